Context: an optimization exercise on an open-source flow, tuned for a short achievable clock period and few clock cycles. The choices shown serve that exercise and are no tape-out recipe. RTL that was checked went through simulation tests only; none was proved equivalent to the original. The runs stand in the order in which they began. Some may have run side by side, so a run need not build on the results above it, and the first need not be the original design. Some runs may be left out. An edit can pass the tests and still lose a function that they never use. The RTL of run 2 was laid out without a check of its function.

$ cat design.v
package fetch_pkg;
  typedef enum logic [1:0] {
    IDLE = 2'd0,
    LOAD = 2'd1,
    RUN  = 2'd2,
    HALT = 2'd3
  } state_t;
  localparam int ADDR_W_DEF = 8;
  localparam int OP_HI   = 7;
  localparam int OP_LO   = 4;
  localparam int RD_HI   = 3;
  localparam int RD_LO   = 2;
  localparam int RS_HI   = 1;
  localparam int RS_LO   = 0;
  localparam int IMM4_HI = 3;
  localparam int IMM2_HI = 1;
endpackage
module fetch_queue #(
  parameter int AW    = 8,
  parameter int DEPTH = 2,
  localparam int CW   = $clog2(DEPTH + 1),
  localparam int PW   = $clog2(DEPTH)
) (
  input  logic          clk,
  input  logic          rst,
  input  logic          push,
  input  logic          pop,
  input  logic          flush,
  input  logic [AW-1:0] push_addr,
  input  logic [7:0]    push_instr,
  output logic [AW-1:0] head_addr,
  output logic [7:0]    head_instr,
  output logic [CW-1:0] count,
  output logic          full,
  output logic          empty
);
  logic [AW-1:0] addr_mem  [DEPTH];
  logic [7:0]    instr_mem [DEPTH];
  logic [PW-1:0] wr_ptr_reg, rd_ptr_reg;
  logic [CW-1:0] count_reg;
  logic          do_push, do_pop;
  assign full    = (count_reg == CW'(DEPTH));
  assign empty   = (count_reg == '0);
  assign do_push = push && (!full || pop);
  assign do_pop  = pop && !empty;
  always_ff @(posedge clk or posedge rst) begin
    if (rst) begin
      wr_ptr_reg <= '0;
      rd_ptr_reg <= '0;
      count_reg  <= '0;
    end else if (flush) begin
      wr_ptr_reg <= '0;
      rd_ptr_reg <= '0;
      count_reg  <= '0;
    end else begin
      if (do_push) wr_ptr_reg <= wr_ptr_reg + 1'b1;
      if (do_pop)  rd_ptr_reg <= rd_ptr_reg + 1'b1;
      case ({do_push, do_pop})
        2'b10:   count_reg <= count_reg + 1'b1;
        2'b01:   count_reg <= count_reg - 1'b1;
        default: count_reg <= count_reg;
      endcase
    end
  end
  always_ff @(posedge clk) begin
    if (do_push && !flush) begin
      addr_mem[wr_ptr_reg]  <= push_addr;
      instr_mem[wr_ptr_reg] <= push_instr;
    end
  end
  assign head_addr  = addr_mem[rd_ptr_reg];
  assign head_instr = instr_mem[rd_ptr_reg];
  assign count      = count_reg;
endmodule
module fetch_unit #(
  parameter int ADDR_W = fetch_pkg::ADDR_W_DEF,
  parameter int QDEPTH = 2
) (
  input  logic              clk,
  input  logic              rst,
  input  logic              load_en,
  input  logic              load_we,
  input  logic [15:0]       load_data,
  input  logic              run,
  input  logic              redirect_en,
  input  logic [ADDR_W-1:0] redirect_addr,
  input  logic              issue_ready,
  output logic              issue_valid,
  output logic [3:0]        opcode,
  output logic [1:0]        rd,
  output logic [1:0]        rs,
  output logic [1:0]        imm2,
  output logic [3:0]        imm4,
  output logic [ADDR_W-1:0] pc_out,
  output logic              halted,
  output logic              busy
);
  localparam int DEPTH = 2 ** ADDR_W;
  localparam int CW    = $clog2(QDEPTH + 1);
  fetch_pkg::state_t state_reg, state_next;
  logic [ADDR_W-1:0] end_addr_reg;
  logic              prog_valid_reg;
  logic              first_wr_reg;
  logic [ADDR_W:0]   fpc_reg, fpc_next;
  logic              inflight_reg, inflight_next;
  logic [ADDR_W-1:0] inflight_addr_reg;
  logic [7:0]        mem [DEPTH];
  logic [7:0]        rd_data_reg;
  logic              load_wr, fetch_en, slot_free, fpc_in_range, pipe_empty;
  logic [ADDR_W-1:0] load_addr;
  logic              q_push, q_pop, q_flush, q_full, q_empty;
  logic [CW-1:0]     q_count;
  logic [ADDR_W-1:0] head_addr;
  logic [7:0]        head_instr;
  assign load_addr    = load_data[8 +: ADDR_W];
  assign fpc_in_range = (fpc_reg <= {1'b0, end_addr_reg});
  assign pipe_empty   = q_empty && !inflight_reg;
  always_comb begin
    state_next    = state_reg;
    fpc_next      = fpc_reg;
    inflight_next = 1'b0;
    fetch_en      = 1'b0;
    q_flush       = 1'b0;
    q_push        = 1'b0;
    load_wr       = (state_reg == fetch_pkg::LOAD) && load_we;
    issue_valid   = (state_reg == fetch_pkg::RUN) && !q_empty;
    q_pop         = issue_valid && issue_ready;
    slot_free     = (int'(q_count) + int'(inflight_reg)) < (QDEPTH + int'(q_pop));
    case (state_reg)
      fetch_pkg::IDLE: begin
        if (load_en)  state_next = fetch_pkg::LOAD;
        else if (run) state_next = prog_valid_reg ? fetch_pkg::RUN : fetch_pkg::HALT;
      end
      fetch_pkg::LOAD: begin
        if (!load_en) state_next = fetch_pkg::IDLE;
      end
      fetch_pkg::RUN: begin
        if (redirect_en) begin
          q_flush  = 1'b1;
          fpc_next = {1'b0, redirect_addr};
        end else begin
          q_push = inflight_reg && (!q_full || q_pop);
          if (!fpc_in_range && pipe_empty) begin
            state_next = fetch_pkg::HALT;
          end else begin
            fetch_en      = fpc_in_range && slot_free;
            inflight_next = fetch_en;
            if (fetch_en) fpc_next = fpc_reg + 1'b1;
          end
        end
      end
      fetch_pkg::HALT: begin
        if (load_en)  state_next = fetch_pkg::LOAD;
        else if (run) state_next = fetch_pkg::RUN;
      end
      default: state_next = fetch_pkg::IDLE;
    endcase
    if (state_next == fetch_pkg::RUN && state_reg != fetch_pkg::RUN) begin
      fpc_next = '0;
      q_flush  = 1'b1;
    end
  end
  always_ff @(posedge clk or posedge rst) begin
    if (rst) begin
      state_reg         <= fetch_pkg::IDLE;
      end_addr_reg      <= '0;
      prog_valid_reg    <= 1'b0;
      first_wr_reg      <= 1'b0;
      fpc_reg           <= '0;
      inflight_reg      <= 1'b0;
      inflight_addr_reg <= '0;
    end else begin
      state_reg    <= state_next;
      fpc_reg      <= fpc_next;
      inflight_reg <= inflight_next;
      if (fetch_en) inflight_addr_reg <= fpc_reg[ADDR_W-1:0];
      if (state_next == fetch_pkg::LOAD && state_reg != fetch_pkg::LOAD) first_wr_reg <= 1'b1;
      if (load_wr) begin
        prog_valid_reg <= 1'b1;
        first_wr_reg   <= 1'b0;
        if (first_wr_reg || load_addr > end_addr_reg) end_addr_reg <= load_addr;
      end
    end
  end
  always_ff @(posedge clk) begin
    if (load_wr)  mem[load_addr] <= load_data[7:0];
    if (fetch_en) rd_data_reg <= mem[fpc_reg[ADDR_W-1:0]];
  end
  fetch_queue #(
    .AW    (ADDR_W),
    .DEPTH (QDEPTH)
  ) u_queue (
    .clk        (clk),
    .rst        (rst),
    .push       (q_push),
    .pop        (q_pop),
    .flush      (q_flush),
    .push_addr  (inflight_addr_reg),
    .push_instr (rd_data_reg),
    .head_addr  (head_addr),
    .head_instr (head_instr),
    .count      (q_count),
    .full       (q_full),
    .empty      (q_empty)
  );
  assign opcode = issue_valid ? head_instr[fetch_pkg::OP_HI:fetch_pkg::OP_LO]  : '0;
  assign rd     = issue_valid ? head_instr[fetch_pkg::RD_HI:fetch_pkg::RD_LO]  : '0;
  assign rs     = issue_valid ? head_instr[fetch_pkg::RS_HI:fetch_pkg::RS_LO]  : '0;
  assign imm2   = issue_valid ? head_instr[fetch_pkg::IMM2_HI:0]    : '0;
  assign imm4   = issue_valid ? head_instr[fetch_pkg::IMM4_HI:0]    : '0;
  assign pc_out = issue_valid ? head_addr : '0;
  assign halted = (state_reg == fetch_pkg::HALT);
  assign busy   = (state_reg == fetch_pkg::LOAD) || (state_reg == fetch_pkg::RUN);
endmodule
$ cat run.sh
#!/bin/bash
# synth_recipe.tcl (not shown) runs the flow's synth.tcl, then flattens the netlist and writes it again
# the make line also repeats each setting of config.mk as NAME=value (left out here)
make -C /OpenROAD-flow-scripts/flow DESIGN_CONFIG=/design/flow/config.mk WORK_HOME=/design/flow/orfs CLKGATE_MAP_FILE= SYNTH_SCRIPT=/design/flow/synth_recipe.tcl finish
$ cat constraint.sdc
create_clock -name core_clock -period 4.0 [get_ports {clk}]
set_input_delay 0.8000 -clock core_clock [delete_from_list [all_inputs] [get_ports {clk}]]
set_output_delay 0.8000 -clock core_clock [all_outputs]
set_load 0.01 [all_outputs]
$ cat config.mk
export PLATFORM = sky130hd
export DESIGN_NAME = fetch_unit
export DESIGN_NICKNAME = fetch_unit
export VERILOG_FILES = /design/flow/design.v
export SDC_FILE = /design/flow/constraint.sdc
export NUM_CORES = 4
export LEC_CHECK = 0
export CAP_MARGIN = 20
export CORE_MARGIN = 2
export CORE_UTILIZATION = 40
export SLEW_MARGIN = 20
==> summary.txt, run 1 <==
r2r worst-path depth=8; DRC=0; Period Utilization, post-route=between 90% and 100%; EDFF count, synth=~2100; Synth top area share=between 70% and 80%; routed vias/inst=between 5 and 6; TNS Setup=0 ps; largest net degree at the start of global routing=131; unrepaired setup endpoints after global routing=no; FFs w/ async S/R, synth=1.60%; DR pass1 iterations=6; DP Cell Count=~7400; Clock Tree Buf Depth=3; Reg-to-Reg Start=fpc_reg[0]; DP HPWL=roughly 140000 um; most common flop cell mapped by yosys=edfxtp_1; # fillers=17500; Hold Crit Class=in2async; crit path launch type=flip-flop; Mapped Avg Cell Area=just under 20 um^2; # setup viols final=0; std cell rows=roughly 170; antenna viol nets, final=0; number of flip-flops under the largest register name=around 2000; max cap viols=0; Post-Syn Instances=around 4300; Worst Path Required=around 4600 ps; Final Util=a little under half; Final WS setup=~33 ps; post-synthesis sequential area ratio=75.2%; Reg with most FFs=mem; Fmax=252 MHz; DP Worst Slack=-69.7 ps; CP Class=reg2reg; CTS HTree Levels=4; Synthesis Warnings=2; reg2reg setup slack=30 ps; GPL Wtd Cong=0.873; die width=464 um; worst-path fanout max=33; Worst Setup End Kind=flip-flop; skew final=between 20 and 30 ps; later-pin clock latency in the skew report=~850 ps; Area Overhead vs Synth=15.7%; multi-input logic area=~0.019 mm^2; core area=0.210 mm^2; cells taking the most area after synthesis=edfxtp_1 74%, mux4_2 8.4%, mux2i_1 4.5%; CTS Root Cell=clkbuf_16; Initial Util=between 40% and 50%; vias in the first global route=between 40000 and 50000; Worst Setup EP=rd_data_reg[6]; Final Non-Filler Cells=roughly 8000; Synth top cells by count=2088 x edfxtp_1, 380 x mux2i_1, 328 x nor2_1; die footprint=about 0.21 mm^2; I/O Pins=56; worst rel slew slack=between 10% and 20%; DR vias=roughly 45000; post-synth cell types=approximately 80; slowest stage delay, CP=roughly 980 ps; slowest library cell on the worst path=nor4_1; status=no timing/DRC/antenna violations; wire per inst=about 29 um; Reg-to-Reg End=rd_data_reg[6]; global-route wire length before repair=between 300000 and 400000 um; Worst EP arrival=around 4600 ps; Yosys top cell by area=edfxtp_1; top-count cell post-synth=edfxtp_1; Worst Setup SP=fpc_reg[0]; Fin. Hold Viols=0; I/O Buffers=55; measured slew at the worst slew-check pin=between 1000 and 1500 ps; Num Clock Sinks=roughly 2100; Post-Syn Area=between 0.08 and 0.09 mm^2; CTS Buf Count=200; Total GRT Usage=between 20% and 30%; Final min period=approximately 4000 ps; cell mode on critical path=buf_12; FF+latch count, synth=2122; final net count=a little under 5000; layout cell share with drive strength beyond 1=24.0%; cell chain of the critical path=buf_12 > buf_12 > mux4_1 > mux2i_1 > o311ai_0 > nor4_1 > or4_1 > a31oi_1; Iter 0 DRT Violations=5625; final slew viol count=0; GRT overflow=0; Seq. cell area=0.0636 mm^2; initial antenna violation count=12; CTS tree=done; Routed WL=around 220000 um; clk slew on worst S/H paths=around 70 ps; die height=~460 um
==> per-stage QoR <==
step	hold WS, ps	area (um^2)
3_5_place_dp	460	91200
6_report	409	97700
2_1_floorplan	421	84500
3_3_place_gp	451	91200
4_1_cts	386	97700
5_1_grt	425	97700
==> critical path, delay by kind of cell (launching register included) <==
family / cells / cell delay [ps]
AND/OR/NAND/NOR: 2 / 1210
multiplexers: 2 / 890
flip-flops: 1 / 750
buffers and inverters: 2 / 550
AO/OA/AOI/OAI: 2 / 240
==> layer usage <==
metal  up-vias  track usage (%)  share of wire (%)
li1      18800                -                  -
met1     23500             29.5                 42
met2      1924             31.8                 47
met3       320             3.87                8.2
met4         4             6.46                2.9
met5         -                0              0.012
==> logic make-up (layout without fill, tap and decap cells) <==
kind of cell               Yosys count  count (layout)  synth area share (%)
buffers and inverters              299             965                  2.53
adders and majority gates           25              25                 0.370
DFF                               2122            2122                  75.2
AOI/OAI and AO/OA                  456             456                  3.90
muxes                              753             753                  14.4
xor gates and xnor gates             4               4                0.0415
and+or+nand+nor                    648             648                  3.50
other                                0               5                     0
==> cell type report <==
| class | count | area share, % |
|---|---|---|
| flip-flops and latches | 2122 | 65.0 |
| diodes | 5 | 0.0128 |
| clock buffers | 245 | 5.43 |
| repair buffers | 579 | 5.30 |
| multi-input cells | 1886 | 19.3 |
| clock inverters | 118 | 1.22 |
| well taps | 2805 | 3.59 |
| inverters | 23 | 0.0960 |
==> placed cells by master (no fill, tap or decap), drive strengths merged, types with 13 or more instances in the layout <==
cell / Yosys / routed
clkbuf: 125 / 247
edfxtp: 2088 / 2088
buf: 151 / 530
o21ai: 40 / 40
o221ai: 145 / 145
inv: 23 / 31
nand2: 82 / 82
mux2: 17 / 17
nor3: 85 / 85
clkinv: 0 / 80
nor4: 26 / 26
mux2i: 380 / 380
o22ai: 69 / 69
nand4: 19 / 19
a21oi: 85 / 85
clkdlybuf4s50: 0 / 47
nor2b: 13 / 13
nand3: 40 / 40
a22oi: 17 / 17
nor2: 328 / 328
dfrtp: 34 / 34
bufinv: 0 / 22
mux4: 356 / 356
o211ai: 13 / 13
ha: 25 / 25
==> repair_timing <==
action / 4_1_cts / 5_1_grt
setup buffers: 0 / 0
setup endpoints to repair: 1 / 3
hold buffers: 0 / 0
gates resized for setup: 1 / 3
==> how the worst min path moves through the flow <==
stage                         startpoint                 endpoint  slack, ps  cells after the start
finish                               rst     inflight_addr_reg[3]        410                      2
global route                load_data[7]               mem[63][7]        420                      1
CTS                                  rst     inflight_addr_reg[1]        390                      2
detailed placement        prog_valid_reg           prog_valid_reg        460                      1
global placement    inflight_addr_reg[3]   u_queue.addr_mem[0][3]        450                      0
floorplan                 rd_data_reg[0]  u_queue.instr_mem[0][0]        420                      0
Testbench counts, summed over its fixed seeds: cycles 27,683.
Power of run 1 is not shown: the default activity estimate is doubtful for this run.
==> run 2: changes to the inputs <==
==> design.v (replaced) <==
package fetch_pkg;
  typedef enum logic [1:0] {
    IDLE = 2'd0,
    LOAD = 2'd1,
    RUN  = 2'd2,
    HALT = 2'd3
  } state_t;
  localparam int ADDR_W_DEF = 8;
  localparam int OP_HI   = 7;
  localparam int OP_LO   = 4;
  localparam int RD_HI   = 3;
  localparam int RD_LO   = 2;
  localparam int RS_HI   = 1;
  localparam int RS_LO   = 0;
  localparam int IMM4_HI = 3;
  localparam int IMM2_HI = 1;
endpackage
module fetch_queue #(
  parameter int AW = 8,
  localparam int DEPTH = 2 ** AW
) (
  input  logic          clk,
  input  logic          we,
  input  logic [AW-1:0] waddr,
  input  logic [7:0]    wdata,
  input  logic [AW-1:0] raddr_a,
  output logic [7:0]    rdata_a,
  input  logic [AW-1:0] raddr_b,
  output logic [7:0]    rdata_b,
  output logic [7:0]    rdata_0
);
  logic [7:0] mem [DEPTH];
  always_ff @(posedge clk) begin
    if (we) mem[waddr] <= wdata;
  end
  assign rdata_a = mem[raddr_a];
  assign rdata_b = mem[raddr_b];
  assign rdata_0 = mem[0];
endmodule
module fetch_unit #(
  parameter int ADDR_W = fetch_pkg::ADDR_W_DEF,
  parameter int QDEPTH = 2
) (
  input  logic              clk,
  input  logic              rst,
  input  logic              load_en,
  input  logic              load_we,
  input  logic [15:0]       load_data,
  input  logic              run,
  input  logic              redirect_en,
  input  logic [ADDR_W-1:0] redirect_addr,
  input  logic              issue_ready,
  output logic              issue_valid,
  output logic [3:0]        opcode,
  output logic [1:0]        rd,
  output logic [1:0]        rs,
  output logic [1:0]        imm2,
  output logic [3:0]        imm4,
  output logic [ADDR_W-1:0] pc_out,
  output logic              halted,
  output logic              busy
);
  fetch_pkg::state_t state_reg, state_next;
  logic [ADDR_W-1:0] end_addr_reg;
  logic              prog_valid_reg;
  logic              first_wr_reg;
  logic              valid_reg, valid_next;
  logic [7:0]        instr_reg, instr_next;
  logic [ADDR_W-1:0] pc_reg, pc_next;
  logic [ADDR_W-1:0] pcn_reg, pcn_next;
  logic              last_reg, last_next;    
  logic              halted_reg, busy_reg;
  logic              load_wr;
  logic [ADDR_W-1:0] load_addr;
  logic [7:0]        seq_data, red_data, zero_data;
  logic              red_in_range;
  assign load_addr    = load_data[8 +: ADDR_W];
  assign load_wr      = (state_reg == fetch_pkg::LOAD) && load_we;
  assign red_in_range = (redirect_addr <= end_addr_reg);
  fetch_queue #(.AW(ADDR_W)) u_mem (
    .clk     (clk),
    .we      (load_wr),
    .waddr   (load_addr),
    .wdata   (load_data[7:0]),
    .raddr_a (pcn_reg),
    .rdata_a (seq_data),
    .raddr_b (redirect_addr),
    .rdata_b (red_data),
    .rdata_0 (zero_data)
  );
  always_comb begin
    state_next = state_reg;
    valid_next = valid_reg;
    instr_next = instr_reg;
    pc_next    = pc_reg;
    pcn_next   = pcn_reg;
    last_next  = last_reg;
    case (state_reg)
      fetch_pkg::IDLE: begin
        if (load_en)  state_next = fetch_pkg::LOAD;
        else if (run) state_next = prog_valid_reg ? fetch_pkg::RUN : fetch_pkg::HALT;
      end
      fetch_pkg::LOAD: begin
        if (!load_en) state_next = fetch_pkg::IDLE;
      end
      fetch_pkg::RUN: begin
        if (redirect_en) begin
          valid_next = red_in_range;
          instr_next = red_in_range ? red_data : '0;
          pc_next    = red_in_range ? redirect_addr : '0;
          pcn_next   = redirect_addr + 1'b1;
          last_next  = (redirect_addr == end_addr_reg);
          if (!red_in_range) state_next = fetch_pkg::HALT;
        end else if (issue_ready) begin
          if (last_reg) begin
            valid_next = 1'b0;
            instr_next = '0;
            pc_next    = '0;
            state_next = fetch_pkg::HALT;
          end else begin
            valid_next = 1'b1;
            instr_next = seq_data;
            pc_next    = pcn_reg;
          end
          pcn_next  = pcn_reg + 1'b1;
          last_next = (pcn_reg == end_addr_reg);
        end
      end
      fetch_pkg::HALT: begin
        if (load_en)  state_next = fetch_pkg::LOAD;
        else if (run) state_next = fetch_pkg::RUN;
      end
      default: state_next = fetch_pkg::IDLE;
    endcase
    if (state_next == fetch_pkg::RUN && state_reg != fetch_pkg::RUN) begin
      valid_next = 1'b1;
      instr_next = zero_data;
      pc_next    = '0;
      pcn_next   = {{(ADDR_W-1){1'b0}}, 1'b1};
      last_next  = (end_addr_reg == '0);
    end
  end
  always_ff @(posedge clk or posedge rst) begin
    if (rst) begin
      state_reg      <= fetch_pkg::IDLE;
      end_addr_reg   <= '0;
      prog_valid_reg <= 1'b0;
      first_wr_reg   <= 1'b0;
      valid_reg      <= 1'b0;
      instr_reg      <= '0;
      pc_reg         <= '0;
      pcn_reg        <= '0;
      last_reg       <= 1'b0;
      halted_reg     <= 1'b0;
      busy_reg       <= 1'b0;
    end else begin
      state_reg  <= state_next;
      valid_reg  <= valid_next;
      instr_reg  <= instr_next;
      pc_reg     <= pc_next;
      pcn_reg    <= pcn_next;
      last_reg   <= last_next;
      halted_reg <= (state_next == fetch_pkg::HALT);
      busy_reg   <= (state_next == fetch_pkg::LOAD) || (state_next == fetch_pkg::RUN);
      if (state_next == fetch_pkg::LOAD && state_reg != fetch_pkg::LOAD) first_wr_reg <= 1'b1;
      if (load_wr) begin
        prog_valid_reg <= 1'b1;
        first_wr_reg   <= 1'b0;
        if (first_wr_reg || load_addr > end_addr_reg) end_addr_reg <= load_addr;
      end
    end
  end
  assign issue_valid = valid_reg;
  assign opcode      = instr_reg[fetch_pkg::OP_HI:fetch_pkg::OP_LO];
  assign rd          = instr_reg[fetch_pkg::RD_HI:fetch_pkg::RD_LO];
  assign rs          = instr_reg[fetch_pkg::RS_HI:fetch_pkg::RS_LO];
  assign imm2        = instr_reg[fetch_pkg::IMM2_HI:0];
  assign imm4        = instr_reg[fetch_pkg::IMM4_HI:0];
  assign pc_out      = pc_reg;
  assign halted      = halted_reg;
  assign busy        = busy_reg;
endmodule
--- a/config.mk
+++ b/config.mk
@@ -5,7 +5,9 @@
 export SDC_FILE = /design/flow/constraint.sdc
 export NUM_CORES = 4
 export LEC_CHECK = 0
+export ABC_CLOCK_PERIOD_IN_PS = 2000
 export CAP_MARGIN = 20
 export CORE_MARGIN = 2
 export CORE_UTILIZATION = 40
+export SETUP_SLACK_MARGIN = 1.8
 export SLEW_MARGIN = 20
==> run 2 against run 1 <==
  * Still clean on timing, DRC and antenna
  * Largest cell class unchanged
  * Final area up 25%
  * First-iteration DRC count rose by 100%
  * Count of clock-buffer cells in the layout rose by 4
  * Critical path type unchanged
==> summary.txt, run 2 <==
most common flop cell mapped by yosys=edfxtp_1; final slew viol count=0 (unchanged); commonest non-fill, non-tap cell in the layout=edfxtp_1; Worst Setup SP=pcn_reg[5]; Total GRT Usage=30.8% (+10 points); antenna viol nets, final=0 (unchanged); DRC=0 (unchanged); reg2reg setup slack=420 ps (+390 ps); Seq. cell area=0.0625 mm^2 (-1.6%); global-route wire length before repair=532000 um (+66%); DP HPWL=264000 um (+86%); Reg-to-Reg Start=pcn_reg[5]; Final Cell Area=0.122 mm^2 (+25%); CTS tree=done; Reg with most FFs=u_mem.mem; Routed WL=395000 um (+77%); initial antenna violation count=24 (+12); layout cell share with drive strength beyond 1=42.8% (+19 points); FFs w/ async S/R, synth=1.92% (+0.31 points); GPL Wtd Cong=1.02 (+16%); Hold WS=443 ps (+34.4 ps); CTS HTree Levels=4 (unchanged); later-pin clock latency in the skew report=920 ps (+70 ps); Area Overhead vs Synth=23.3%; DP Cell Count=9215 (+24%); most frequent cells in the layout=2048 x edfxtp_1, 936 x mux4_2, 744 x buf_4; Iter 0 DRT Violations=11400 (+100%); crit path launch type=flip-flop; # setup viols final=0 (unchanged); placed inst area=0.110 mm^2 (+20%); CTS Buf Count=217 (+8.5%); CP Class=reg2reg; skew final=50.5 ps (+20.8 ps); Post-Syn Area=0.0991 mm^2 (+17%); XOR/XNOR Fraction of Synth Area=0.124% (+0.082 points); max cap viols=0 (unchanged); Num Clock Sinks=2088 (-1.6%); Worst Setup End Kind=flip-flop; Reg-to-Reg End=instr_reg[4]; I/O Buffers=55 (unchanged); measured slew at the worst slew-check pin=1180 ps (-51.6 ps); status=no timing/DRC/antenna violations; largest net degree at the start of global routing=122 (-6.9%); std cell rows=182 (+8.3%); routed vias/inst=6.75 (+18%); clk slew on worst S/H paths=70 ps (about the same); Clock Tree Buf Depth=3 (unchanged); multiplexer share of the synthesized area=25.0% (+11 points); DR pass1 iterations=7 (+1); die height=502 um (+8.2%); Period Utilization, post-route=89.4% (-9.8 points); DR vias=66500 (+49%); CTS Root Cell=clkbuf_16; wire per inst=40.1 um (+39%); final net count=6391 (+31%); Compound-Gate Fraction of Synth Area=4.72% (+0.82 points); Mapped Avg Cell Area=18.2 um^2 (-7.4%); largest family of logic cells by synthesized area=multiplexers; Worst EP arrival=4410 ps (-140 ps); cells taking the most area after synthesis=edfxtp_1 62%, mux4_2 21%, mux2i_1 3.4%; Fin. Hold Viols=0 (unchanged); multi-input logic area=0.0361 mm^2 (+91%); worst-path fanout max=18 (-45%); Initial Util=40.2% (about the same); core area=0.246 mm^2 (+17%); Synth top area share=62.1% (-12 points); post-synth cell types=72 (-7.7%); GRT overflow=0 (unchanged); number of flip-flops under the largest register name=2048 (unchanged); EDFF count, synth=2048 (-1.9%); die footprint=0.252 mm^2 (+17%); Fmax=280 MHz (+11%); worst rel slew slack=21.6% (+4.2 points); Hold Crit Class=in2async; FF+latch count, synth=2088 (-1.6%); vias in the first global route=63800 (+46%); # fillers=20100 (+14%); adder-cell share of the synthesized area=0.253% (-0.12 points); Synthesis Warnings=2 (unchanged); top-count cell post-synth=edfxtp_1; Synth top cells by count=2048 x edfxtp_1, 936 x mux4_2, 354 x nor2_1; unrepaired setup endpoints after global routing=yes; Post-Syn Instances=5457 (+27%); Final min period=3580 ps (-392 ps); die width=502 um (+8.2%); Final Non-Filler Cells=9861 (+27%); Simple-Gate Fraction of Synth Area=4.08% (+0.57 points); r2r worst-path depth=8 (unchanged); I/O Pins=56 (unchanged); Worst Path Required=4840 ps (+250 ps); Yosys top cell by area=edfxtp_1; Hold Buf Count CTS=0 (unchanged); post-synthesis sequential area ratio=63.1% (-12 points); TNS Setup=0 ps (unchanged)
[run 2: cell types whose count changed after synthesis, sizes merged, moves of 31 or more]
| cell | change |
|---|---|
| nor3 | -44 |
| a21oi | +35 |
| buf | +126 |
| edfxtp | -40 |
| mux4 | +580 |
| mux2i | -48 |
| nand2 | +177 |
| a22oi | +68 |
| a211oi | +31 |
| a221oi | +37 |
| o221ai | -70 |
| nand3 | +38 |
[run 2: final cells by class]
| class | instances | area share (%) |
|---|---|---|
| flip-flops and latches | 2088 | 51.2 |
| multi-input cells | 2909 | 29.6 |
| repair buffers | 1091 | 9.45 |
| clock buffers | 249 | 4.65 |
| well taps | 3312 | 3.39 |
| clock inverters | 161 | 1.54 |
| inverters | 33 | 0.141 |
| diodes | 18 | 0.0369 |
[run 2: layer usage]
metal	routed length, um	global-route usage (%)	vias up
li1	-	-	25000
met1	142000	41.2	34900
met2	173000	44.9	5546
met3	54400	9.33	1089
met4	26100	17.5	8
met5	53	0	-
[run 2: per-stage QoR]
step	setup WS, ps	util, %
floorplan	234	-
global placement	-260	44.6
detailed placement	-397	44.6
CTS	767	48.8
global route	636	49.6
finish	425	49.6
[run 2: worst max-delay path by stage]
stage / end / slack [ps]
5_1_grt: instr_reg[4] / 640
3_5_place_dp: instr_reg[3] / -400
3_3_place_gp: instr_reg[1] / -260
2_1_floorplan: instr_reg[1] / 230
4_1_cts: instr_reg[4] / 770
6_report: instr_reg[4] / 420
[run 2: kinds of logic (layout without fill, tap and decap cells)]
logic type / count (synthesis) / in the layout
buf+inv: 460 / 1534
flops: 2088 / 2088
compound gates: 662 / 662
fa+ha+maj: 20 / 20
mux: 1303 / 1303
xor+xnor: 14 / 14
simple gates: 910 / 910
other cells: 0 / 18
[run 2: what timing repair did]
action / CTS / global route
setup buffers: 119 / 80
pin swaps: 44 / 91
setup endpoints to repair: 2042 / 1377
resized for setup: 360 / 285
gates cloned: 15 / 4
[run 2: critical path: stages, from the launching register on]
cell       delay, ps
dfrtp_2          760
clkinv_1         440
nor2_1           440
nand2_1          600
o2bb2ai_2        530
a21oi_1          130
nand4_1          300
a31oi_4           80
o211ai_1         200
Power of run 2 is not shown: the default activity estimate is doubtful for this run.
==> run 3: changes to the inputs <==
==> design.v (replaced) <==
package fetch_pkg;
  typedef enum logic [1:0] {
    IDLE = 2'd0,
    LOAD = 2'd1,
    RUN  = 2'd2,
    HALT = 2'd3
  } state_t;
  localparam int ADDR_W_DEF = 8;
  localparam int OP_HI   = 7;
  localparam int OP_LO   = 4;
  localparam int RD_HI   = 3;
  localparam int RD_LO   = 2;
  localparam int RS_HI   = 1;
  localparam int RS_LO   = 0;
  localparam int IMM4_HI = 3;
  localparam int IMM2_HI = 1;
endpackage
module fetch_dec2 (
  input  logic [1:0] a,
  output logic [3:0] y
);
  always_comb begin
    for (int i = 0; i < 4; i++) y[i] = (a == 2'(i));
  end
endmodule
module fetch_dec4 (
  input  logic        en,
  input  logic [3:0]  a,
  output logic [15:0] y
);
  logic [3:0] lo, hi;
  fetch_dec2 u_lo (.a(a[1:0]), .y(lo));
  fetch_dec2 u_hi (.a(a[3:2]), .y(hi));
  always_comb begin
    for (int i = 0; i < 16; i++) y[i] = en && hi[i / 4] && lo[i % 4];
  end
endmodule
module fetch_dec8 (
  input  logic         en,
  input  logic [7:0]   a,
  output logic [255:0] y
);
  logic [15:0] lo, hi;
  fetch_dec4 u_lo (.en(en),   .a(a[3:0]), .y(lo));
  fetch_dec4 u_hi (.en(1'b1), .a(a[7:4]), .y(hi));
  always_comb begin
    for (int i = 0; i < 256; i++) y[i] = hi[i / 16] && lo[i % 16];
  end
endmodule
module fetch_nor2 (
  input  logic [7:0] a,
  input  logic [7:0] b,
  output logic [7:0] y
);
  assign y = ~(a | b);
endmodule
module fetch_nand2 (
  input  logic [7:0] a,
  input  logic [7:0] b,
  output logic [7:0] y
);
  assign y = ~(a & b);
endmodule
module fetch_or16 (
  input  logic [15:0][7:0] d,
  output logic [7:0]       y
);
  logic [7:0][7:0] l1;
  logic [3:0][7:0] l2;
  logic [1:0][7:0] l3;
  for (genvar i = 0; i < 8; i++) begin : g_l1
    fetch_nor2 u (.a(d[2*i]), .b(d[2*i+1]), .y(l1[i]));
  end
  for (genvar i = 0; i < 4; i++) begin : g_l2
    fetch_nand2 u (.a(l1[2*i]), .b(l1[2*i+1]), .y(l2[i]));
  end
  for (genvar i = 0; i < 2; i++) begin : g_l3
    fetch_nor2 u (.a(l2[2*i]), .b(l2[2*i+1]), .y(l3[i]));
  end
  fetch_nand2 u_l4 (.a(l3[0]), .b(l3[1]), .y(y));
endmodule
module fetch_sel #(
  parameter int N = 16
) (
  input  logic [N-1:0]      sel,
  input  logic [N-1:0][7:0] d,
  output logic [7:0]        y
);
  always_comb begin
    y = '0;
    for (int j = 0; j < N; j++) y |= d[j] & {8{sel[j]}};
  end
endmodule
module fetch_oreg #(
  parameter int W = 1
) (
  input  logic         clk,
  input  logic         rst,
  input  logic [W-1:0] d,
  output logic [W-1:0] q
);
  always_ff @(posedge clk or posedge rst) begin
    if (rst) q <= '0;
    else     q <= d;
  end
endmodule
module fetch_queue #(
  parameter int AW = 8,
  localparam int DEPTH = 2 ** AW
) (
  input  logic                 clk,
  input  logic                 we,
  input  logic [AW-1:0]        waddr,
  input  logic [7:0]           wdata,
  input  logic [DEPTH-1:0]     rsel,
  output logic [DEPTH/16-1:0][7:0] grp_data,
  input  logic [DEPTH-1:0]     roh,
  output logic [DEPTH/16-1:0][7:0] off_data,
  output logic [7:0]           rdata_0,
  output logic [7:0]           rdata_1
);
  logic [DEPTH-1:0][7:0] mem;
  logic [DEPTH-1:0]      wsel;
  fetch_dec8 u_wdec (.en(we), .a(waddr), .y(wsel));
  always_ff @(posedge clk) begin
    for (int i = 0; i < DEPTH; i++)
      if (wsel[i]) mem[i] <= wdata;
  end
  for (genvar g = 0; g < DEPTH / 16; g++) begin : g_seq
    fetch_sel #(.N(16)) u_sel (.sel(rsel[g*16 +: 16]), .d(mem[g*16 +: 16]), .y(grp_data[g]));
  end
  for (genvar g = 0; g < DEPTH / 16; g++) begin : g_red
    fetch_sel #(.N(16)) u_sel (.sel(roh[g*16 +: 16]), .d(mem[g*16 +: 16]), .y(off_data[g]));
  end
  assign rdata_0 = mem[0];
  assign rdata_1 = mem[1];
endmodule
module fetch_unit #(
  parameter int ADDR_W = fetch_pkg::ADDR_W_DEF,
  parameter int QDEPTH = 2
) (
  input  logic              clk,
  input  logic              rst,
  input  logic              load_en,
  input  logic              load_we,
  input  logic [15:0]       load_data,
  input  logic              run,
  input  logic              redirect_en,
  input  logic [ADDR_W-1:0] redirect_addr,
  input  logic              issue_ready,
  output logic              issue_valid,
  output logic [3:0]        opcode,
  output logic [1:0]        rd,
  output logic [1:0]        rs,
  output logic [1:0]        imm2,
  output logic [3:0]        imm4,
  output logic [ADDR_W-1:0] pc_out,
  output logic              halted,
  output logic              busy
);
  localparam int DEPTH = 2 ** ADDR_W;
  localparam int SG    = DEPTH / 16;          
  localparam int RG    = DEPTH / 16;          
  logic              st_load_reg, st_run_reg, st_halt_reg;
  logic              halted_next, busy_next;
  logic [ADDR_W-1:0] end_addr_reg;
  logic              prog_valid_reg;
  logic              first_wr_reg;
  logic              valid_next;
  logic [7:0]        instr_reg, instr_next;
  logic [ADDR_W-1:0] pc_reg, pc_next;
  logic              pend_reg;               
  logic [ADDR_W-1:0]  pcn_reg, pcn_next;     
  logic               last_reg, last_next;   
  logic [SG-1:0][7:0] grp_reg, grp_next;     
  logic [DEPTH-1:0]   oh_reg, oh_next;       
  logic [ADDR_W-1:0]  tgt_reg;               
  logic [RG-1:0][7:0] cand_reg;              
  logic               load_wr;
  logic [ADDR_W-1:0]  load_addr;
  logic [SG-1:0][7:0] grp_data;
  logic [RG-1:0][7:0] off_data;
  logic [7:0]         rdata_0, rdata_1, grp_or, cand_or;
  logic [DEPTH-1:0]   red_oh;
  logic               red_in_range;
  logic st_idle, enter_load, start, idle_to_halt, red, red_out, fin;
  logic s_start, s_pend, s_seq, s_hold, s_adv;
  assign load_addr    = load_data[8 +: ADDR_W];
  assign load_wr      = st_load_reg && load_we;
  assign red_in_range = (redirect_addr <= end_addr_reg);
  assign st_idle      = !st_load_reg && !st_run_reg && !st_halt_reg;
  assign enter_load   = load_en && (st_idle || st_halt_reg);
  assign start        = !load_en && run && (st_halt_reg || (st_idle && prog_valid_reg));
  assign idle_to_halt = st_idle && !load_en && run && !prog_valid_reg;
  assign red          = st_run_reg && redirect_en;
  assign red_out      = red && !red_in_range;
  assign fin          = st_run_reg && !redirect_en && !pend_reg && issue_ready && last_reg;
  assign s_start = start;
  assign s_pend  = st_run_reg && !redirect_en && pend_reg;
  assign s_adv   = st_run_reg && !redirect_en && !pend_reg && issue_ready;
  assign s_seq   = s_adv && !last_reg;
  assign s_hold  = st_run_reg && !redirect_en && !pend_reg && !issue_ready;
  fetch_dec8 u_rdec (.en(1'b1), .a(redirect_addr), .y(red_oh));
  fetch_queue #(.AW(ADDR_W)) u_mem (
    .clk      (clk),
    .we       (load_wr),
    .waddr    (load_addr),
    .wdata    (load_data[7:0]),
    .rsel     (oh_reg),
    .grp_data (grp_data),
    .roh      (red_oh),
    .off_data (off_data),
    .rdata_0  (rdata_0),
    .rdata_1  (rdata_1)
  );
  fetch_or16 u_grp_or  (.d(grp_reg),  .y(grp_or));
  fetch_or16 u_cand_or (.d(cand_reg), .y(cand_or));
  always_comb begin
    instr_next = '0;
    pc_next    = '0;
    if (s_start) begin
      instr_next = rdata_0;
      pc_next    = '0;
    end else if (s_pend) begin
      instr_next = cand_or;
      pc_next    = tgt_reg;
    end else if (s_seq) begin
      instr_next = grp_or;
      pc_next    = pcn_reg;
    end else if (s_hold) begin
      instr_next = instr_reg;
      pc_next    = pc_reg;
    end
  end
  always_comb begin
    pcn_next  = pcn_reg;
    last_next = last_reg;
    grp_next  = grp_reg;
    oh_next   = oh_reg;
    if (!st_run_reg) begin
      pcn_next    = ADDR_W'(1);
      last_next   = (end_addr_reg == '0);
      grp_next    = '0;
      grp_next[0] = rdata_1;
      oh_next     = DEPTH'(4);
    end else if (redirect_en) begin
      oh_next   = {red_oh[DEPTH-2:0], 1'b0};
    end else if (pend_reg) begin
      pcn_next  = tgt_reg + 1'b1;
      last_next = (tgt_reg == end_addr_reg);
      grp_next  = grp_data;
      oh_next   = {oh_reg[DEPTH-2:0], 1'b0};
    end else if (issue_ready) begin
      pcn_next  = pcn_reg + 1'b1;
      last_next = (pcn_reg == end_addr_reg);
      grp_next  = grp_data;
      oh_next   = {oh_reg[DEPTH-2:0], 1'b0};
    end
  end
  always_ff @(posedge clk or posedge rst) begin
    if (rst) begin
      st_load_reg    <= 1'b0;
      st_run_reg     <= 1'b0;
      st_halt_reg    <= 1'b0;
      end_addr_reg   <= '0;
      prog_valid_reg <= 1'b0;
      first_wr_reg   <= 1'b0;
      instr_reg      <= '0;
      pc_reg         <= '0;
      pend_reg       <= 1'b0;
    end else begin
      st_load_reg <= enter_load || (st_load_reg && load_en);
      st_run_reg  <= start || (st_run_reg && !red_out && !fin);
      st_halt_reg <= idle_to_halt || (st_halt_reg && !load_en && !run) || red_out || fin;
      instr_reg   <= instr_next;
      pc_reg      <= pc_next;
      pend_reg    <= red && red_in_range;
      if (enter_load) first_wr_reg <= 1'b1;
      if (load_wr) begin
        prog_valid_reg <= 1'b1;
        first_wr_reg   <= 1'b0;
        if (first_wr_reg || load_addr > end_addr_reg) end_addr_reg <= load_addr;
      end
    end
  end
  always_ff @(posedge clk) begin
    pcn_reg     <= pcn_next;
    last_reg    <= last_next;
    grp_reg     <= grp_next;
    oh_reg      <= oh_next;
    tgt_reg     <= redirect_addr;
    cand_reg    <= off_data;
  end
  assign halted_next = idle_to_halt || (st_halt_reg && !load_en && !run) || red_out || fin;
  assign busy_next   = enter_load || (st_load_reg && load_en) ||
                       start || (st_run_reg && !red_out && !fin);
  assign valid_next  = start || (st_run_reg && !redirect_en && (pend_reg || !issue_ready || !last_reg));
  fetch_oreg #(.W(1)) u_valid  (.clk(clk), .rst(rst), .d(valid_next),  .q(issue_valid));
  fetch_oreg #(.W(4)) u_opcode (.clk(clk), .rst(rst), .d(instr_next[fetch_pkg::OP_HI:fetch_pkg::OP_LO]), .q(opcode));
  fetch_oreg #(.W(2)) u_rd     (.clk(clk), .rst(rst), .d(instr_next[fetch_pkg::RD_HI:fetch_pkg::RD_LO]), .q(rd));
  fetch_oreg #(.W(2)) u_rs     (.clk(clk), .rst(rst), .d(instr_next[fetch_pkg::RS_HI:fetch_pkg::RS_LO]), .q(rs));
  fetch_oreg #(.W(2)) u_imm2   (.clk(clk), .rst(rst), .d(instr_next[fetch_pkg::IMM2_HI:0]), .q(imm2));
  fetch_oreg #(.W(4)) u_imm4   (.clk(clk), .rst(rst), .d(instr_next[fetch_pkg::IMM4_HI:0]), .q(imm4));
  fetch_oreg #(.W(ADDR_W)) u_pc (.clk(clk), .rst(rst), .d(pc_next), .q(pc_out));
  fetch_oreg #(.W(1)) u_halted (.clk(clk), .rst(rst), .d(halted_next), .q(halted));
  fetch_oreg #(.W(1)) u_busy   (.clk(clk), .rst(rst), .d(busy_next),   .q(busy));
endmodule
==> flow/run.sh (new file) <==
#!/bin/bash
# Layout flow: the standard flow (standard.sh, all steps), except that the
# port buffers are inserted as buf_4 cells rather than the buffer_ports
# default. make's full output goes to standard_flow.log here; each ORFS step
# keeps its own log under orfs/logs.
set -euo pipefail
export BUFFER_PORTS_ARGS="-buffer_cell sky130_fd_sc_hd__buf_4"
bash standard.sh finish > standard_flow.log 2>&1
==> standard.sh (new file) <==
#!/bin/bash
# synth_recipe.tcl (not shown) runs the flow's synth.tcl, then flattens the netlist and writes it again
# the make line also repeats each setting of config.mk as NAME=value (left out here)
make -C /OpenROAD-flow-scripts/flow DESIGN_CONFIG=/design/flow/config.mk WORK_HOME=/design/flow/orfs CLKGATE_MAP_FILE= SYNTH_SCRIPT=/design/flow/synth_recipe.tcl "${@:-finish}"
--- a/config.mk
+++ b/config.mk
@@ -5,9 +5,9 @@
 export SDC_FILE = /design/flow/constraint.sdc
 export NUM_CORES = 4
 export LEC_CHECK = 0
-export ABC_CLOCK_PERIOD_IN_PS = 2000
 export CAP_MARGIN = 20
 export CORE_MARGIN = 2
 export CORE_UTILIZATION = 40
-export SETUP_SLACK_MARGIN = 1.8
+export SETUP_SLACK_MARGIN = 2.2
 export SLEW_MARGIN = 20
+export SYNTH_HIERARCHICAL = 1
removed: run.sh
==> run 3 against run 2 <==
  * Core utilization down 1.9 points
  * Register-to-register slack better by 1500 ps
  * Final area up 10%
  * Wire length up 7.2%
  * Die area up 14%
  * Fmax up 50%
  * Global-route usage down 3.4 points
  * Highest routed layer unchanged
  * Hold slack worse by 400 ps
  * Still clean
==> summary.txt, run 3 <==
status=no timing/DRC/antenna violations; worst-path fanout max=1 (-17); DR vias=79000 (+19%); Hold Crit Class=in2reg; clk slew on worst S/H paths=60 ps (about the same); FFs w/ async S/R, synth=2.09% (+0.17 points); worst rel slew slack=32.7% (+11 points); slowest library cell on the worst path=dfrtp_2; Compound-Gate Fraction of Synth Area=19.2% (+15 points); CP Class=reg2out; Final min period=2380 ps (-1190 ps); Num Clock Sinks=2631 (+26%); I/O Pins=56 (unchanged); GPL Wtd Cong=0.942 (-7.4%); Period Utilization, post-route=59.6% (-30 points); slowest stage delay, CP=510 ps (-250 ps); top-count cell post-synth=edfxtp_1; die width=537 um (+7.0%); post-synthesis sequential area ratio=64.8% (+1.7 points); XOR/XNOR Fraction of Synth Area=0.100% (-0.023 points); Seq. cell area=0.0736 mm^2 (+18%); # fillers=23800 (+19%); DR pass1 iterations=8 (+1); Mapped Avg Cell Area=14.4 um^2 (-21%); commonest non-fill, non-tap cell in the layout=edfxtp_1; GRT overflow=0 (unchanged); cells taking the most area after synthesis=edfxtp_1 54%, dfxtp_1 9.2%, a22o_1 8.6%; DRC=0 (unchanged); die footprint=0.288 mm^2 (+14%); final net count=7920 (+24%); Area Overhead vs Synth=18.8%; multiplexer share of the synthesized area=2.50% (-23 points); Initial Util=40.2% (-0.055 points); max cap viols=0 (unchanged); Worst EP arrival=1580 ps (-2830 ps); Worst Setup End Kind=output pin; TNS Setup=0 ps (unchanged); Synth top area share=54.4% (-7.6 points); core area=0.282 mm^2 (+15%); routed vias/inst=6.64 (-1.6%); crit path buf inv count=1 (unchanged); number of flip-flops under the largest register name=2048 (unchanged); measured slew at the worst slew-check pin=1010 ps (-166 ps); final slew viol count=0 (unchanged); later-pin clock latency in the skew report=900 ps (-20 ps); wire per inst=35.6 um (-11%); Synthesis Warnings=16 (+14); Total GRT Usage=27.4% (-3.4 points); Post-Syn Area=0.113 mm^2 (+15%); crit path launch type=flip-flop; Yosys top cell by area=edfxtp_1; die height=537 um (+7.0%); antenna viol nets, final=0 (unchanged); DP HPWL=252000 um (-4.2%); Iter 0 DRT Violations=11800 (+4.0%); CTS HTree Levels=5 (+1); CTS tree=done; EDFF count, synth=2057 (+0.44%); unrepaired setup endpoints after global routing=yes; I/O Buffers=55 (unchanged); largest family of logic cells by synthesized area=compound AO/OA/AOI/OAI gates; post-synth cell types=63 (-13%); # setup viols final=0 (unchanged); CTS Root Cell=clkbuf_16; Worst Path Required=3200 ps (-1640 ps); Post-Syn Instances=7896 (+45%); vias in the first global route=73900 (+16%); global-route wire length before repair=567000 um (+6.7%); most frequent cells in the layout=2057 x edfxtp_1, 1115 x a22o_1, 676 x a221oi_2; layout cell share with drive strength beyond 1=29.0% (-14 points); most common flop cell mapped by yosys=edfxtp_1; initial antenna violation count=58 (+140%); std cell rows=195 (+7.1%); Synth top cells by count=2057 x edfxtp_1, 1115 x a22o_1, 864 x a221oi_1; Fmax=419 MHz (+50%); FF+latch count, synth=2631 (+26%); Fin. Hold Viols=0 (unchanged); largest net degree at the start of global routing=162 (+33%); adder-cell share of the synthesized area=0.187% (-0.065 points); skew final=49.8 ps (-0.743 ps); Clock Tree Buf Depth=4 (+1); Routed WL=424000 um (+7.2%); Simple-Gate Fraction of Synth Area=8.21% (+4.1 points); cell chain of the critical path=buf_6; CTS Buf Count=293 (+35%); multi-input logic area=0.0404 mm^2 (+12%); family with the most delay on the worst path=flip-flops
## run 3: kinds of logic (layout without fill, tap and decap cells)
group | count (synthesis) | after routing
compound gates | 2492 | 2492
xor+xnor | 13 | 13
fa+ha+maj | 17 | 17
buf+inv | 772 | 961
flops | 2631 | 2631
mux | 279 | 279
other cells | 4 | 68
simple gates | 1688 | 1694
## run 3: path summary, 6_finish.rpt
check	start	to	slack, ps	cells past startpoint
setup / recovery	u_busy.q	busy	1620	1
hold / removal	redirect_addr[0]	tgt_reg[0]	40	1
setup reg to reg	pend_reg	pcn_reg[6]	1950	12
hold reg to reg	u_mem.mem[1978]	cand_reg[122]	480	2
max in group asynchronous	rst	end_addr_reg[0]	2580	4
min in group asynchronous	rst	u_busy.q	450	3
## run 3: layout make-up
| class | count | area share (%) |
|---|---|---|
| antenna | 46 | 0.0854 |
| clock buffer | 403 | 6.15 |
| clock inverter | 129 | 1.06 |
| inverter | 21 | 0.0613 |
| multi-input combinational | 4517 | 29.9 |
| sequential | 2631 | 54.6 |
| tap | 3743 | 3.47 |
| timing repair buffer | 408 | 4.62 |
## run 3: layer usage
metal / wire length, um / global-route usage [%] / vias to the layer above
li1: - / - / 32300
met4: 22300 / 12.8 / 20
met1: 169000 / 37.9 / 40700
met5: 129 / 0 / -
met2: 190000 / 42.0 / 4996
met3: 43000 / 4.72 / 928
## run 3: per-stage QoR
stage / setup WS (ps) / cells / instance area [um^2] / hold WS [ps] / util [%]
2_1_floorplan: 1810 / 7914 / 118000 / 450 / -
3_3_place_gp: 796 / 11000 / 118000 / 464 / 41.9
3_5_place_dp: 898 / 11000 / 118000 / 464 / 41.9
4_1_cts: 1580 / 11700 / 132000 / 23.2 / 46.7
5_1_grt: 1630 / 11900 / 135000 / 39.4 / 47.7
6_report: 1620 / 11900 / 135000 / 38.9 / 47.8
## run 3: per-module statistics from Yosys, one instance, submodules excluded, a selection
module | flops+latches | copies in the design
fetch_dec2 | 0 | 8
fetch_unit | 558 | 1
fetch_nor2 | 0 | 20
fetch_dec4 | 0 | 4
fetch_dec8 | 0 | 2
fetch_nand2 | 0 | 10
## run 3: timing repair
action                                  in CTS  in global routing
pin swaps                                   91                163
hold buffers                                 1                  0
gates cloned                                21                 57
endpoints found under the setup margin    2656                974
setup buffers                              156                 58
gates resized for setup                    363                451
hold endpoints to repair                    25                  0
Testbench counts for the RTL of run 3, summed over its fixed seeds: cycles 24,571.
Power of run 3 is not shown: the default activity estimate is doubtful for this run.
==> run 4: changes to the inputs <==
--- a/config.mk
+++ b/config.mk
@@ -7,7 +7,7 @@
 export LEC_CHECK = 0
 export CAP_MARGIN = 20
 export CORE_MARGIN = 2
-export CORE_UTILIZATION = 40
+export CORE_UTILIZATION = 60
 export SETUP_SLACK_MARGIN = 2.2
 export SLEW_MARGIN = 20
 export SYNTH_HIERARCHICAL = 1
==> run 4 against run 3 <==
  * Register-to-register slack gained 90 ps
  * Final area shrank 2.8%
  * Sequential cell count unchanged
  * Critical endpoint is now imm4[1]
  * Largest cell class unchanged
==> summary.txt, run 4 <==
number of flip-flops under the largest register name=2048 (unchanged); unrepaired setup endpoints after global routing=yes; post-synthesis sequential area ratio=64.8% (unchanged); Yosys top cell by area=edfxtp_1; CP Class=reg2out; I/O Pins=56 (unchanged); slowest library cell on the worst path=dfrtp_2; CTS tree=done; Num Clock Sinks=2631 (unchanged); Post-Syn Area=0.113 mm^2 (unchanged); Synth top area share=54.4% (unchanged); family with the most delay on the worst path=flip-flops; Initial Util=60.4% (+20 points); commonest non-fill, non-tap cell in the layout=edfxtp_1; Hold Crit Class=in2reg; final net count=7865 (-0.69%); wire per inst=38.4 um (+7.8%); most frequent cells in the layout=2057 x edfxtp_1, 1115 x a22o_1, 658 x a221oi_2; layout cell share with drive strength beyond 1=26.5% (-2.6 points); core area=0.188 mm^2 (-33%); DR pass1 iterations=9 (+1); most common flop cell mapped by yosys=edfxtp_1; status=no timing/DRC/antenna violations; slowest stage delay, CP=460 ps (-50 ps); Mapped Avg Cell Area=14.4 um^2 (unchanged); final slew viol count=0 (unchanged); vias in the first global route=73600 (-0.42%); Fin. Hold Viols=0 (unchanged); FFs w/ async S/R, synth=2.09% (unchanged); adder-cell share of the synthesized area=0.187% (unchanged); Post-Syn Instances=7896 (unchanged); antenna viol nets, final=0 (unchanged); Compound-Gate Fraction of Synth Area=19.2% (unchanged); CTS HTree Levels=5 (unchanged); I/O Buffers=55 (unchanged); max cap viols=0 (unchanged); Simple-Gate Fraction of Synth Area=8.21% (unchanged); die width=439 um (-18%); later-pin clock latency in the skew report=940 ps (+40 ps); die footprint=0.193 mm^2 (-33%); worst-path fanout max=1 (unchanged); measured slew at the worst slew-check pin=1160 ps (+149 ps); CTS Buf Count=289 (-1.4%); FF+latch count, synth=2631 (unchanged); crit path launch type=flip-flop; Seq. cell area=0.0736 mm^2 (about the same); Clock Tree Buf Depth=4 (unchanged); Area Overhead vs Synth=15.5%; worst rel slew slack=22.8% (-9.9 points); XOR/XNOR Fraction of Synth Area=0.100% (unchanged); largest family of logic cells by synthesized area=compound AO/OA/AOI/OAI gates; DR vias=78800 (-0.20%); DP HPWL=245000 um (-3.1%); initial antenna violation count=19 (-67%); routed vias/inst=7.47 (+13%); # fillers=12600 (-47%); Worst Path Required=3200 ps (about the same); global-route wire length before repair=548000 um (-3.5%); Synth top cells by count=2057 x edfxtp_1, 1115 x a22o_1, 864 x a221oi_1; # setup viols final=0 (unchanged); cells taking the most area after synthesis=edfxtp_1 54%, dfxtp_1 9.2%, a22o_1 8.6%; multi-input logic area=0.0397 mm^2 (-1.6%); Iter 0 DRT Violations=12200 (+3.3%); multiplexer share of the synthesized area=2.50% (unchanged); TNS Setup=0 ps (unchanged); die height=439 um (-18%); DRC=0 (unchanged); top-count cell post-synth=edfxtp_1; reg2reg setup slack=2040 ps (+90 ps); GPL Wtd Cong=0.954 (+1.2%); std cell rows=159 (-18%); Total GRT Usage=39.7% (+12 points); crit path buf inv count=1 (unchanged); Synthesis Warnings=16 (unchanged); GRT overflow=0 (unchanged); largest net degree at the start of global routing=122 (-25%); Worst Setup End Kind=output pin; Fmax=430 MHz (+2.5%); skew final=29.6 ps (-20.2 ps); cell chain of the critical path=buf_6; Routed WL=405000 um (-4.4%); Period Utilization, post-route=58.2% (-1.4 points); clk slew on worst S/H paths=60 ps (about the same); Final min period=2330 ps (-57.4 ps); Worst EP arrival=1530 ps (-50 ps); post-synth cell types=63 (unchanged); EDFF count, synth=2057 (unchanged); CTS Root Cell=clkbuf_16
-- run 4: worst paths after layout --
kind | from | end | cells past startpoint
max in group asynchronous | rst | end_addr_reg[2] | 4
min | redirect_addr[5] | tgt_reg[5] | 1
min in group asynchronous | rst | u_busy.q | 3
max | u_imm4.q[1] | imm4[1] | 1
min reg2reg | grp_reg[99] | grp_reg[99] | 1
max reg2reg | pend_reg | pcn_reg[1] | 8
-- run 4: through the flow --
| step | worst slack, ps | hold WS (ps) | util [%] | std cells | area, um^2 |
|---|---|---|---|---|---|
| CTS | 1630 | 5.57 | 68.6 | 10400 | 129000 |
| global placement | 1050 | 463 | 62.1 | 9790 | 117000 |
| finish | 1670 | 52.7 | 69.8 | 10600 | 131000 |
| detailed placement | 992 | 464 | 62.1 | 9790 | 117000 |
| floorplan | 1810 | 450 | - | 7914 | 118000 |
| global route | 1650 | 26.8 | 69.7 | 10500 | 131000 |
-- run 4: cell families after synthesis --
| kind of cell | after synthesis |
|---|---|
| adder cells (fa/ha/maj) | 17 |
| multiplexers | 279 |
| buffers and inverters | 772 |
| AO/OA/AOI/OAI | 2492 |
| other | 4 |
| AND/OR/NAND/NOR | 1688 |
| XOR/XNOR | 13 |
| flip-flops | 2631 |
-- run 4: final cells by class --
cell class	instances	share of cell area [%]
Antenna cell	31	0.0592
Clock buffer	423	6.30
Clock inverter	80	0.538
Inverter	21	0.0630
Multi-Input combinational cell	4513	30.3
Sequential cell	2631	56.2
Tap cell	2495	2.38
Timing Repair Buffer	361	4.17
-- run 4: per-module statistics from Yosys (local to each module, per instance), excerpt --
module | cell area (um^2) | times used
fetch_dec4 | 119 | 4
fetch_nor2 | 30.0 | 20
fetch_unit | 21200 | 1
fetch_dec8 | 1930 | 2
fetch_dec2 | 26.3 | 8
fetch_nand2 | 30.0 | 10
-- run 4: what timing repair did --
item,4_1_cts,5_1_grt
pin swaps,43,114
setup endpoints to repair,2628,618
gates resized for setup,250,216
setup buffers,123,49
hold endpoints to repair,33,0
gates cloned,10,45
hold buffers,4,0
-- run 4: per-layer routing --
metal	part of all wire, %	vias up	global-route usage (%)
li1	-	32100	-
met1	38	40100	55.7
met2	45	5601	59.8
met3	11	1049	7.49
met4	6.2	8	19.8
met5	0.048	-	0
Power of run 4 is not shown: the default activity estimate is doubtful for this run.
==> run 5: changes to the inputs <==
--- a/config.mk
+++ b/config.mk
@@ -8,6 +8,8 @@
 export CAP_MARGIN = 20
 export CORE_MARGIN = 2
 export CORE_UTILIZATION = 60
+export CTS_CLUSTER_DIAMETER = 100
+export CTS_CLUSTER_SIZE = 30
 export SETUP_SLACK_MARGIN = 2.2
 export SLEW_MARGIN = 20
 export SYNTH_HIERARCHICAL = 1
==> run 5 against run 4 <==
  * Largest cell class unchanged
  * Setup slack gained 95 ps
  * Synthesized cell count stayed put
  * Still clean on timing, DRC and antenna
  * Count of clock-buffer cells in the layout shrank 248
==> summary.txt, run 5 <==
stages on the worst setup path=1 (unchanged); crit path buf inv count=1 (unchanged); family with the most delay on the worst path=flip-flops; unrepaired setup endpoints after global routing=yes; most frequent cells in the layout=2057 x edfxtp_1, 1113 x a22o_1, 609 x a221oi_2; Worst EP arrival=1430 ps (-100 ps); Reg-to-Reg End=last_reg; I/O Buffers=55 (unchanged); die footprint=0.193 mm^2 (unchanged); CTS HTree Levels=3 (-2); Fmax=448 MHz (+4.2%); GRT overflow=0 (unchanged); Mapped Avg Cell Area=14.4 um^2 (unchanged); wire per inst=39.1 um (+2.0%); slowest library cell on the worst path=dfrtp_2; GPL Wtd Cong=0.954 (unchanged); routed vias/inst=7.56 (+1.3%); measured slew at the worst slew-check pin=1120 ps (-36.4 ps); # setup viols final=0 (unchanged); Worst Setup End Kind=output pin; FF+latch count, synth=2631 (unchanged); Fin. Hold Viols=0 (unchanged); Post-Syn Instances=7896 (unchanged); I/O Pins=56 (unchanged); Synth top area share=54.4% (unchanged); CP Class=reg2out; Synthesis Warnings=16 (unchanged); commonest non-fill, non-tap cell in the layout=edfxtp_1; Clock Tree Buf Depth=3 (-1); reg2reg setup slack=1910 ps (-130 ps); Area Overhead vs Synth=11.5%; top-count cell post-synth=edfxtp_1; most common flop cell mapped by yosys=edfxtp_1; Num Clock Sinks=2631 (unchanged); Post-Syn Area=0.113 mm^2 (unchanged); layout cell share with drive strength beyond 1=25.1% (-1.4 points); antenna viol nets, final=0 (unchanged); worst-path fanout max=1 (unchanged); crit path launch type=flip-flop; Worst Setup EP=opcode[3]; cells taking the most area after synthesis=edfxtp_1 54%, dfxtp_1 9.2%, a22o_1 8.6%; DR pass1 iterations=8 (-1); final net count=7731 (-1.7%); die height=439 um (unchanged); vias in the first global route=72500 (-1.5%); worst rel slew slack=25.2% (+2.4 points); FFs w/ async S/R, synth=2.09% (unchanged); final slew viol count=0 (unchanged); DR vias=77800 (-1.3%); Total GRT Usage=40.2% (+0.43 points); slowest stage delay, CP=470 ps (about the same); CTS Buf Count=100 (-65%); Final min period=2230 ps (-94.7 ps); post-synth cell types=63 (unchanged); r2r worst-path depth=9 (+1); Worst Path Required=3200 ps (about the same); skew final=30.6 ps (+0.982 ps); global-route wire length before repair=551000 um (+0.68%); std cell rows=159 (unchanged); status=no timing/DRC/antenna violations; number of flip-flops under the largest register name=2048 (unchanged); Period Utilization, post-route=55.8% (-2.4 points); Iter 0 DRT Violations=12600 (+3.0%); Initial Util=60.4% (unchanged); initial antenna violation count=23 (+4); DRC=0 (unchanged); Routed WL=403000 um (-0.63%); EDFF count, synth=2057 (unchanged); TNS Setup=0 ps (unchanged); CTS tree=done; later-pin clock latency in the skew report=820 ps (-120 ps); Worst Setup SP=u_opcode.q[3]; Hold Crit Class=in2reg; max cap viols=0 (unchanged); Yosys top cell by area=edfxtp_1; clk slew on worst S/H paths=120 ps (+60 ps); Reg-to-Reg Start=pend_reg; cell chain of the critical path=buf_6; core area=0.188 mm^2 (unchanged); post-synthesis sequential area ratio=64.8% (unchanged); DP HPWL=245000 um (unchanged); largest net degree at the start of global routing=122 (unchanged); Synth top cells by count=2057 x edfxtp_1, 1115 x a22o_1, 864 x a221oi_1; die width=439 um (unchanged); CTS Root Cell=clkbuf_16; hold path cells=1 (unchanged)
[run 5: timing repair]
item	CTS	global route
gates cloned	42	34
hold buffers	1	0
endpoints found under the setup margin	2645	1552
endpoints found under the hold margin	30	0
gates resized for setup	414	396
pin swaps	81	269
setup buffers	165	44
[run 5: worst min path at each step]
stage                           from      endpoint  slack (ps)
floorplan               grp_reg[104]  grp_reg[104]         450
global placement         grp_reg[95]   grp_reg[95]         460
detailed placement      grp_reg[105]  grp_reg[105]         460
CTS                 redirect_addr[4]    tgt_reg[4]         110
global route        redirect_addr[0]    tgt_reg[0]         100
finish              redirect_addr[0]    tgt_reg[0]         110
[run 5: Yosys stat by module, one instance, submodules excluded, excerpt]
| module | area (um^2) | times used |
|---|---|---|
| fetch_nor2 | 30.0 | 20 |
| fetch_nand2 | 30.0 | 10 |
| fetch_dec8 | 1930 | 2 |
| fetch_unit | 21200 | 1 |
| fetch_dec4 | 119 | 4 |
| fetch_dec2 | 26.3 | 8 |
[run 5: per-stage QoR]
step                setup slack, ps  instance area (um^2)  hold WS (ps)  cells  util [%]
floorplan                      1810                118000           450   7914         -
global placement               1050                117000           463   9790      62.1
detailed placement              992                117000           464   9790      62.1
CTS                            1730                124000           105  10200      66.3
global route                   1770                126000           102  10300      67.3
finish                         1770                127000           111  10300      67.4
[run 5: logic make-up after synthesis]
group	share of synthesized area, %
XOR/XNOR	0.100
AO/OA/AOI/OAI	19.2
other	0.0132
buffers and inverters	4.95
AND/OR/NAND/NOR	8.21
multiplexers	2.50
adder cells (fa/ha/maj)	0.187
flip-flops	64.8
[run 5: cell type report]
| class | instances | area [um^2] |
|---|---|---|
| flip-flops and latches | 2631 | 73600 |
| inverters | 21 | 82.6 |
| diodes | 22 | 55.1 |
| clock buffers | 175 | 2930 |
| fillers | 13000 | 61300 |
| multi-input cells | 4524 | 40300 |
| clock inverters | 12 | 114 |
| repair buffers | 405 | 6340 |
| well taps | 2495 | 3120 |
[run 5: routing by layer]
layer  GRT usage (%)  vias to the layer above  part of all wire [%]
li1                -                    31700                     -
met1            56.2                    39800                    38
met2            60.4                     5346                    45
met3            7.48                      902                    11
met4            20.3                        8                   6.1
met5               0                        -                 0.012
Power of run 5 is not shown: the default activity estimate is doubtful for this run.
==> run 6: changes to the inputs <==
--- a/config.mk
+++ b/config.mk
@@ -8,8 +8,8 @@
 export CAP_MARGIN = 20
 export CORE_MARGIN = 2
 export CORE_UTILIZATION = 60
-export CTS_CLUSTER_DIAMETER = 100
-export CTS_CLUSTER_SIZE = 30
+export CTS_CLUSTER_DIAMETER = 60
+export CTS_CLUSTER_SIZE = 24
 export SETUP_SLACK_MARGIN = 2.2
 export SLEW_MARGIN = 20
 export SYNTH_HIERARCHICAL = 1
==> run 6 against run 5 <==
  * Sequential share of layout area decreased by 1.0 points
  * Register-to-register slack better by 50 ps
  * Wire length grew 0.54%
  * Die area stayed put
  * Fmax fell by 2.3%
  * Final cell count is 1.0% higher
  * First-iteration DRC count shrank 1.4%
  * Still clean
  * Sequential cell count is the same
  * Non-clock buffer count decreased by 23
  * Hold slack got worse by 40 ps
==> summary.txt, run 6 <==
max cap viols=0 (unchanged); final net count=7772 (+0.53%); # setup viols final=0 (unchanged); Yosys top cell by area=edfxtp_1; TNS Setup=0 ps (unchanged); CP Class=reg2out; unrepaired setup endpoints after global routing=yes; most common flop cell mapped by yosys=edfxtp_1; Post-Syn Area=0.113 mm^2 (unchanged); CTS Root Cell=clkbuf_16; Hold Crit Class=in2reg; die width=439 um (unchanged); cells taking the most area after synthesis=edfxtp_1 54%, dfxtp_1 9.2%, a22o_1 8.6%; CTS Buf Count=170 (+70%); later-pin clock latency in the skew report=880 ps (+60 ps); initial antenna violation count=28 (+22%); CTS HTree Levels=4 (+1); largest net degree at the start of global routing=122 (unchanged); Fin. Hold Viols=0 (unchanged); Synth top cells by count=2057 x edfxtp_1, 1115 x a22o_1, 864 x a221oi_1; top-count cell post-synth=edfxtp_1; Area Overhead vs Synth=13.5%; std cell rows=159 (unchanged); DP HPWL=245000 um (unchanged); GPL Wtd Cong=0.954 (unchanged); status=no timing/DRC/antenna violations; die height=439 um (unchanged); antenna viol nets, final=0 (unchanged); Worst Setup End Kind=output pin; routed vias/inst=7.52 (-0.56%); crit path launch type=flip-flop; crit path buf inv count=1 (unchanged); worst rel slew slack=24.0% (-1.2 points); Final min period=2290 ps (+53.7 ps); Routed WL=405000 um (+0.54%); cell chain of the critical path=buf_6; multi-input logic area=0.0400 mm^2 (-0.68%); slowest stage delay, CP=470 ps (about the same); worst-path fanout max=1 (unchanged); I/O Buffers=55 (unchanged); slowest library cell on the worst path=dfrtp_2; DR vias=78100 (+0.44%); # fillers=12800 (-1.8%); Final Util=68.6% (+1.2 points); Fmax=437 MHz (-2.3%); post-synth cell types=63 (unchanged); wire per inst=39.0 um (-0.46%); Total GRT Usage=40.1% (-0.078 points); CTS tree=done; skew final=35.7 ps (+5.17 ps); layout cell share with drive strength beyond 1=26.4% (+1.3 points); I/O Pins=56 (unchanged); FF+latch count, synth=2631 (unchanged); Seq. cell area=0.0736 mm^2 (unchanged); Worst EP arrival=1490 ps (+60 ps); measured slew at the worst slew-check pin=1140 ps (+18.1 ps); Synthesis Warnings=16 (unchanged); most frequent cells in the layout=2057 x edfxtp_1, 1115 x a22o_1, 637 x a221oi_2; Worst Path Required=3200 ps (about the same); number of flip-flops under the largest register name=2048 (unchanged); global-route wire length before repair=550000 um (-0.19%); DR pass1 iterations=10 (+2); Period Utilization, post-route=57.2% (+1.3 points); DRC=0 (unchanged); EDFF count, synth=2057 (unchanged); Num Clock Sinks=2631 (unchanged); GRT overflow=0 (unchanged); Clock Tree Buf Depth=3 (unchanged); clk slew on worst S/H paths=90 ps (-30 ps); die footprint=0.193 mm^2 (unchanged); Iter 0 DRT Violations=12400 (-1.4%); Synth top area share=54.4% (unchanged); Initial Util=60.4% (unchanged); FFs w/ async S/R, synth=2.09% (unchanged); Mapped Avg Cell Area=14.4 um^2 (unchanged); final slew viol count=0 (unchanged); family with the most delay on the worst path=flip-flops; post-synthesis sequential area ratio=64.8% (unchanged); vias in the first global route=72900 (+0.60%); Post-Syn Instances=7896 (unchanged); commonest non-fill, non-tap cell in the layout=edfxtp_1; core area=0.188 mm^2 (unchanged)
-- run 6: cell counts after synthesis --
Identical to the previous run, type by type.
-- run 6: stage by stage --
stage                     instances  setup WS [ps]  area (um^2)  hold slack, ps
final                         10400           1710       129000            71.5
after global routing          10400           1710       129000            60.1
after CTS                     10300           1670       127000            58.4
after detailed placement       9790            992       117000             464
after global placement         9790           1050       117000             463
after floorplan                7914           1810       118000             450
-- run 6: worst paths after layout --
kind | end | startpoint | depth (start not counted) | slack, ps
setup / recovery | opcode[1] | u_opcode.q[1] | 1 | 1710
hold / removal | tgt_reg[0] | redirect_addr[0] | 1 | 70
setup reg to reg | pcn_reg[2] | pend_reg | 8 | 1960
hold reg to reg | grp_reg[99] | grp_reg[99] | 1 | 490
max in group asynchronous | pend_reg | rst | 4 | 2830
min in group asynchronous | u_busy.q | rst | 3 | 410
-- run 6: area by class of cell --
| class | count | share of cell area (%) |
|---|---|---|
| clock inverters | 117 | 1.06 |
| well taps | 2495 | 2.42 |
| multi-input cells | 4518 | 31.1 |
| clock buffers | 202 | 3.62 |
| repair buffers | 382 | 4.60 |
| diodes | 22 | 0.0427 |
| flip-flops and latches | 2631 | 57.1 |
| inverters | 21 | 0.0641 |
-- run 6: per-module statistics from Yosys, one instance, submodules excluded, excerpt --
module | copies in the design | cells inside | area, um^2 | flip-flops and latches
fetch_unit | 1 | 2064 | 21200 | 558
fetch_nand2 | 10 | 8 | 30.0 | 0
fetch_nor2 | 20 | 8 | 30.0 | 0
fetch_dec8 | 2 | 289 | 1930 | 0
fetch_dec2 | 8 | 4 | 26.3 | 0
fetch_dec4 | 4 | 17 | 119 | 0
-- run 6: kinds of logic (layout without fill, tap and decap cells) --
group           Yosys count  in the layout  share of synthesized area, %
other cells               4             44                        0.0132
mux                     279            279                          2.50
buf+inv                 772            722                          4.95
xor+xnor                 13             13                         0.100
fa+ha+maj                17             17                         0.187
compound gates         2492           2492                          19.2
flops                  2631           2631                          64.8
simple gates           1688           1695                          8.21
-- run 6: repair_timing --
action / CTS / global route
hold endpoints to repair: 30 / 0
endpoints found under the setup margin: 2642 / 833
pin swaps: 49 / 195
gates resized for setup: 294 / 391
setup buffers: 156 / 33
hold buffers: 1 / 0
cloned: 24 / 43
-- run 6: metal layers --
layer | vias to the layer above | GRT usage (%) | share of wire [%]
met4 | 18 | 20.6 | 6.3
met2 | 5517 | 59.9 | 44
met5 | - | 0 | 0.028
met1 | 39800 | 56.0 | 38
met3 | 929 | 7.94 | 12
li1 | 31800 | - | -
Power of run 6 is not shown: the default activity estimate is doubtful for this run.
==> run 7: changes to the inputs <==
==> flow/run.sh (replaced) <==
#!/bin/bash
# Layout flow: the standard flow (standard.sh, all steps), except that
#  - the port buffers are inserted as buf_4 cells rather than the
#    buffer_ports default;
#  - the ports are placed by flow/io_pins.tcl (bottom edge, around the
#    middle) before ORFS's place_pins.
# make's full output goes to standard_flow.log here; each ORFS step keeps its
# own log under orfs/logs.
set -euo pipefail
here=$(pwd)
export BUFFER_PORTS_ARGS="-buffer_cell sky130_fd_sc_hd__buf_4"
export PRE_IO_PLACEMENT_TCL="$here/flow/io_pins.tcl"
bash standard.sh finish > standard_flow.log 2>&1
==> flow/io_pins.tcl (new file) <==
# Pin placement for the layout (sourced by ORFS before place_pins): all ports
# on the bottom edge, packed around its middle, with the clock in the middle.
# This keeps the issue-port registers and the input logic close to their
# pins and the clock root close to the centre of the core.
set block [ord::get_db_block]
set die   [$block getDieArea]
set mid   [expr {([$die xMin] + [$die xMax]) / 2000.0}]
set others {}
foreach bt [$block getBTerms] {
  set name [$bt getName]
  if {$name ne "clk"} { lappend others $name }
}
set_io_pin_constraint -pin_names {clk} -region bottom:[expr {$mid - 2}]-[expr {$mid + 2}]
set_io_pin_constraint -pin_names $others -region bottom:[expr {$mid - 50}]-[expr {$mid + 50}]
--- a/config.mk
+++ b/config.mk
@@ -8,8 +8,6 @@
 export CAP_MARGIN = 20
 export CORE_MARGIN = 2
 export CORE_UTILIZATION = 60
-export CTS_CLUSTER_DIAMETER = 60
-export CTS_CLUSTER_SIZE = 24
 export SETUP_SLACK_MARGIN = 2.2
 export SLEW_MARGIN = 20
 export SYNTH_HIERARCHICAL = 1
==> run 7 against run 6 <==
  * Synthesized cell count unchanged
  * Final area up 2.6%
  * Critical path depth unchanged
  * Hold slack worse by 29 ps
  * Synthesized area unchanged
  * Largest cell class unchanged
==> summary.txt, run 7 <==
status=no timing/DRC/antenna violations; Synth top area share=54.4% (unchanged); core area=0.188 mm^2 (unchanged); most frequent cells in the layout=2057 x edfxtp_1, 1115 x a22o_1, 653 x a221oi_2; wire per inst=37.9 um (-2.7%); worst rel slew slack=19.5% (-4.5 points); CTS HTree Levels=5 (+1); Worst Setup End Kind=output pin; r2r worst-path depth=9 (+1); I/O Pins=56 (unchanged); Num Clock Sinks=2631 (unchanged); DP HPWL=245000 um (about the same); final net count=7882 (+1.4%); HP Start=redirect_addr[0]; top-count cell post-synth=edfxtp_1; Routed WL=401000 um (-1.0%); Initial Util=60.4% (unchanged); clk slew on worst S/H paths=60 ps (-30 ps); initial antenna violation count=14 (-50%); Hold Crit Class=in2reg; Synth top cells by count=2057 x edfxtp_1, 1115 x a22o_1, 864 x a221oi_1; hold path cells=1 (unchanged); Final WS setup=1720 ps (+4.00 ps); Post-Syn Area=0.113 mm^2 (unchanged); FFs w/ async S/R, synth=2.09% (unchanged); layout cell share with drive strength beyond 1=28.0% (+1.6 points); vias in the first global route=74100 (+1.7%); Fmax=438 MHz (+0.18%); Final min period=2280 ps (-4.00 ps); measured slew at the worst slew-check pin=1210 ps (+68.1 ps); Post-Syn Instances=7896 (unchanged); Yosys top cell by area=edfxtp_1; unrepaired setup endpoints after global routing=yes; I/O Buffers=55 (unchanged); commonest non-fill, non-tap cell in the layout=edfxtp_1; DRC=0 (unchanged); Total GRT Usage=40.3% (+0.17 points); Worst EP arrival=1480 ps (about the same); max cap viols=0 (unchanged); Period Utilization, post-route=57.1% (-0.10 points); CTS Root Cell=clkbuf_16; FF+latch count, synth=2631 (unchanged); routed vias/inst=7.44 (-0.97%); GPL Wtd Cong=0.986 (+3.4%); CTS Buf Count=287 (+69%); Hold EP=tgt_reg[0]; later-pin clock latency in the skew report=940 ps (+60 ps); CP Class=reg2out; Reg-to-Reg Start=pend_reg; global-route wire length before repair=554000 um (+0.72%); Synthesis Warnings=16 (unchanged); crit path buf inv count=1 (unchanged); DR pass1 iterations=9 (-1); number of flip-flops under the largest register name=2048 (unchanged); Area Overhead vs Synth=16.4%; most common flop cell mapped by yosys=edfxtp_1; skew final=35.3 ps (-0.493 ps); EDFF count, synth=2057 (unchanged); cell chain of the critical path=buf_6; Clock Tree Buf Depth=4 (+1); crit path launch type=flip-flop; Hold WS=42.9 ps (-28.5 ps); Reg-to-Reg End=oh_reg[171]; Worst Path Required=3200 ps (about the same); reg2reg setup slack=1980 ps (+20 ps); # setup viols final=0 (unchanged); Fin. Hold Viols=0 (unchanged); worst-path fanout max=1 (unchanged); Mapped Avg Cell Area=14.4 um^2 (unchanged); DP Worst Slack=907 ps (-85.4 ps); slowest stage delay, CP=410 ps (-60 ps); Iter 0 DRT Violations=11500 (-7.5%); std cell rows=159 (unchanged); die footprint=0.193 mm^2 (unchanged); post-synth cell types=63 (unchanged); largest net degree at the start of global routing=155 (+27%); GRT overflow=0 (unchanged); die height=439 um (unchanged); slowest library cell on the worst path=dfrtp_1; family with the most delay on the worst path=flip-flops; final slew viol count=0 (unchanged); TNS Setup=0 ps (unchanged); cells taking the most area after synthesis=edfxtp_1 54%, dfxtp_1 9.2%, a22o_1 8.6%; DR vias=78600 (+0.69%); CTS tree=done; post-synthesis sequential area ratio=64.8% (unchanged); antenna viol nets, final=0 (unchanged); die width=439 um (unchanged)
run 7: how the worst max path moves through the flow:
| stage | startpoint | endpoint | slack [ps] | depth (start not counted) |
|---|---|---|---|---|
| finish | u_opcode.q[2] | opcode[2] | 1720 | 1 |
| global route | u_opcode.q[0] | opcode[0] | 1690 | 1 |
| CTS | u_opcode.q[2] | opcode[2] | 1660 | 1 |
| detailed placement | redirect_addr[1] | cand_reg[19] | 910 | 7 |
| global placement | redirect_addr[2] | cand_reg[16] | 940 | 7 |
| floorplan | redirect_addr[4] | cand_reg[86] | 1810 | 8 |
run 7: cell type report:
cell class              instances  area (um^2)
flip-flops and latches       2631        73600
fillers                     12400        55700
well taps                    2495         3120
clock buffers                 386         7970
repair buffers                377         5620
diodes                         28         70.1
inverters                      21         82.6
clock inverters               108         1150
multi-input cells            4516        40500
run 7: through the flow:
step | std cells | utilization [%] | instance area, um^2
floorplan | 7914 | - | 118000
global placement | 9782 | 62.1 | 117000
detailed placement | 9782 | 62.1 | 117000
CTS | 10500 | 69.3 | 130000
global route | 10500 | 70.3 | 132000
finish | 10600 | 70.3 | 132000
run 7: metal layers:
metal  GRT usage (%)  share of wire [%]  vias up
met1            55.5                 38    40200
met2            60.6                 45     5326
met4            20.2                6.0        2
li1                -                  -    32100
met3            8.82                 11     1010
met5               0             0.0047        -
run 7: Yosys stat by module (local to each module, per instance), excerpt:
| module | flip-flops and latches | cell area, um^2 | cells inside | times used |
|---|---|---|---|---|
| fetch_dec8 | 0 | 1930 | 289 | 2 |
| fetch_dec2 | 0 | 26.3 | 4 | 8 |
| fetch_nand2 | 0 | 30.0 | 8 | 10 |
| fetch_nor2 | 0 | 30.0 | 8 | 20 |
| fetch_unit | 558 | 21200 | 2064 | 1 |
| fetch_dec4 | 0 | 119 | 17 | 4 |
run 7: cell families after synthesis:
| family | Yosys count | share of synthesized area, % |
|---|---|---|
| other | 4 | 0.0132 |
| multiplexers | 279 | 2.50 |
| AO/OA/AOI/OAI | 2492 | 19.2 |
| buffers and inverters | 772 | 4.95 |
| flip-flops | 2631 | 64.8 |
| XOR/XNOR | 13 | 0.100 |
| AND/OR/NAND/NOR | 1688 | 8.21 |
| adder cells (fa/ha/maj) | 17 | 0.187 |
run 7: repair_timing:
item | in CTS | in global routing
endpoints found under the setup margin | 2650 | 1325
setup buffers | 188 | 26
hold buffers | 1 | 0
endpoints found under the hold margin | 26 | 0
resized for setup | 416 | 410
gates cloned | 26 | 17
pin swaps | 47 | 71
Power of run 7 is not shown: the default activity estimate is doubtful for this run.
==> run 8: changes to the inputs <==
--- a/config.mk
+++ b/config.mk
@@ -8,6 +8,8 @@
 export CAP_MARGIN = 20
 export CORE_MARGIN = 2
 export CORE_UTILIZATION = 60
+export CTS_CLUSTER_DIAMETER = 60
+export CTS_CLUSTER_SIZE = 24
 export SETUP_SLACK_MARGIN = 2.2
 export SLEW_MARGIN = 20
 export SYNTH_HIERARCHICAL = 1
==> run 8 against run 7 <==
  * Non-clock buffer count up 22
  * Critical endpoint is now opcode[1]
  * Hold slack better by 32 ps
  * Sequential cell count unchanged
  * Synthesized area unchanged
  * Critical path type unchanged
  * Fmax up 1.9%
  * Final area down 1.9%
  * Largest cell class unchanged
  * Final cell count down 1.4%
  * Still clean
  * Highest routed layer unchanged
==> summary.txt, run 8 <==
Final Cell Area=0.130 mm^2 (-1.9%); number of flip-flops under the largest register name=2048 (unchanged); Mapped Avg Cell Area=14.4 um^2 (unchanged); CTS HTree Levels=4 (-1); std cell rows=159 (unchanged); Worst Setup EP=opcode[1]; final net count=7792 (-1.1%); die width=439 um (unchanged); antenna viol nets, final=0 (unchanged); Area Overhead vs Synth=14.2%; DR pass1 iterations=8 (-1); global-route wire length before repair=547000 um (-1.3%); DR vias=78200 (-0.60%); reg2reg setup slack=2000 ps (+20 ps); largest family of logic cells by synthesized area=compound AO/OA/AOI/OAI gates; Worst Setup End Kind=output pin; Post-Syn Area=0.113 mm^2 (unchanged); crit path buf inv count=1 (unchanged); Synth top area share=54.4% (unchanged); FF+latch count, synth=2631 (unchanged); CP Class=reg2out; Hold Crit Class=in2reg; EDFF count, synth=2057 (unchanged); largest net degree at the start of global routing=155 (unchanged); DP HPWL=245000 um (unchanged); commonest non-fill, non-tap cell in the layout=edfxtp_1; Worst Path Required=3200 ps (about the same); Worst EP arrival=1440 ps (-40 ps); slowest library cell on the worst path=dfrtp_1; CTS Root Cell=clkbuf_16; worst rel slew slack=18.8% (-0.66 points); I/O Pins=56 (unchanged); multiplexer share of the synthesized area=2.50% (unchanged); CTS Buf Count=171 (-40%); Synthesis Warnings=16 (unchanged); die height=439 um (unchanged); routed vias/inst=7.51 (+0.85%); Worst Setup SP=u_opcode.q[1]; post-synthesis sequential area ratio=64.8% (unchanged); adder-cell share of the synthesized area=0.187% (unchanged); Compound-Gate Fraction of Synth Area=19.2% (unchanged); GRT overflow=0 (unchanged); Simple-Gate Fraction of Synth Area=8.21% (unchanged); I/O Buffers=55 (unchanged); final slew viol count=0 (unchanged); clk slew on worst S/H paths=90 ps (+30 ps); post-synth cell types=63 (unchanged); measured slew at the worst slew-check pin=1220 ps (+9.90 ps); family with the most delay on the worst path=flip-flops; die footprint=0.193 mm^2 (unchanged); HP Start=redirect_addr[2]; GPL Wtd Cong=0.986 (unchanged); # setup viols final=0 (unchanged); Period Utilization, post-route=56.0% (-1.1 points); Reg-to-Reg Start=st_load_reg; Clock Tree Buf Depth=3 (-1); most frequent cells in the layout=2057 x edfxtp_1, 1115 x a22o_1, 656 x a221oi_2; skew final=37.5 ps (+2.20 ps); vias in the first global route=72600 (-2.0%); Yosys top cell by area=edfxtp_1; Final min period=2240 ps (-43.4 ps); unrepaired setup endpoints after global routing=yes; CTS tree=done; XOR/XNOR Fraction of Synth Area=0.100% (unchanged); stages on the worst setup path=1 (unchanged); top-count cell post-synth=edfxtp_1; worst-path fanout max=1 (unchanged); placed inst area=0.117 mm^2 (unchanged); Reg-to-Reg End=u_mem.mem[1571]; Initial Util=60.4% (unchanged); Num Clock Sinks=2631 (unchanged); Total GRT Usage=39.7% (-0.53 points); most common flop cell mapped by yosys=edfxtp_1; Fmax=447 MHz (+1.9%); crit path launch type=flip-flop; layout cell share with drive strength beyond 1=28.2% (+0.18 points); slowest stage delay, CP=420 ps (about the same); initial antenna violation count=13 (-1); Iter 0 DRT Violations=12000 (+4.8%); TNS Setup=0 ps (unchanged); max cap viols=0 (unchanged); later-pin clock latency in the skew report=880 ps (-60 ps); core area=0.188 mm^2 (unchanged); DRC=0 (unchanged); FFs w/ async S/R, synth=2.09% (unchanged); Post-Syn Instances=7896 (unchanged); Routed WL=403000 um (+0.67%); status=no timing/DRC/antenna violations; r2r worst-path depth=8 (-1); cell chain of the critical path=buf_6; Fin. Hold Viols=0 (unchanged); Synth top cells by count=2057 x edfxtp_1, 1115 x a22o_1, 864 x a221oi_1; cells taking the most area after synthesis=edfxtp_1 54%, dfxtp_1 9.2%, a22o_1 8.6%; wire per inst=38.7 um (+2.1%)
## run 8: cell types whose count changed in the layout (fill, tap and decap cells not counted), moves of 26 or more
| cell | previous run | this run |
|---|---|---|
| o21ai_1 | 237 | 107 |
| o21ai_0 | 24 | 154 |
| inv_8 | 0 | 27 |
| clkbuf_16 | 308 | 208 |
| clkinv_1 | 34 | 6 |
| clkbuf_1 | 64 | 9 |
| clkinv_8 | 0 | 28 |
| clkinv_2 | 39 | 8 |
| clkbuf_8 | 29 | 3 |
## run 8: what timing repair did
action / 4_1_cts / 5_1_grt
setup buffers: 166 / 56
hold buffers: 1 / 0
pin swaps: 57 / 75
hold endpoints to repair: 26 / 0
gates cloned: 18 / 43
setup endpoints to repair: 2652 / 1550
gates resized for setup: 383 / 371
## run 8: Yosys stat by module (local to each module, per instance), a selection
module | flops+latches | times used
fetch_dec8 | 0 | 2
fetch_nor2 | 0 | 20
fetch_dec2 | 0 | 8
fetch_dec4 | 0 | 4
fetch_nand2 | 0 | 10
fetch_unit | 558 | 1
## run 8: layout make-up
class	count	area [um^2]
Multi-Input combinational cell	4520	40500
Inverter	21	85.1
Timing Repair Buffer	399	5970
Tap cell	2495	3120
Sequential cell	2631	73600
Clock inverter	128	1590
Fill cell	12700	58200
Antenna cell	22	55.1
Clock buffer	194	4630
## run 8: cells by family after synthesis
logic type,Yosys count
flip-flops,2631
AO/OA/AOI/OAI,2492
AND/OR/NAND/NOR,1688
buffers and inverters,772
multiplexers,279
adder cells (fa/ha/maj),17
XOR/XNOR,13
other,4
## run 8: routing by layer
| layer | global-route usage [%] | vias to the layer above | routed length (um) |
|---|---|---|---|
| li1 | - | 31900 | - |
| met1 | 55.4 | 39900 | 154000 |
| met2 | 60.2 | 5363 | 180000 |
| met3 | 7.97 | 965 | 45400 |
| met4 | 18.6 | 6 | 24000 |
| met5 | 0 | - | 55 |
## run 8: metrics by stage
step | cells | setup slack [ps] | hold slack [ps] | util, %
6_report | 10400 | 1760 | 74.8 | 69.0
5_1_grt | 10400 | 1750 | 69.3 | 69.0
4_1_cts | 10300 | 1730 | 59.5 | 67.6
3_5_place_dp | 9782 | 907 | 467 | 62.1
3_3_place_gp | 9782 | 943 | 462 | 62.1
2_1_floorplan | 7914 | 1810 | 450 | -
## run 8: how the worst min path moves through the flow
| stage | end | slack, ps | depth (start not counted) |
|---|---|---|---|
| floorplan | grp_reg[104] | 450 | 1 |
| global placement | grp_reg[43] | 460 | 1 |
| detailed placement | grp_reg[51] | 470 | 1 |
| CTS | tgt_reg[0] | 60 | 1 |
| global route | tgt_reg[2] | 70 | 1 |
| finish | tgt_reg[2] | 70 | 1 |
Power of run 8 is not shown: the default activity estimate is doubtful for this run.
==> run 9: changes to the inputs <==
--- a/config.mk
+++ b/config.mk
@@ -7,9 +7,9 @@
 export LEC_CHECK = 0
 export CAP_MARGIN = 20
 export CORE_MARGIN = 2
-export CORE_UTILIZATION = 60
+export CORE_UTILIZATION = 70
 export CTS_CLUSTER_DIAMETER = 60
-export CTS_CLUSTER_SIZE = 24
+export CTS_CLUSTER_SIZE = 28
 export SETUP_SLACK_MARGIN = 2.2
 export SLEW_MARGIN = 20
 export SYNTH_HIERARCHICAL = 1
==> run 9 against run 8 <==
  * Synthesized cell count unchanged
  * Die area decreased by 14%
  * Wire length about the same
==> summary.txt, run 9 <==
Synthesis Warnings=16 (unchanged); Period Utilization, post-route=58.2% (+2.2 points); Num Clock Sinks=2631 (unchanged); largest net degree at the start of global routing=163 (+5.2%); Clock Tree Buf Depth=3 (unchanged); Post-Syn Instances=7896 (unchanged); slowest stage delay, CP=830 ps (+410 ps); most common flop cell mapped by yosys=edfxtp_1; post-synth cell types=63 (unchanged); CTS tree=done; FF+latch count, synth=2631 (unchanged); CTS Buf Count=149 (-13%); family with the most delay on the worst path=compound AO/OA/AOI/OAI gates; unrepaired setup endpoints after global routing=yes; most frequent cells in the layout=2057 x edfxtp_1, 1114 x a22o_1, 599 x a221oi_2; worst rel slew slack=29.4% (+11 points); GPL Wtd Cong=1.03 (+4.8%); status=no timing/DRC/antenna violations; measured slew at the worst slew-check pin=1060 ps (-158 ps); HP Start=redirect_addr[0]; crit path launch type=flip-flop; Hold Crit Class=in2reg; core area=0.161 mm^2 (-14%); number of flip-flops under the largest register name=2048 (unchanged); # setup viols final=0 (unchanged); Yosys top cell by area=edfxtp_1; skew final=50.9 ps (+13.4 ps); GRT overflow=0 (unchanged); later-pin clock latency in the skew report=860 ps (-20 ps); die height=407 um (-7.4%); layout cell share with drive strength beyond 1=27.1% (-1.1 points); Iter 0 DRT Violations=15900 (+32%); DP HPWL=232000 um (-5.2%); final net count=7802 (+0.13%); I/O Pins=56 (unchanged); multi-input logic area=0.0402 mm^2 (-0.90%); Mapped Avg Cell Area=14.4 um^2 (unchanged); Hold EP=tgt_reg[0]; worst-path fanout max=10 (+9); Worst Path Required=4770 ps (+1570 ps); cell mode on critical path=a22o_1; wire per inst=40.0 um (+3.3%); std cell rows=147 (-7.5%); max cap viols=0 (unchanged); Area Overhead vs Synth=13.4%; Total GRT Usage=47.0% (+7.3 points); CTS HTree Levels=4 (unchanged); antenna viol nets, final=0 (unchanged); die footprint=0.165 mm^2 (-14%); commonest non-fill, non-tap cell in the layout=edfxtp_1; Fin. Hold Viols=0 (unchanged); Synth top area share=54.4% (unchanged); I/O Buffers=55 (unchanged); clk slew on worst S/H paths=100 ps (about the same); Seq. cell area=0.0736 mm^2 (about the same); CTS Root Cell=clkbuf_16; Synth top cells by count=2057 x edfxtp_1, 1115 x a22o_1, 864 x a221oi_1; hold path cells=1 (unchanged); FFs w/ async S/R, synth=2.09% (unchanged); Worst Setup End Kind=flip-flop; final slew viol count=0 (unchanged); Worst EP arrival=3090 ps (+1650 ps); CP Class=reg2reg; top-count cell post-synth=edfxtp_1; Reg-to-Reg End=grp_reg[27]; initial antenna violation count=29 (+16); Routed WL=403000 um (about the same); Post-Syn Area=0.113 mm^2 (unchanged); global-route wire length before repair=551000 um (+0.70%); slowest library cell on the worst path=a221oi_1; routed vias/inst=8.15 (+8.5%); cells taking the most area after synthesis=edfxtp_1 54%, dfxtp_1 9.2%, a22o_1 8.6%; DR pass1 iterations=17 (+9); Initial Util=70.6% (+10 points); TNS Setup=0 ps (unchanged); post-synthesis sequential area ratio=64.8% (unchanged); r2r worst-path depth=4 (-4); vias in the first global route=75500 (+4.0%); Reg-to-Reg Start=oh_reg[61]; cell chain of the critical path=a22o_1 > a221oi_1 > nand4_1 > a22o_1; reg2reg setup slack=1670 ps (-330 ps); Fmax=430 MHz (-3.8%); die width=407 um (-7.4%); # fillers=8727 (-31%); Final min period=2330 ps (+89.4 ps); crit path buf inv count=0 (-1); DRC=0 (unchanged); DR vias=82100 (+5.1%); EDFF count, synth=2057 (unchanged)
## run 9: cell counts after synthesis
Identical to the previous run, type by type.
## run 9: area by class of cell
cell class	instances	area share, %
Antenna cell	39	0.0759
Clock buffer	176	3.17
Clock inverter	98	0.966
Inverter	21	0.0642
Multi-Input combinational cell	4530	31.2
Sequential cell	2631	57.2
Tap cell	2160	2.10
Timing Repair Buffer	421	5.19
## run 9: cells by family after synthesis
kind of cell | count (synthesis) | share of synthesized area, %
xor+xnor | 13 | 0.100
simple gates | 1688 | 8.21
other cells | 4 | 0.0132
mux | 279 | 2.50
buf+inv | 772 | 4.95
fa+ha+maj | 17 | 0.187
flops | 2631 | 64.8
compound gates | 2492 | 19.2
## run 9: worst reg2reg max path: stages, from the launching register on
cell and delay, ps:
dfxtp_1 480, a22o_1 300, a221oi_1 830, nand4_1 340, a22o_1 290
## run 9: how the worst max path moves through the flow
stage / to / startpoint / slack [ps] / cells past startpoint
2_1_floorplan: cand_reg[86] / redirect_addr[4] / 1810 / 8
3_3_place_gp: oh_reg[141] / redirect_addr[4] / 1010 / 7
3_5_place_dp: cand_reg[35] / redirect_addr[3] / 1040 / 7
4_1_cts: imm2[1] / u_imm2.q[1] / 1820 / 1
5_1_grt: last_reg / pend_reg / 1740 / 8
6_report: grp_reg[27] / oh_reg[61] / 1670 / 4
## run 9: metrics by stage
step / setup slack [ps] / hold WS (ps) / std cells / util [%] / instance area [um^2]
after floorplan: 1810 / 450 / 7914 / - / 118000
after global placement: 1010 / 462 / 9433 / 72.2 / 116000
after detailed placement: 1040 / 464 / 9433 / 72.2 / 116000
after CTS: 1820 / 89.9 / 9986 / 79.0 / 127000
after global routing: 1740 / 76.7 / 10000 / 80.0 / 129000
final: 1670 / 82.4 / 10100 / 80.0 / 129000
## run 9: per-module statistics from Yosys, one instance, submodules excluded, a selection
module       times used  area (um^2)
fetch_unit            1        21200
fetch_dec8            2         1930
fetch_dec4            4          119
fetch_nand2          10         30.0
fetch_nor2           20         30.0
fetch_dec2            8         26.3
## run 9: routing by layer
metal	GRT usage, %	wire (um)	vias up
met5	0	112	-
met1	61.3	135000	40700
met3	14.0	59100	1799
li1	-	-	31900
met4	31.7	35800	18
met2	68.4	173000	7630
## run 9: what timing repair did
| action | 4_1_cts | 5_1_grt |
|---|---|---|
| hold endpoints to repair | 25 | 0 |
| gates resized for setup | 517 | 349 |
| hold buffers | 1 | 0 |
| setup buffers | 214 | 32 |
| gates cloned | 64 | 19 |
| endpoints found under the setup margin | 2647 | 647 |
| pin swaps | 72 | 96 |
Power of run 9 is not shown: the default activity estimate is doubtful for this run.
==> run 10: changes to the inputs <==
--- a/config.mk
+++ b/config.mk
@@ -7,9 +7,9 @@
 export LEC_CHECK = 0
 export CAP_MARGIN = 20
 export CORE_MARGIN = 2
-export CORE_UTILIZATION = 70
-export CTS_CLUSTER_DIAMETER = 60
-export CTS_CLUSTER_SIZE = 28
+export CORE_UTILIZATION = 60
+export CTS_CLUSTER_DIAMETER = 50
+export CTS_CLUSTER_SIZE = 20
 export SETUP_SLACK_MARGIN = 2.2
 export SLEW_MARGIN = 20
 export SYNTH_HIERARCHICAL = 1
==> run 10 against run 9 <==
  * Still clean on timing, DRC and antenna
  * Core utilization fell by 10 points
  * Final cell count rose by 4.2%
  * Die area rose by 16%
  * Critical path type is now reg2out
  * Highest routed layer unchanged
==> summary.txt, run 10 <==
status=no timing/DRC/antenna violations; Fin. Hold Viols=0 (unchanged); later-pin clock latency in the skew report=900 ps (+40 ps); commonest non-fill, non-tap cell in the layout=edfxtp_1; Compound-Gate Fraction of Synth Area=19.2% (unchanged); max cap viols=0 (unchanged); global-route wire length before repair=551000 um (about the same); slowest library cell on the worst path=dfrtp_1; post-synthesis sequential area ratio=64.8% (unchanged); skew final=42.8 ps (-8.06 ps); Synth top area share=54.4% (unchanged); core area=0.188 mm^2 (+17%); routed vias/inst=7.50 (-8.0%); Iter 0 DRT Violations=12200 (-24%); Post-Syn Instances=7896 (unchanged); EDFF count, synth=2057 (unchanged); family with the most delay on the worst path=flip-flops; adder-cell share of the synthesized area=0.187% (unchanged); Worst Path Required=3200 ps (-1570 ps); Final Util=69.8% (-10 points); I/O Pins=56 (unchanged); I/O Buffers=55 (unchanged); Reg-to-Reg End=u_mem.mem[689]; DR pass1 iterations=12 (-5); reg2reg setup slack=1840 ps (+170 ps); Worst EP arrival=1440 ps (-1650 ps); Synth top cells by count=2057 x edfxtp_1, 1115 x a22o_1, 864 x a221oi_1; post-synth cell types=63 (unchanged); slowest stage delay, CP=430 ps (-400 ps); Worst Setup EP=opcode[0]; measured slew at the worst slew-check pin=1250 ps (+188 ps); Worst Setup End Kind=output pin; FFs w/ async S/R, synth=2.09% (unchanged); CTS HTree Levels=4 (unchanged); DR vias=78700 (-4.2%); crit path launch type=flip-flop; cells taking the most area after synthesis=edfxtp_1 54%, dfxtp_1 9.2%, a22o_1 8.6%; CP Class=reg2out; final slew viol count=0 (unchanged); Post-Syn Area=0.113 mm^2 (unchanged); clk slew on worst S/H paths=70 ps (-30 ps); GRT overflow=0 (unchanged); CTS Root Cell=clkbuf_16; Fmax=447 MHz (+4.0%); Synthesis Warnings=16 (unchanged); top-count cell post-synth=edfxtp_1; Hold WS=60.7 ps (-21.7 ps); vias in the first global route=73100 (-3.2%); Hold Crit Class=in2reg; worst-path fanout max=1 (-9); XOR/XNOR Fraction of Synth Area=0.100% (unchanged); die footprint=0.193 mm^2 (+16%); initial antenna violation count=22 (-24%); cell chain of the critical path=buf_6; crit path buf inv count=1 (+1); die width=439 um (+7.9%); # setup viols final=0 (unchanged); FF+latch count, synth=2631 (unchanged); worst rel slew slack=16.8% (-13 points); Initial Util=60.4% (-10 points); Period Utilization, post-route=56.0% (-2.2 points); DP HPWL=245000 um (+5.5%); antenna viol nets, final=0 (unchanged); CTS tree=done; multiplexer share of the synthesized area=2.50% (unchanged); Yosys top cell by area=edfxtp_1; Final min period=2240 ps (-88.9 ps); Worst Setup SP=u_opcode.q[0]; most frequent cells in the layout=2057 x edfxtp_1, 1115 x a22o_1, 638 x a221oi_2; final net count=7836 (+0.44%); TNS Setup=0 ps (unchanged); wire per inst=38.7 um (-3.4%); Mapped Avg Cell Area=14.4 um^2 (unchanged); Routed WL=406000 um (+0.57%); Num Clock Sinks=2631 (unchanged); Clock Tree Buf Depth=3 (unchanged); stages on the worst setup path=1 (-3); CTS Buf Count=216 (+45%); std cell rows=159 (+8.2%); most common flop cell mapped by yosys=edfxtp_1; Simple-Gate Fraction of Synth Area=8.21% (unchanged); GPL Wtd Cong=0.986 (-4.6%); number of flip-flops under the largest register name=2048 (unchanged); Area Overhead vs Synth=15.5%; largest family of logic cells by synthesized area=compound AO/OA/AOI/OAI gates; largest net degree at the start of global routing=155 (-4.9%); Reg-to-Reg Start=st_load_reg; unrepaired setup endpoints after global routing=yes; layout cell share with drive strength beyond 1=28.9% (+1.9 points); DRC=0 (unchanged); die height=439 um (+7.9%); Total GRT Usage=40.0% (-7.0 points); r2r worst-path depth=9 (+5)
-- run 10: stage by stage --
stage                     cells  setup WS (ps)  instance area, um^2
final                     10500           1760               131000
after global routing      10500           1750               131000
after CTS                 10400           1730               128000
after detailed placement   9782            907               117000
after global placement     9782            943               117000
after floorplan            7914           1810               118000
-- run 10: metal layers --
metal / up-vias / global-route usage, % / share of wire (%)
met1: 40000 / 55.7 / 38
met2: 5539 / 60.2 / 44
met5: - / 0 / 0.037
met4: 14 / 19.2 / 6.1
li1: 32100 / - / -
met3: 1039 / 8.35 / 11
-- run 10: worst min path at each step --
stage | startpoint | to | slack, ps | cells after the start
global route | redirect_addr[2] | tgt_reg[2] | 50 | 1
CTS | redirect_addr[0] | tgt_reg[0] | 40 | 1
finish | redirect_addr[2] | tgt_reg[2] | 60 | 1
detailed placement | grp_reg[51] | grp_reg[51] | 470 | 1
floorplan | grp_reg[104] | grp_reg[104] | 450 | 1
global placement | grp_reg[43] | grp_reg[43] | 460 | 1
-- run 10: what timing repair did --
item	CTS	global route
gates cloned	21	44
pin swaps	62	118
endpoints found under the hold margin	26	0
setup buffers	177	40
resized for setup	396	504
hold buffers	1	0
setup endpoints to repair	2652	1552
-- run 10: cells by family after synthesis --
group | Yosys count
compound gates | 2492
xor+xnor | 13
fa+ha+maj | 17
buf+inv | 772
flops | 2631
mux | 279
other cells | 4
simple gates | 1688
-- run 10: final cells by class --
cell class              instances  area (um^2)
diodes                         24         60.1
clock buffers                 250         5790
well taps                    2495         3120
repair buffers                397         6010
inverters                      21         85.1
clock inverters               156         1700
fillers                     12500        56700
multi-input cells            4521        40700
flip-flops and latches       2631        73600
-- run 10: per-module statistics from Yosys (local to each module, per instance), excerpt --
module,cell area [um^2],cells,times used,flip-flops and latches
fetch_dec4,119,17,4,0
fetch_nand2,30.0,8,10,0
fetch_nor2,30.0,8,20,0
fetch_dec8,1930,289,2,0
fetch_unit,21200,2064,1,558
fetch_dec2,26.3,4,8,0
Power of run 10 is not shown: the default activity estimate is doubtful for this run.
==> run 11: changes to the inputs <==
--- a/config.mk
+++ b/config.mk
@@ -7,9 +7,9 @@
 export LEC_CHECK = 0
 export CAP_MARGIN = 20
 export CORE_MARGIN = 2
-export CORE_UTILIZATION = 60
-export CTS_CLUSTER_DIAMETER = 50
-export CTS_CLUSTER_SIZE = 20
+export CORE_UTILIZATION = 55
+export CTS_CLUSTER_DIAMETER = 60
+export CTS_CLUSTER_SIZE = 24
 export SETUP_SLACK_MARGIN = 2.2
 export SLEW_MARGIN = 20
 export SYNTH_HIERARCHICAL = 1
==> run 11 against run 10 <==
  * Synthesized area is the same
  * Hold slack worse by 6.8 ps
  * Count of clock-buffer cells in the layout is 45 lower
  * Final area is 0.12% lower
  * Die area is 9.0% higher
  * Clock skew grew 7.0 ps
  * First-iteration DRC count rose by 0.80%
  * Synthesized cell count is the same
  * Setup slack gained 40 ps
  * Global-route usage is 2.8 points lower
  * Sequential share of layout area rose by 0.060 points
==> summary.txt, run 11 <==
status=no timing/DRC/antenna violations; HP Start=redirect_addr[0]; FFs w/ async S/R, synth=2.09% (unchanged); post-synthesis sequential area ratio=64.8% (unchanged); GPL Wtd Cong=0.973 (-1.3%); final net count=7841 (+0.064%); cells taking the most area after synthesis=edfxtp_1 54%, dfxtp_1 9.2%, a22o_1 8.6%; CP Class=reg2out; FF+latch count, synth=2631 (unchanged); Hold EP=tgt_reg[0]; I/O Pins=56 (unchanged); unrepaired setup endpoints after global routing=yes; DR vias=78000 (-0.90%); Fin. Hold Viols=0 (unchanged); DR pass1 iterations=10 (-2); Final min period=2200 ps (-39.7 ps); Worst Setup End Kind=output pin; multiplexer share of the synthesized area=2.50% (unchanged); EDFF count, synth=2057 (unchanged); DP Worst Slack=951 ps (+44.7 ps); Simple-Gate Fraction of Synth Area=8.21% (unchanged); Hold Crit Class=in2reg; Final WS setup=1800 ps (+39.7 ps); Iter 0 DRT Violations=12300 (+0.80%); global-route wire length before repair=557000 um (+1.1%); Routed WL=416000 um (+2.6%); layout cell share with drive strength beyond 1=28.8% (-0.15 points); CTS Root Cell=clkbuf_16; Reg-to-Reg Start=pend_reg; XOR/XNOR Fraction of Synth Area=0.100% (unchanged); skew final=49.8 ps (+7.02 ps); Worst Path Required=3200 ps (about the same); worst rel slew slack=34.3% (+17 points); max cap viols=0 (unchanged); Synth top area share=54.4% (unchanged); Compound-Gate Fraction of Synth Area=19.2% (unchanged); number of flip-flops under the largest register name=2048 (unchanged); commonest non-fill, non-tap cell in the layout=edfxtp_1; Period Utilization, post-route=55.0% (-0.99 points); GRT overflow=0 (unchanged); reg2reg setup slack=1870 ps (+30 ps); CTS HTree Levels=4 (unchanged); clk slew on worst S/H paths=90 ps (+20 ps); largest net degree at the start of global routing=155 (unchanged); Post-Syn Instances=7896 (unchanged); largest family of logic cells by synthesized area=compound AO/OA/AOI/OAI gates; DP HPWL=250000 um (+2.1%); Yosys top cell by area=edfxtp_1; adder-cell share of the synthesized area=0.187% (unchanged); hold path cells=1 (unchanged); measured slew at the worst slew-check pin=985 ps (-262 ps); wire per inst=39.0 um (+0.98%); Initial Util=55.4% (-5.0 points); crit path buf inv count=1 (unchanged); vias in the first global route=72100 (-1.3%); most frequent cells in the layout=2057 x edfxtp_1, 1115 x a22o_1, 635 x a221oi_2; worst-path fanout max=1 (unchanged); most common flop cell mapped by yosys=edfxtp_1; later-pin clock latency in the skew report=870 ps (-30 ps); CTS tree=done; # setup viols final=0 (unchanged); I/O Buffers=55 (unchanged); die height=458 um (+4.4%); family with the most delay on the worst path=flip-flops; initial antenna violation count=22 (unchanged); die width=458 um (+4.4%); routed length on met2=186000 um (+3.1%); core area=0.205 mm^2 (+9.0%); wire length on met3=41700 um (-10%); Clock Tree Buf Depth=3 (unchanged); TNS Setup=0 ps (unchanged); top-count cell post-synth=edfxtp_1; Post-Syn Area=0.113 mm^2 (unchanged); routed vias/inst=7.31 (-2.4%); Mapped Avg Cell Area=14.4 um^2 (unchanged); die footprint=0.210 mm^2 (+9.0%); Area Overhead vs Synth=15.4%; slowest library cell on the worst path=dfrtp_1; Fmax=455 MHz (+1.8%); Reg-to-Reg End=grp_reg[87]; Synthesis Warnings=16 (unchanged); CTS Buf Count=179 (-17%); final slew viol count=0 (unchanged); cell chain of the critical path=buf_6; post-synth cell types=63 (unchanged); std cell rows=166 (+4.4%); Worst EP arrival=1400 ps (-40 ps); DRC=0 (unchanged); Synth top cells by count=2057 x edfxtp_1, 1115 x a22o_1, 864 x a221oi_1; highest metal used=met5; Total GRT Usage=37.2% (-2.8 points); Num Clock Sinks=2631 (unchanged); slowest stage delay, CP=410 ps (-20 ps); wl on met1=163000 um (+5.5%); r2r worst-path depth=10 (+1); crit path launch type=flip-flop; antenna viol nets, final=0 (unchanged)
==> run 11: kinds of logic after synthesis <==
| kind of cell | after synthesis |
|---|---|
| AO/OA/AOI/OAI | 2492 |
| XOR/XNOR | 13 |
| adder cells (fa/ha/maj) | 17 |
| buffers and inverters | 772 |
| flip-flops | 2631 |
| multiplexers | 279 |
| other | 4 |
| AND/OR/NAND/NOR | 1688 |
==> run 11: how the worst max path moves through the flow <==
stage | to | cells past startpoint | start
2_1_floorplan | cand_reg[86] | 8 | redirect_addr[4]
3_3_place_gp | oh_reg[125] | 7 | redirect_addr[1]
3_5_place_dp | oh_reg[109] | 7 | redirect_addr[1]
4_1_cts | pc_out[2] | 1 | u_pc.q[2]
5_1_grt | pc_out[2] | 1 | u_pc.q[2]
6_report | opcode[0] | 1 | u_opcode.q[0]
==> run 11: stage by stage <==
| step | utilization (%) | hold WS [ps] | instances | instance area (um^2) |
|---|---|---|---|---|
| after floorplan | - | 450 | 7914 | 118000 |
| after global placement | 57.1 | 462 | 9984 | 117000 |
| final | 63.9 | 53.9 | 10700 | 131000 |
| after global routing | 63.9 | 32.8 | 10600 | 131000 |
| after detailed placement | 57.1 | 465 | 9984 | 117000 |
| after CTS | 62.3 | 62.9 | 10500 | 128000 |
==> run 11: metal layers <==
layer,up-vias,global-route usage (%)
met5,-,0
met4,6,18.8
li1,32000,-
met2,5016,56.1
met1,40000,51.7
met3,912,7.02
==> run 11: layout make-up <==
cell class,count,area [um^2]
Inverter,21,82.6
Fill cell,14800,73900
Multi-Input combinational cell,4526,40900
Timing Repair Buffer,434,6430
Tap cell,2688,3360
Sequential cell,2631,73600
Clock buffer,205,4770
Clock inverter,129,1720
Antenna cell,27,67.6
==> run 11: Yosys stat by module, one instance, submodules excluded, a selection <==
module,area [um^2],flip-flops and latches,cells inside,times used
fetch_unit,21200,558,2064,1
fetch_dec8,1930,0,289,2
fetch_dec4,119,0,17,4
fetch_nand2,30.0,0,8,10
fetch_nor2,30.0,0,8,20
fetch_dec2,26.3,0,4,8
==> run 11: what timing repair did <==
| item | 4_1_cts | 5_1_grt |
|---|---|---|
| cloned | 17 | 61 |
| pin swaps | 87 | 157 |
| resized for setup | 407 | 472 |
| endpoints found under the setup margin | 2639 | 891 |
| setup buffers | 166 | 71 |
| hold buffers | 1 | 0 |
| hold endpoints to repair | 34 | 0 |
Power of run 11 is not shown: the default activity estimate is doubtful for this run.
==> run 12: changes to the inputs <==
--- a/config.mk
+++ b/config.mk
@@ -7,7 +7,7 @@
 export LEC_CHECK = 0
 export CAP_MARGIN = 20
 export CORE_MARGIN = 2
-export CORE_UTILIZATION = 55
+export CORE_UTILIZATION = 50
 export CTS_CLUSTER_DIAMETER = 60
 export CTS_CLUSTER_SIZE = 24
 export SETUP_SLACK_MARGIN = 2.2
==> run 12 against run 11 <==
  * Synthesized cell count unchanged
  * Now fails the layout checks on max-slew violations
  * Die area rose by 9.9%
  * Via count is 1.3% lower
  * Sequential cell count did not move
  * Register-to-register slack got worse by 410 ps
  * Sequential share of layout area increased by 0.30 points
  * Largest cell class unchanged
==> summary.txt, run 12 <==
# fillers=17400 (+18%); clk slew on worst S/H paths=90 ps (about the same); core area=0.225 mm^2 (+9.9%); CTS Root Cell=clkbuf_16; most common flop cell mapped by yosys=edfxtp_1; GRT overflow=0 (unchanged); top-count cell post-synth=edfxtp_1; commonest non-fill, non-tap cell in the layout=edfxtp_1; Synthesis Warnings=16 (unchanged); SO Viols=max-slew violations; Routed WL=411000 um (-1.3%); Worst Setup End Kind=flip-flop; hold path cells=1 (unchanged); Post-Syn Instances=7896 (unchanged); number of flip-flops under the largest register name=2048 (unchanged); Num Clock Sinks=2631 (unchanged); later-pin clock latency in the skew report=870 ps (about the same); largest family of logic cells by synthesized area=compound AO/OA/AOI/OAI gates; Initial Util=50.4% (-5.0 points); multi-input logic area=0.0400 mm^2 (-2.2%); Worst Path Required=4710 ps (+1510 ps); wire per inst=37.6 um (-3.6%); max cap viols=0 (unchanged); initial antenna violation count=28 (+27%); unrepaired setup endpoints after global routing=yes; Area Overhead vs Synth=14.8%; skew final=47.6 ps (-2.18 ps); die footprint=0.231 mm^2 (+9.9%); Iter 0 DRT Violations=10900 (-12%); vias in the first global route=73200 (+1.5%); XOR/XNOR Fraction of Synth Area=0.100% (unchanged); CTS tree=done; Worst EP arrival=3260 ps (+1860 ps); Fmax=393 MHz (-14%); status=failed layout checks; crit path launch type=flip-flop; DR vias=77000 (-1.3%); Seq. cell area=0.0736 mm^2 (about the same); CTS Buf Count=178 (-0.56%); Total GRT Usage=34.1% (-3.1 points); DRC=0 (unchanged); Simple-Gate Fraction of Synth Area=8.21% (unchanged); Synth top area share=54.4% (unchanged); Yosys top cell by area=edfxtp_1; worst-path fanout max=153 (+152); DP HPWL=247000 um (-0.91%); measured slew at the worst slew-check pin=1880 ps (+891 ps); Synth top cells by count=2057 x edfxtp_1, 1115 x a22o_1, 864 x a221oi_1; CTS HTree Levels=4 (unchanged); TNS Setup=0 ps (unchanged); final net count=7801 (-0.51%); adder-cell share of the synthesized area=0.187% (unchanged); layout cell share with drive strength beyond 1=26.9% (-1.9 points); die height=480 um (+4.8%); final slew viol count=98 (+98); Compound-Gate Fraction of Synth Area=19.2% (unchanged); I/O Pins=56 (unchanged); largest net degree at the start of global routing=153 (-1.3%); DR pass1 iterations=10 (unchanged); post-synth cell types=63 (unchanged); FF+latch count, synth=2631 (unchanged); Fin. Hold Viols=0 (unchanged); Clock Tree Buf Depth=3 (unchanged); # setup viols final=0 (unchanged); Final min period=2540 ps (+345 ps); CP Class=reg2reg; EDFF count, synth=2057 (unchanged); post-synthesis sequential area ratio=64.8% (unchanged); Hold WS=88.5 ps (+34.6 ps); antenna viol nets, final=0 (unchanged); multiplexer share of the synthesized area=2.50% (unchanged); cells taking the most area after synthesis=edfxtp_1 54%, dfxtp_1 9.2%, a22o_1 8.6%; Post-Syn Area=0.113 mm^2 (unchanged); Final WS setup=1460 ps (-345 ps); DP Worst Slack=948 ps (-3.28 ps); worst rel slew slack=-25.1% (-59 points); die width=480 um (+4.8%); most frequent cells in the layout=2057 x edfxtp_1, 1115 x a22o_1, 622 x a221oi_2; FFs w/ async S/R, synth=2.09% (unchanged); I/O Buffers=55 (unchanged); Period Utilization, post-route=63.6% (+8.6 points); Mapped Avg Cell Area=14.4 um^2 (unchanged); std cell rows=174 (+4.8%); routed vias/inst=7.05 (-3.7%); GPL Wtd Cong=0.921 (-5.4%); global-route wire length before repair=563000 um (+1.1%); Hold Crit Class=in2reg; r2r worst-path depth=4 (-6)
[run 12: cell counts after synthesis]
No cell type changed its count.
[run 12: per-module statistics from Yosys (local to each module, per instance), excerpt]
module | flip-flops and latches | times used | area, um^2
fetch_nor2 | 0 | 20 | 30.0
fetch_dec8 | 0 | 2 | 1930
fetch_unit | 558 | 1 | 21200
fetch_nand2 | 0 | 10 | 30.0
fetch_dec2 | 0 | 8 | 26.3
fetch_dec4 | 0 | 4 | 119
[run 12: layout make-up]
type | count | area share [%]
clock inverter | 135 | 1.20
timing repair buffer | 405 | 4.92
sequential | 2631 | 56.5
multi-input combinational | 4516 | 30.7
clock buffer | 202 | 3.66
inverter | 21 | 0.0634
tap | 2992 | 2.88
antenna | 18 | 0.0346
[run 12: worst paths after layout]
path	to	startpoint	slack, ps
worst max-delay path	oh_reg[177]	st_run_reg	1460
worst min-delay path	tgt_reg[2]	redirect_addr[2]	90
worst max register to register	oh_reg[177]	st_run_reg	1460
worst min register to register	grp_reg[48]	grp_reg[48]	490
max in group asynchronous	end_addr_reg[7]	rst	2540
min in group asynchronous	u_busy.q	rst	430
[run 12: metrics by stage]
stage	util [%]	cell area [um^2]	instances
floorplan	-	118000	7914
global placement	52.1	117000	10300
detailed placement	52.1	117000	10300
CTS	57.0	128000	10800
global route	57.8	130000	10900
finish	57.8	130000	10900
[run 12: critical path: stages (launching register included)]
cell and delay, ps:
dfrtp_4 520, buf_4 150, buf_4 160, buf_12 170, and2_1 630
[run 12: routing by layer]
metal	GRT usage [%]	wire length (um)
met3	5.98	38000
met5	0	172
met2	52.3	186000
met4	16.3	22800
met1	47.1	163000
[run 12: kinds of logic (layout without fill, tap and decap cells)]
| family | Yosys count | count (layout) |
|---|---|---|
| adder cells (fa/ha/maj) | 17 | 17 |
| XOR/XNOR | 13 | 13 |
| buffers and inverters | 772 | 763 |
| flip-flops | 2631 | 2631 |
| other | 4 | 40 |
| AO/OA/AOI/OAI | 2492 | 2492 |
| multiplexers | 279 | 279 |
| AND/OR/NAND/NOR | 1688 | 1693 |
[run 12: what timing repair did]
item / in CTS / in global routing
gates cloned: 32 / 35
resized for setup: 378 / 369
hold buffers: 1 / 0
endpoints found under the hold margin: 25 / 0
endpoints found under the setup margin: 2649 / 719
setup buffers: 173 / 48
pin swaps: 59 / 179
Power of run 12 is not shown: the default activity estimate is doubtful for this run.

## afterwards: timing with drivers on the ports
In the flow no input, the clock included, has a driving cell. The finished layouts below were timed again as built, in two steps.
Step 1: set_driving_cell puts a clkbuf_16 on clk and a buf_2 on each other input, an assumption about the parent block.
Step 2 also shifts input and output timing later by t, the mid clock arrival at the registers, as if the neighbouring blocks saw the same clock.
Slacks: no drivers / after step 1 / after step 2; pairs: no drivers / after step 1.
| run | shift t [ns] | setup WS [ns] | hold WS [ns] | clock arrival spread, ns | slew at the worst register clock pin (ns) | worst data-port slew with drivers (ns) |
|---|---|---|---|---|---|---|
| run 1 | 0.923 | 0.033 / 0.033 / 0.033 | 0.409 / 0.344 / 0.468 | 0.039 / 0.039 | 0.07 / 0.07 | 0.12 |
| run 2 | 0.991 | 0.425 / 0.425 / -0.204 | 0.443 / 0.375 / 0.489 | 0.056 / 0.056 | 0.07 / 0.07 | 0.08 |
| run 3 | 0.979 | 1.615 / 1.505 / 1.085 | 0.039 / 0.054 / 0.479 | 0.064 / 0.064 | 0.07 / 0.07 | 0.28 |
| run 4 | 1.027 | 1.673 / 1.576 / 1.093 | 0.053 / -0.015 / 0.480 | 0.035 / 0.035 | 0.07 / 0.07 | 0.30 |
| run 5 | 0.889 | 1.768 / 1.679 / 1.238 | 0.111 / 0.080 / 0.498 | 0.033 / 0.033 | 0.12 / 0.12 | 0.29 |
| run 6 | 0.958 | 1.714 / 1.615 / 1.223 | 0.071 / 0.009 / 0.489 | 0.040 / 0.040 | 0.10 / 0.10 | 0.29 |
| run 7 | 0.990 | 1.718 / 1.650 / 1.154 | 0.043 / 0.006 / 0.485 | 0.041 / 0.041 | 0.07 / 0.07 | 0.07 |
| run 8 | 0.936 | 1.761 / 1.689 / 1.236 | 0.075 / 0.046 / 0.490 | 0.044 / 0.043 | 0.10 / 0.10 | 0.06 |
| run 9 | 0.920 | 1.672 / 1.672 / 1.088 | 0.082 / 0.057 / 0.490 | 0.060 / 0.060 | 0.11 / 0.11 | 0.08 |
| run 10 | 0.945 | 1.761 / 1.690 / 1.177 | 0.061 / 0.026 / 0.486 | 0.044 / 0.044 | 0.09 / 0.09 | 0.06 |
| run 11 | 0.911 | 1.801 / 1.733 / 1.242 | 0.054 / 0.050 / 0.487 | 0.056 / 0.056 | 0.10 / 0.10 | 0.07 |
| run 12 | 0.915 | 1.456 / 1.456 / 1.209 | 0.088 / 0.054 / 0.491 | 0.059 / 0.059 | 0.10 / 0.10 | 0.09 |
With both steps, setup timing fails in run 2, where it was met with ideal ports. The setup slack of run 2, which loses most, moves by 0.000 ns with the drivers and by -0.629 ns with both steps.
